Context: an optimization exercise on an open-source flow, tuned for small area. The choices shown serve that exercise and are no tape-out recipe.
RTL that was checked went through simulation tests only; none was proved equivalent to the original.
Order is by start time. A run may have started before the one above it ended, and the first run may already hold edits.
The series may have gaps, and a smaller design here may also do less where the tests do not look.
The RTL of run 2 was laid out without a check of its function.
Power is estimated from default activity; no workload was simulated.

`flow/design.v`:
```
`default_nettype none
package game_pkg;
	localparam logic [9:0] lane_base_y = 10'd579;
	localparam logic [9:0] player_start_y = 10'd10;
	localparam logic [31:0] lane_table = {
		2'd2, 2'd1, 2'd3, 2'd3, 2'd0, 2'd2, 2'd1, 2'd3,
		2'd0, 2'd2, 2'd1, 2'd1, 2'd0, 2'd2, 2'd3, 2'd0
	};
	localparam logic [2:0] c_black = 3'd0;
	localparam logic [2:0] c_border = 3'd1;
	localparam logic [2:0] c_stripe = 3'd2;
	localparam logic [2:0] c_end = 3'd3;
	localparam logic [2:0] c_obstacle = 3'd4;
	localparam logic [2:0] c_player = 3'd5;
	localparam logic [2:0] c_back = 3'd6;
	function automatic logic ult(input logic [11:0] a, input logic [11:0] b);
		logic c;
		c = 1'b0;
		for (int i = 0; i < 12; i++) begin
			c = (~a[i] & b[i]) | (~a[i] & c) | (b[i] & c);
		end
		ult = c;
	endfunction
	function automatic logic [11:0] add(input logic [11:0] a, input logic [11:0] b, input logic ci);
		logic c;
		c = ci;
		for (int i = 0; i < 12; i++) begin
			add[i] = a[i] ^ b[i] ^ c;
			c = (a[i] & b[i]) | (a[i] & c) | (b[i] & c);
		end
	endfunction
	function automatic logic [9:0] sub_small(input logic [9:0] t, input logic [2:0] s);
		logic b;
		b = 1'b0;
		for (int i = 0; i < 10; i++) begin
			if (i < 3) begin
				sub_small[i] = t[i] ^ s[i] ^ b;
				b = (~t[i] & s[i]) | (~t[i] & b) | (s[i] & b);
			end else begin
				sub_small[i] = t[i] ^ b;
				b = ~t[i] & b;
			end
		end
	endfunction
	function automatic logic [2:0] step_of(input logic [1:0] sw);
		case (sw)
			2'd0: step_of = 3'd2;
			2'd1: step_of = 3'd3;
			2'd2: step_of = 3'd4;
			default: step_of = 3'd5;
		endcase
	endfunction
endpackage
`default_nettype wire
`timescale 1ns/1ps
`default_nettype none
module obstacle_field (
	input  logic        clk_50m,
	input  logic        rst,
	input  logic        pause,
	input  logic [1:0]  sw,
	input  logic [10:0] vector_x,
	input  logic [9:0]  vector_y,
	output logic [4:0]  lanes_en,
	output logic [49:0] lanes_top
);
	logic [2:0] step;
	logic [3:0] wrap_top;
	logic launch_hi;
	logic fe;
	logic [3:0] seq_idx;
	logic [4:0] ret;
	logic [4:0] lau;
	logic [4:0] en_n;
	logic [49:0] top_n;
	logic [3:0] idx [6];
	logic [1:0] entry [5];
	logic [4:0] tgt [5];
	assign step = game_pkg::step_of(sw);
	always_comb begin
		case (sw)
			2'd0: wrap_top = 4'd3;
			2'd1: wrap_top = 4'd3;
			2'd2: wrap_top = 4'd7;
			default: wrap_top = 4'd9;
		endcase
	end
	assign launch_hi = (sw == 2'd1);
	assign fe = (vector_x == 11'd799) && (vector_y == 10'd599) && !pause;
	function automatic logic [1:0] table_at(input logic [3:0] k);
		case (k)
			4'd0: table_at = 2'd0;
			4'd1: table_at = 2'd3;
			4'd2: table_at = 2'd2;
			4'd3: table_at = 2'd0;
			4'd4: table_at = 2'd1;
			4'd5: table_at = 2'd1;
			4'd6: table_at = 2'd2;
			4'd7: table_at = 2'd0;
			4'd8: table_at = 2'd3;
			4'd9: table_at = 2'd1;
			4'd10: table_at = 2'd2;
			4'd11: table_at = 2'd0;
			4'd12: table_at = 2'd3;
			4'd13: table_at = 2'd3;
			4'd14: table_at = 2'd1;
			4'd15: table_at = 2'd2;
			default: table_at = 2'd0;
		endcase
	endfunction
	function automatic logic [3:0] inc(input logic [3:0] k, input logic e);
		logic c;
		c = e;
		for (int b = 0; b < 4; b++) begin
			inc[b] = k[b] ^ c;
			c = c & k[b];
		end
	endfunction
	always_comb begin
		for (int i = 0; i < 5; i++) begin
			ret[i] = lanes_en[i] && (lanes_top[i*10 +: 10] == {6'd0, wrap_top});
			lau[i] = lanes_en[i] && (lanes_top[i*10 +: 10] == (launch_hi ? 10'd381 : 10'd379));
		end
		idx[0] = seq_idx;
		for (int i = 0; i < 5; i++) begin
			idx[i+1] = inc(idx[i], ret[i] | lau[i]);
			entry[i] = table_at(idx[i]);
			tgt[i] = '0;
			for (int e = 0; e < 4; e++) begin
				if (entry[i] == e[1:0]) tgt[i][(i + 1 + e) % 5] = lau[i];
			end
		end
		for (int j = 0; j < 5; j++) begin
			en_n[j] = lanes_en[j] && !ret[j];
			for (int i = 0; i < 5; i++) begin
				if (tgt[i][j] && (i > j || !ret[j])) en_n[j] = 1'b1;
			end
		end
	end
	always_comb begin
		for (int j = 0; j < 5; j++) begin
			logic [9:0] d;
			d = game_pkg::sub_small(lanes_top[j*10 +: 10], (fe && lanes_en[j]) ? step : 3'd0);
			top_n[j*10 +: 10] = (fe && (ret[j] || !lanes_en[j])) ? game_pkg::lane_base_y : d;
		end
	end
	always_ff @(posedge clk_50m or negedge rst) begin
		if (!rst) begin
			lanes_en <= 5'b10000;
			lanes_top[49:40] <= game_pkg::lane_base_y;
			seq_idx <= '0;
		end else begin
			lanes_top[49:40] <= top_n[49:40];
			if (fe) begin
				lanes_en <= en_n;
				seq_idx <= idx[5];
			end
		end
	end
	always_ff @(posedge clk_50m) begin
		lanes_top[39:0] <= top_n[39:0];
	end
endmodule
`default_nettype wire
`timescale 1ns/1ps
`default_nettype none
module player_motion (
	input  logic               clk_50m,
	input  logic               rst,
	input  logic               pause,
	input  logic [1:0]         sw,
	input  logic [10:0]        vector_x,
	input  logic [9:0]         vector_y,
	input  logic signed [11:0] rel_x,
	input  logic [4:0]         lanes_en,
	input  logic [49:0]        lanes_top,
	output logic [9:0]         player_y_top,
	output logic [11:0]        player_y_b50,
	output logic               player_ended
);
	logic [2:0] step;
	logic fs;
	logic player_touching;
	logic [11:0] rel_u;
	logic [4:0] col_ok;
	logic [11:0] b58;
	logic [2:0] grp_ok;
	logic [9:0] grp_top [3];
	logic hit;
	logic [11:0] moved;
	logic fall;
	logic under;
	logic [9:0] y_n;
	assign step = game_pkg::step_of(sw);
	assign fs = (vector_x == '0) && (vector_y == '0) && !player_ended && !pause;
	assign rel_u = {~rel_x[11], rel_x[10:0]};
	function automatic logic rel_in(input logic [11:0] r, input integer lo, input integer hi);
		rel_in = !game_pkg::ult(r, 12'(lo + 2048)) && game_pkg::ult(r, 12'(hi + 2049));
	endfunction
	assign col_ok[0] = rel_in(rel_u, 100, 300);
	assign col_ok[1] = rel_in(rel_u, 0, 200);
	assign col_ok[2] = rel_in(rel_u, -100, 100);
	assign col_ok[3] = rel_in(rel_u, -250, -50);
	assign col_ok[4] = rel_in(rel_u, -300, -100);
	assign player_y_b50 = game_pkg::add({2'd0, player_y_top}, 12'd50, 1'b0);
	assign b58 = game_pkg::add({2'd0, player_y_top}, 12'd58, 1'b0);
	always_comb begin
		logic [9:0] t0;
		logic [9:0] t1;
		logic [9:0] t3;
		logic [9:0] t4;
		t0 = lanes_top[0 +: 10];
		t1 = lanes_top[10 +: 10];
		t3 = lanes_top[30 +: 10];
		t4 = lanes_top[40 +: 10];
		grp_ok[0] = (lanes_en[0] && col_ok[0]) || (lanes_en[3] && col_ok[3]);
		grp_top[0] = col_ok[0] ? t0 : t3;
		grp_ok[1] = (lanes_en[1] && col_ok[1]) || (lanes_en[4] && col_ok[4]);
		grp_top[1] = col_ok[1] ? t1 : t4;
		grp_ok[2] = lanes_en[2] && col_ok[2];
		grp_top[2] = lanes_top[20 +: 10];
	end
	always_comb begin
		logic [11:0] t;
		hit = 1'b0;
		for (int g = 0; g < 3; g++) begin
			t = {2'd0, grp_top[g]};
			if (grp_ok[g] && !game_pkg::ult(t, player_y_b50) && !game_pkg::ult(b58, t)) hit = 1'b1;
		end
	end
	assign moved = game_pkg::add({2'd0, player_y_top},
		!fs ? 12'd0 : player_touching ? {9'h1ff, ~step} : {9'd0, step}, fs && player_touching);
	assign under = player_touching && moved[11];
	assign fall = game_pkg::ult(12'd579, {2'd0, player_y_top});
	always_comb begin
		if (fs && fall) y_n = game_pkg::player_start_y;
		else if (fs && under) y_n = '0;
		else y_n = moved[9:0];
	end
	always_ff @(posedge clk_50m or negedge rst) begin
		if (!rst) begin
			player_y_top <= game_pkg::player_start_y;
			player_touching <= 1'b0;
			player_ended <= 1'b0;
		end else begin
			player_touching <= hit;
			if (game_pkg::ult(12'd577, {2'd0, player_y_top})) player_ended <= 1'b1;
			player_y_top <= y_n;
		end
	end
endmodule
`default_nettype wire
`timescale 1ns/1ps
`default_nettype none
module pixel_composer (
	input  logic               clk_50m,
	input  logic               rst,
	input  logic [10:0]        vector_x,
	input  logic [9:0]         vector_y,
	input  logic signed [11:0] rel_x,
	input  logic [4:0]         lanes_en,
	input  logic [49:0]        lanes_top,
	input  logic [9:0]         player_y_top,
	input  logic [11:0]        player_y_b50,
	input  logic               player_ended,
	output logic [2:0]         vga_red,
	output logic [2:0]         vga_green,
	output logic [1:0]         vga_blue
);
	logic [2:0] code;
	logic [2:0] code_q;
	logic [11:0] x;
	logic [11:0] y;
	logic [11:0] y19;
	logic stripe_col;
	logic stripe_row;
	logic [4:0] lane_col;
	logic [1:0] grp_ok;
	logic [9:0] grp_top [2];
	logic in_lane;
	logic in_box;
	logic [11:0] bx;
	assign x = {2'd0, vector_x[9:0]};
	assign y = {2'd0, vector_y};
	function automatic logic in_open(input logic [11:0] v, input integer lo, input integer hi);
		in_open = game_pkg::ult(12'(lo), v) && game_pkg::ult(v, 12'(hi));
	endfunction
	assign stripe_col = in_open(x, 80, 100) || in_open(x, 700, 720);
	assign stripe_row = game_pkg::ult(y, 12'd80) ||
		in_open(y, 100, 180) || in_open(y, 200, 280) || in_open(y, 300, 380) ||
		in_open(y, 400, 480) || in_open(y, 500, 580);
	assign lane_col[0] = in_open(x, 100, 300);
	assign lane_col[1] = in_open(x, 200, 400);
	assign lane_col[2] = in_open(x, 300, 500);
	assign lane_col[3] = in_open(x, 450, 650);
	assign lane_col[4] = in_open(x, 500, 700);
	always_comb begin
		grp_ok[0] = (lane_col[0] && lanes_en[0]) || (lane_col[2] && lanes_en[2]) ||
			(lane_col[4] && lanes_en[4]);
		grp_top[0] = ({10{lane_col[0]}} & lanes_top[0 +: 10]) |
			({10{lane_col[2]}} & lanes_top[20 +: 10]) | ({10{lane_col[4]}} & lanes_top[40 +: 10]);
		grp_ok[1] = (lane_col[1] && lanes_en[1]) || (lane_col[3] && lanes_en[3]);
		grp_top[1] = ({10{lane_col[1]}} & lanes_top[10 +: 10]) |
			({10{lane_col[3]}} & lanes_top[30 +: 10]);
	end
	assign y19 = game_pkg::add(y, 12'hfed, 1'b0);
	always_comb begin
		logic [11:0] t;
		in_lane = 1'b0;
		for (int g = 0; g < 2; g++) begin
			t = {2'd0, grp_top[g]};
			if (grp_ok[g] && game_pkg::ult(t, y) && (y19[11] || !game_pkg::ult(t, y19))) in_lane = 1'b1;
		end
	end
	assign bx = game_pkg::add(x, rel_x, 1'b0);
	assign in_box = !game_pkg::ult(bx, 12'd375) && game_pkg::ult(bx, 12'd426) &&
		!game_pkg::ult(y, {2'd0, player_y_top}) && game_pkg::ult(y, player_y_b50);
	always_comb begin
		if ((vector_x > 11'd799) || (vector_y > 10'd599)) code = game_pkg::c_black;
		else if (!in_open(x, 80, 720)) code = game_pkg::c_border;
		else if (stripe_col && stripe_row) code = game_pkg::c_stripe;
		else if (player_ended) code = game_pkg::c_end;
		else if (in_lane) code = game_pkg::c_obstacle;
		else if (in_box) code = game_pkg::c_player;
		else code = game_pkg::c_back;
	end
	always_ff @(posedge clk_50m or negedge rst) begin
		if (!rst) code_q <= game_pkg::c_black;
		else code_q <= code;
	end
	always_comb begin
		case (code_q)
			game_pkg::c_border: {vga_red, vga_green, vga_blue} = 8'h8b;
			game_pkg::c_stripe: {vga_red, vga_green, vga_blue} = 8'h1a;
			game_pkg::c_end: {vga_red, vga_green, vga_blue} = 8'hdc;
			game_pkg::c_obstacle: {vga_red, vga_green, vga_blue} = 8'h1c;
			game_pkg::c_player: {vga_red, vga_green, vga_blue} = 8'he0;
			game_pkg::c_back: {vga_red, vga_green, vga_blue} = 8'hff;
			default: {vga_red, vga_green, vga_blue} = 8'h00;
		endcase
	end
endmodule
`default_nettype wire
`timescale 1ns/1ps
`default_nettype none
module vga_game_top (
	input  logic               clk_50m,
	input  logic               rst,
	input  logic               pause,
	input  logic [1:0]         sw,
	input  logic [10:0]        vector_x,
	input  logic [9:0]         vector_y,
	input  logic signed [11:0] rel_x,
	output logic [2:0]         vga_red,
	output logic [2:0]         vga_green,
	output logic [1:0]         vga_blue,
	output logic               endgame
);
	logic [4:0] lanes_en;
	logic [49:0] lanes_top;
	logic [9:0] player_y_top;
	logic [11:0] player_y_b50;
	logic player_ended;
	obstacle_field obstacle_field_i (
		.clk_50m  (clk_50m),
		.rst      (rst),
		.pause    (pause),
		.sw       (sw),
		.vector_x (vector_x),
		.vector_y (vector_y),
		.lanes_en  (lanes_en),
		.lanes_top (lanes_top)
	);
	player_motion player_motion_i (
		.clk_50m  (clk_50m),
		.rst      (rst),
		.pause    (pause),
		.sw       (sw),
		.vector_x (vector_x),
		.vector_y (vector_y),
		.rel_x    (rel_x),
		.lanes_en     (lanes_en),
		.lanes_top    (lanes_top),
		.player_y_top (player_y_top),
		.player_y_b50 (player_y_b50),
		.player_ended (player_ended)
	);
	pixel_composer pixel_composer_i (
		.clk_50m   (clk_50m),
		.rst       (rst),
		.vector_x  (vector_x),
		.vector_y  (vector_y),
		.rel_x     (rel_x),
		.lanes_en     (lanes_en),
		.lanes_top    (lanes_top),
		.player_y_top (player_y_top),
		.player_y_b50 (player_y_b50),
		.player_ended (player_ended),
		.vga_red   (vga_red),
		.vga_green (vga_green),
		.vga_blue  (vga_blue)
	);
	assign endgame = player_ended;
endmodule
`default_nettype wire
```
`flow/run.sh`:
```
#!/bin/bash
# synth_recipe.tcl (not shown) runs the flow's synth.tcl, then flattens the netlist and writes it again
# the make line also repeats each setting of config.mk as NAME=value (left out here)
make -C /OpenROAD-flow-scripts/flow DESIGN_CONFIG=/design/flow/config.mk WORK_HOME=/design/flow/orfs CLKGATE_MAP_FILE= SYNTH_SCRIPT=/design/flow/synth_recipe.tcl finish
```
`flow/config.mk`:
```
export PLATFORM = sky130hd
export DESIGN_NAME = vga_game_top
export DESIGN_NICKNAME = vga_game_top
export VERILOG_FILES = /design/flow/design.v
export SDC_FILE = /design/flow/constraint.sdc
export NUM_CORES = 4
export LEC_CHECK = 0
export CAP_MARGIN = 20
export CORE_MARGIN = 2
export CORE_UTILIZATION = 40
export SLEW_MARGIN = 20
```
`flow/constraint.sdc`:
```
create_clock -name core_clock -period 12.0 [get_ports {clk_50m}]
set_input_delay 2.4000 -clock core_clock [delete_from_list [all_inputs] [get_ports {clk_50m}]]
set_output_delay 2.4000 -clock core_clock [all_outputs]
set_load 0.01 [all_outputs]
```
==> metrics.cfg, run 1 <==
[drt]
ant_nets = 0
route.detailed.drc = 0
finalWirelength_um = 29000
dr.pass1.iters = 11
drt-initial-drc-count = 752
wl_per_cell_um = 20.2
vias = 8760
drt-vias-per-instance = 6.11

[flow_run]
max-cap-violations = 0

[finish]
drive_gt1_frac = 0.0520
regArea_mm2 = 0.00166
final_nets = 1310
nFillCells = 2219
fin_cells = 1434
multi_input_comb_area_mm2 = 0.00644
diodes = 0
area_growth_syn_to_layout_pct = 10.4

[clock_network]
ctsRootBufferMaster = clkbuf_16
cts_setup_buffers = 0
cts_tree = built
cts_hold_buf = 0
cts_buffer_depth = 2
cts_resized = 0
htreeDepth = 3
cts_inserted_buffers = 9
cts.sinks = 74
worstSkewPairLatency_ps = 350
clkSlewWorstSetupHoldPaths_ps = 60

[placement]
place_congestion = 0.996
hpwl_um = 23000
portBuffers = 46
place_ws_ps = 2280
dp_cells = 1418

[die]
core-area_mm2 = 0.0218
initial_core_util = 0.405
io_pins = 47
chipWidth_um = 152
die_height_um = 152
dieArea_mm2 = 0.0232
rows = 54

[pwr]
max-vdd-ir-drop_v = 0.0000662
p_leak_nw = 4.49
p_per_area_mw_per_mm2 = 67.2

[synthesis]
yosysSeqAreaShare = 0.188
async_reset_ff_frac = 0.459
syn_avg_cell_area_um2 = 7.74
synth.cell_area_mm2 = 0.00881
synth_edf_count = 0
synth_top_flop_cell = dfxtp_1
synth_fp_nets = 1300
ys_warn_count = 8
syn_inst = 1139
ys_ff_latch = 74
synth_cell_type_count = 81

[timing]
fin_crit_sh = 0.782
whs_ps = 613
setup_viol_count_final = 0
grt_setup_unrepaired = no
finalCriticalPeriod_ps = 9380
relSlewSlack = 0.326
max_freq_ghz = 0.107
slew_viol_final = 0
worst_pin_slew_ps = 1010
fin_skew_ps = 10.5
hold_viol = 0
setup-tns-final_ps = 0
worst_slack_ps = 2620

[setup_path]
startpoint_type = input port
path_cells = clkdlybuf4s50_1 -> nor4_1 -> nand4_1 -> nor2_1 -> nand2_1 -> fa_1 -> fa_1 -> fa_1 -> fa_1 -> fa_1 -> fa_1 -> fa_1 -> fa_1 -> inv_1 -> fa_1 -> inv_1 -> fa_1 -> and3_1 -> nand2b_1 -> nor2_1
worst_setup_path_end_kind = register
crit_buf_inv = 3
critPathMaxFanout = 10
crit_path_frequent_cell = fa_1
crit_type = in2reg
cp_slowest_cell = nor4_1
cp.required_ps = 12260
crit_family = adder cells
max_stage_delay_ps = 670
worstPathArrival_ps = 9640

[grt]
grt_pass1_wl_um = 46200
first_global_vias = 8298
grt_max_degree = 35
grt_overflow_total = 0
antenna_found_initial = 0
grt.total_usage = 0.250

[status]
status = finished clean

[worst_hold_path]
hold_class = reg2reg

-- metal layers --
metal  vias to the layer above  GRT usage  share of wire
met5                         -          0              0
met4                         0      0.118          0.046
met3                       101     0.0458          0.073
met2                       386      0.404           0.45
met1                      4147      0.323           0.43
li1                       4126          -              -
-- tightest hold or removal path, cell delays in order (launching register included) --
cell	delay, ps
dfxtp_1	380
xnor2_1	150
nand2b_1	50
-- sequential cells by signal, summed over array words and instances (netlist names) --
name                             cells
obstacle_field_i.lanes_top          50
player_motion_i.player_y_top        10
obstacle_field_i.lanes_en            5
obstacle_field_i.seq_idx             4
pixel_composer_i.code_q              3
player_motion_i.player_ended         1
player_motion_i.player_touching      1
-- cell type report --
type / instances / area share
multi-input combinational: 881 / 0.662
sequential: 74 / 0.171
timing repair buffer: 52 / 0.0514
inverter: 131 / 0.0505
tap: 280 / 0.0360
clock buffer: 14 / 0.0283
clock inverter: 2 / 0.00103
-- worst paths after layout --
check                                                               start                                   endpoint  slack, ps  cells after the start
worst max register to register   player_motion_i.player_ended$_DFFE_PN0P_  player_motion_i.player_y_top[7]$_DFF_PN0_       5350                     19
worst min-delay path            obstacle_field_i.lanes_top[29]$_SDFF_PP1_  obstacle_field_i.lanes_top[29]$_SDFF_PP1_        610                      2
max in group asynchronous                                             rst   obstacle_field_i.lanes_en[3]$_DFFE_PN0P_       9340                      1
worst min register to register  obstacle_field_i.lanes_top[29]$_SDFF_PP1_  obstacle_field_i.lanes_top[29]$_SDFF_PP1_        610                      2
worst max-delay path                                          vector_x[3]  player_motion_i.player_y_top[7]$_DFF_PN0_       2620                     20
min in group asynchronous                                             rst       pixel_composer_i.code_q[0]$_DFF_PN0_       2130                      1
-- synth_stat cells, drive strengths merged, types with 12 or more instances --
cell type	count	area [um2]
a31oi	15	93.8
nor2b	14	87.6
clkbuf	35	131
nand2b	21	134
dfrtp	27	676
o21ai	67	335
mux2i	18	180
xnor2	13	114
nor2	116	435
nand4	14	87.6
nor3	39	200
a211oi	13	97.6
o22ai	14	93.8
fa	29	581
and3	18	113
ha	94	1180
a221oi	12	105
buf	18	88.8
inv	129	484
nor4	20	125
nand3	23	115
a21oi	58	298
dfxtp	40	801
maj3	39	398
nand2	88	330
-- metrics by stage --
step           instance area [um2]  utilization  power [W]
2_1_floorplan                 8810            -   0.000344
3_3_place_gp                  9450        0.434   0.000393
3_5_place_dp                  9450        0.434   0.000393
4_1_cts                       9730        0.447   0.000658
5_1_grt                       9730        0.447   0.000685
6_report                      9730        0.447   0.000655
-- where the power goes --
group | switching, W | internal, W
registers | 0.00000139 | 0.000248
logic | 0.0000836 | 0.0000579
clock network | 0.000106 | 0.000158
-- kinds of logic (layout without fill, tap and decap cells) --
logic type,after synthesis,in the layout,synth area share
DFF,74,74,0.188
buffers and inverters,184,199,0.0808
adders and majority gates,162,162,0.244
muxes,21,21,0.0243
and+or+nand+nor,391,391,0.215
xor gates and xnor gates,22,22,0.0227
AOI/OAI and AO/OA,285,285,0.224
-- cell usage in the layout (no fill, tap or decap), drive strengths merged, types with 20 or more instances in the layout --
| master | n |
|---|---|
| inv | 129 |
| nand3 | 23 |
| a21oi | 58 |
| nand2b | 21 |
| nor3 | 39 |
| maj3 | 39 |
| dfxtp | 40 |
| fa | 29 |
| nor4 | 20 |
| clkdlybuf4s50 | 45 |
| nor2 | 116 |
| o21ai | 67 |
| dfrtp | 27 |
| ha | 94 |
| nand2 | 88 |
==> inputs of run 2 (changes only) <==
--- a/flow/design.v
+++ b/flow/design.v
@@ -7,11 +7,11 @@
 		2'd0, 2'd2, 2'd1, 2'd1, 2'd0, 2'd2, 2'd3, 2'd0
 	};
-	localparam logic [2:0] c_black = 3'd0;
-	localparam logic [2:0] c_border = 3'd1;
-	localparam logic [2:0] c_stripe = 3'd2;
-	localparam logic [2:0] c_end = 3'd3;
-	localparam logic [2:0] c_obstacle = 3'd4;
-	localparam logic [2:0] c_player = 3'd5;
-	localparam logic [2:0] c_back = 3'd6;
+	localparam logic [2:0] c_black = 3'b000;
+	localparam logic [2:0] c_border = 3'b101;
+	localparam logic [2:0] c_stripe = 3'b011;
+	localparam logic [2:0] c_end = 3'b110;
+	localparam logic [2:0] c_obstacle = 3'b010;
+	localparam logic [2:0] c_player = 3'b100;
+	localparam logic [2:0] c_back = 3'b111;
 	function automatic logic ult(input logic [11:0] a, input logic [11:0] b);
 		logic c;
@@ -175,6 +175,5 @@
 	input  logic [4:0]         lanes_en,
 	input  logic [49:0]        lanes_top,
-	output logic [9:0]         player_y_top,
-	output logic [11:0]        player_y_b50,
+	output logic [9:0]         player_y_bot,
 	output logic               player_ended
 );
@@ -184,5 +183,4 @@
 	logic [11:0] rel_u;
 	logic [4:0] col_ok;
-	logic [11:0] b58;
 	logic [2:0] grp_ok;
 	logic [9:0] grp_top [3];
@@ -203,6 +201,4 @@
 	assign col_ok[3] = rel_in(rel_u, -250, -50);
 	assign col_ok[4] = rel_in(rel_u, -300, -100);
-	assign player_y_b50 = game_pkg::add({2'd0, player_y_top}, 12'd50, 1'b0);
-	assign b58 = game_pkg::add({2'd0, player_y_top}, 12'd58, 1'b0);
 	always_comb begin
 		logic [9:0] t0;
@@ -226,25 +222,25 @@
 		for (int g = 0; g < 3; g++) begin
 			t = {2'd0, grp_top[g]};
-			if (grp_ok[g] && !game_pkg::ult(t, player_y_b50) && !game_pkg::ult(b58, t)) hit = 1'b1;
+			if (grp_ok[g] && game_pkg::ult(game_pkg::add(t, {2'b11, ~player_y_bot}, 1'b1), 12'd9)) hit = 1'b1;
 		end
 	end
-	assign moved = game_pkg::add({2'd0, player_y_top},
+	assign moved = game_pkg::add({2'd0, player_y_bot},
 		!fs ? 12'd0 : player_touching ? {9'h1ff, ~step} : {9'd0, step}, fs && player_touching);
-	assign under = player_touching && moved[11];
-	assign fall = game_pkg::ult(12'd579, {2'd0, player_y_top});
+	assign under = player_touching && game_pkg::ult(moved, 12'd50);
+	assign fall = game_pkg::ult(12'd629, {2'd0, player_y_bot});
 	always_comb begin
-		if (fs && fall) y_n = game_pkg::player_start_y;
-		else if (fs && under) y_n = '0;
+		if (fs && fall) y_n = 10'd60;
+		else if (fs && under) y_n = 10'd50;
 		else y_n = moved[9:0];
 	end
 	always_ff @(posedge clk_50m or negedge rst) begin
 		if (!rst) begin
-			player_y_top <= game_pkg::player_start_y;
+			player_y_bot <= 10'd60;
 			player_touching <= 1'b0;
 			player_ended <= 1'b0;
 		end else begin
 			player_touching <= hit;
-			if (game_pkg::ult(12'd577, {2'd0, player_y_top})) player_ended <= 1'b1;
-			player_y_top <= y_n;
+			if (game_pkg::ult(12'd627, {2'd0, player_y_bot})) player_ended <= 1'b1;
+			player_y_bot <= y_n;
 		end
 	end
@@ -261,6 +257,5 @@
 	input  logic [4:0]         lanes_en,
 	input  logic [49:0]        lanes_top,
-	input  logic [9:0]         player_y_top,
-	input  logic [11:0]        player_y_b50,
+	input  logic [9:0]         player_y_bot,
 	input  logic               player_ended,
 	output logic [2:0]         vga_red,
@@ -310,10 +305,10 @@
 		for (int g = 0; g < 2; g++) begin
 			t = {2'd0, grp_top[g]};
-			if (grp_ok[g] && game_pkg::ult(t, y) && (y19[11] || !game_pkg::ult(t, y19))) in_lane = 1'b1;
+			if (grp_ok[g] && game_pkg::ult(game_pkg::add(y, ~t, 1'b0), 12'd19)) in_lane = 1'b1;
 		end
 	end
 	assign bx = game_pkg::add(x, rel_x, 1'b0);
 	assign in_box = !game_pkg::ult(bx, 12'd375) && game_pkg::ult(bx, 12'd426) &&
-		!game_pkg::ult(y, {2'd0, player_y_top}) && game_pkg::ult(y, player_y_b50);
+		!game_pkg::ult(game_pkg::add(y, {2'b11, ~player_y_bot}, 1'b1), 12'd4046);
 	always_comb begin
 		if ((vector_x > 11'd799) || (vector_y > 10'd599)) code = game_pkg::c_black;
@@ -329,15 +324,7 @@
 		else code_q <= code;
 	end
-	always_comb begin
-		case (code_q)
-			game_pkg::c_border: {vga_red, vga_green, vga_blue} = 8'h8b;
-			game_pkg::c_stripe: {vga_red, vga_green, vga_blue} = 8'h1a;
-			game_pkg::c_end: {vga_red, vga_green, vga_blue} = 8'hdc;
-			game_pkg::c_obstacle: {vga_red, vga_green, vga_blue} = 8'h1c;
-			game_pkg::c_player: {vga_red, vga_green, vga_blue} = 8'he0;
-			game_pkg::c_back: {vga_red, vga_green, vga_blue} = 8'hff;
-			default: {vga_red, vga_green, vga_blue} = 8'h00;
-		endcase
-	end
+	assign vga_red = {code_q[2], code_q[2] & (code_q[1] | ~code_q[0]), code_q[2] & ~(code_q[1] ^ code_q[0])};
+	assign vga_green = {code_q[1], code_q[1] | code_q[0], code_q[1] & (code_q[2] | ~code_q[0])};
+	assign vga_blue = {code_q[0], code_q[2] & code_q[0]};
 endmodule
 `default_nettype wire
@@ -359,6 +346,5 @@
 	logic [4:0] lanes_en;
 	logic [49:0] lanes_top;
-	logic [9:0] player_y_top;
-	logic [11:0] player_y_b50;
+	logic [9:0] player_y_bot;
 	logic player_ended;
 	obstacle_field obstacle_field_i (
@@ -382,6 +368,5 @@
 		.lanes_en     (lanes_en),
 		.lanes_top    (lanes_top),
-		.player_y_top (player_y_top),
-		.player_y_b50 (player_y_b50),
+		.player_y_bot (player_y_bot),
 		.player_ended (player_ended)
 	);
@@ -394,6 +379,5 @@
 		.lanes_en     (lanes_en),
 		.lanes_top    (lanes_top),
-		.player_y_top (player_y_top),
-		.player_y_b50 (player_y_b50),
+		.player_y_bot (player_y_bot),
 		.player_ended (player_ended),
 		.vga_red   (vga_red),
==> flow/flow/run.sh (new file) <==
#!/bin/bash
# Layout flow: the standard layout, except that synthesis maps the logic
# with an area-oriented ABC script (flow/abc_area.script, deep AIG
# resynthesis then area mapping) and without the full/half-adder extraction.
# The registers come out of the same synthesis passes as the standard
# synthesis; that is checked against a standard synthesis run, and the flow
# falls back to the standard synthesis if they differ. The ports get
# buffers of the smallest buffer cell.
set -euo pipefail
W=$PWD
R=orfs/results/sky130hd/vga_game_top/base

# ORFS scripts with the ABC area script swapped for ours
rm -rf "$W/scripts"
cp -r "$FLOW_HOME/scripts" "$W/scripts"
cp "$W/flow/abc_area.script" "$W/scripts/abc_area.script"

# reference: the standard synthesis, in a work home of its own
sed -e "s#WORK_HOME=[^ ]*#WORK_HOME=$W/std#" standard.sh > std.sh
bash std.sh synth > std_synth.log 2>&1

# our synthesis, in the standard work home
sed -e "s#CLKGATE_MAP_FILE= #CLKGATE_MAP_FILE= SCRIPTS_DIR=$W/scripts ABC_AREA=1 ADDER_MAP_FILE= #" standard.sh > area.sh
bash area.sh synth > area_synth.log 2>&1

# registers: cell type and name, one per line
regs() {
  grep -E '^\s*sky130_fd_sc_hd__(df|ed|sdf|dl)[a-z]*_[0-9]+ ' "$1" |
    sed -E 's/^\s*sky130_fd_sc_hd__([a-z]+)_[0-9]+\s+(\S+).*/\1 \2/' | sort
}
regs std/results/sky130hd/vga_game_top/base/1_2_yosys.v > regs_std.txt
regs $R/1_2_yosys.v > regs_area.txt
if ! cmp -s regs_std.txt regs_area.txt || [[ ! -s regs_std.txt ]]; then
  echo "registers differ from the standard synthesis, using it instead" | tee fallback.txt
  rm -rf orfs
fi

# the rest of the standard layout, with the port buffers made of the
# smallest buffer cell
sed -e "s#CLKGATE_MAP_FILE= #CLKGATE_MAP_FILE= BUFFER_PORTS_ARGS='-buffer_cell sky130_fd_sc_hd__buf_1' #" standard.sh > finish.sh
bash finish.sh finish > finish.log 2>&1
==> flow/flow/abc_area.script (new file) <==
strash
&get -n
&deepsyn -T 120
&put
dch -f
amap
topo
==> flow/standard.sh (new file) <==
#!/bin/bash
# synth_recipe.tcl (not shown) runs the flow's synth.tcl, then flattens the netlist and writes it again
# the make line also repeats each setting of config.mk as NAME=value (left out here)
make -C /OpenROAD-flow-scripts/flow DESIGN_CONFIG=/design/flow/config.mk WORK_HOME=/design/flow/orfs CLKGATE_MAP_FILE= SYNTH_SCRIPT=/design/flow/synth_recipe.tcl "${@:-finish}"
--- a/flow/config.mk
+++ b/flow/config.mk
@@ -9,3 +9,4 @@
 export CORE_MARGIN = 2
 export CORE_UTILIZATION = 40
+export CTS_BUF_LIST = sky130_fd_sc_hd__clkbuf_8
 export SLEW_MARGIN = 20
removed: flow/run.sh
==> metrics.cfg, run 2 <==
[synthesis]
syn_inst = 1129
synth_area_leaders = nor2_1 16%, dfxtp_1 12%, dfrtp_1 9.0%, clkinv_1 7.9%, a21oi_1 6.3%
ys_warn_count = 8
async_reset_ff_frac = 0.459
yosys.area.top_type = nor2_1
synth.most_common_cell = nor2_1
synth_cell_type_count = 50
synth_top_flop_cell = dfxtp_1
ys_ff_latch = 74
synthDominantCellAreaShare = 0.162
synth_fp_nets = 1167
synth.cell_area_mm2 = 0.00692
yosysSeqAreaShare = 0.240
synth_edf_count = 0
ys_top_cells_by_count = 298 x nor2_1, 145 x clkinv_1, 87 x a21oi_1
syn_avg_cell_area_um2 = 6.13

[timing]
finalCriticalPeriod_ps = 7770
setup-tns-final_ps = 0
setup_viol_count_final = 0
fin_crit_sh = 0.647
hold_viol = 0
max_freq_ghz = 0.129
relSlewSlack = 0.336
worst_pin_slew_ps = 996
fin_skew_ps = 24.3
slew_viol_final = 0
grt_setup_unrepaired = no

[finish]
top_register = obstacle_field_i.lanes_top
final_common_cell = nor2_1
layout_common_cells = 298 x nor2_1, 145 x clkinv_1, 87 x a21oi_1, 84 x nand2_1, 81 x o21ai_0
largest_registers = obstacle_field_i.lanes_top (50), player_motion_i.player_y_bot (10), obstacle_field_i.lanes_en (5)
diodes = 0
drive_gt1_frac = 0.0284
post-route-util = 0.448
nFillCells = 1850
design_area_mm2 = 0.00766
largest_reg_flops = 50
area_growth_syn_to_layout_pct = 10.7
final_nets = 1230

[die]
core-area_mm2 = 0.0171
die_height_um = 136
chipWidth_um = 136
initial_core_util = 0.404
dieArea_mm2 = 0.0184
io_pins = 47
rows = 48

[drt]
vias = 8696
finalWirelength_um = 27300
wl_per_cell_um = 19.2
top_layer = met4
drt-initial-drc-count = 813
route.detailed.drc = 0
drt-vias-per-instance = 6.12
wl_met2_um = 12200
dr.pass1.iters = 7
wl_met1_um = 11400
ant_nets = 0
route.met3.wl_um = 2290

[grt]
antenna_found_initial = 0
grt_pass1_wl_um = 42200
grt_overflow_total = 0
first_global_vias = 7804
grt.total_usage = 0.298
grt_max_degree = 35

[setup_path]
r2r_cells = 24
startpoint_type = input port
cp_slowest_cell = clkinv_1
critPathMaxFanout = 13
crit_type = in2reg
cp.required_ps = 12300
crit_path_frequent_cell = nor2_1
max_stage_delay_ps = 460
worstPathArrival_ps = 8070
worst_setup_path_end_kind = register

[placement]
post_dp_cell_area_mm2 = 0.00743
hpwl_um = 21500
place_congestion = 1.05
portBuffers = 46

[pwr]
p_leak_nw = 2.62
p_per_area_mw_per_mm2 = 74.9
max-vdd-ir-drop_v = 0.0000512
power_w = 0.000574

[clock_network]
cts_tree = built
cts_inserted_buffers = 9
ctsRootBufferMaster = clkbuf_8
clkSlewWorstSetupHoldPaths_ps = 100
worstSkewPairLatency_ps = 400
cts_setup_buffers = 0
cts_resized = 0
cts.sinks = 74
cts_buffer_depth = 2
cts_hold_buf = 0
htreeDepth = 3

[worst_hold_path]
worst_hold_path.num_cells = 1
hold_class = reg2reg

[status]
status = finished clean

[flow_run]
max-cap-violations = 0

-- run 2: cell types whose count changed after synthesis, moves of 29 or more --
cell	previous run	this run
a21oi_1	56	87
clkbuf_1	35	0
clkinv_1	2	145
fa_1	29	0
ha_1	94	0
inv_1	128	0
maj3_1	33	0
nor2_1	116	298
o22ai_1	13	47
-- run 2: where the power goes --
group	total [W]	switching (W)	internal (W)
Clock	0.000229	0.000110	0.000119
Combinational	0.0000968	0.0000673	0.0000296
Sequential	0.000249	0.000000620	0.000248
-- run 2: cell type report --
class | count | area [um2] | area share
repair buffers | 52 | 216 | 0.0282
inverters | 145 | 544 | 0.0710
clock buffers | 9 | 124 | 0.0162
multi-input cells | 910 | 4740 | 0.618
well taps | 225 | 282 | 0.0367
flip-flops and latches | 74 | 1660 | 0.217
clock inverters | 7 | 100 | 0.0131
-- run 2: path summary, 6_finish.rpt --
path                                                           start                                         to  slack, ps
max in group asynchronous                                        rst   obstacle_field_i.lanes_top[48]$_DFF_PN0_       9210
min                        obstacle_field_i.lanes_top[30]$_SDFF_PP1_  obstacle_field_i.lanes_top[30]$_SDFF_PP1_        570
min reg2reg                obstacle_field_i.lanes_top[30]$_SDFF_PP1_  obstacle_field_i.lanes_top[30]$_SDFF_PP1_        570
max                                                            sw[1]   obstacle_field_i.lanes_en[2]$_DFFE_PN0P_       4230
max reg2reg                 obstacle_field_i.lanes_en[0]$_DFFE_PN0P_   obstacle_field_i.lanes_en[2]$_DFFE_PN0P_       6730
min in group asynchronous                                        rst   player_motion_i.player_ended$_DFFE_PN0P_       2150
-- run 2: cell families after synthesis --
kind of cell	Yosys count	share of synthesized area
AND/OR/NAND/NOR	544	0.342
AO/OA/AOI/OAI	366	0.339
buffers and inverters	145	0.0786
flip-flops	74	0.240
-- run 2: metrics by stage --
step | setup slack (ps) | hold slack [ps] | std cells
after floorplan | 5390 | 479 | 1129
after global placement | 4340 | 542 | 1405
after detailed placement | 4020 | 546 | 1405
after CTS | 4410 | 565 | 1421
after global routing | 3650 | 568 | 1422
final | 4230 | 568 | 1422
-- run 2: per-layer routing --
| metal | GRT usage | vias to the layer above |
|---|---|---|
| li1 | - | 4233 |
| met1 | 0.376 | 3950 |
| met2 | 0.482 | 427 |
| met3 | 0.0576 | 86 |
| met4 | 0.156 | 0 |
| met5 | 0 | - |
-- run 2: critical path: cells and delay by family --
kind / cells / cell delay (ps)
AOI/OAI and AO/OA: 10 / 2310
and+or+nand+nor: 11 / 1760
buffers and inverters: 6 / 1590
==> inputs of run 3 (changes only) <==
--- a/flow/design.v
+++ b/flow/design.v
@@ -141,5 +141,5 @@
 		for (int j = 0; j < 5; j++) begin
 			logic [9:0] d;
-			d = game_pkg::sub_small(lanes_top[j*10 +: 10], (fe && lanes_en[j]) ? step : 3'd0);
+			d = game_pkg::sub_small(lanes_top[j*10 +: 10], fe ? step : 3'd0);
 			top_n[j*10 +: 10] = (fe && (ret[j] || !lanes_en[j])) ? game_pkg::lane_base_y : d;
 		end
@@ -211,7 +211,7 @@
 		t4 = lanes_top[40 +: 10];
 		grp_ok[0] = (lanes_en[0] && col_ok[0]) || (lanes_en[3] && col_ok[3]);
-		grp_top[0] = col_ok[0] ? t0 : t3;
+		grp_top[0] = rel_x[11] ? t3 : t0;
 		grp_ok[1] = (lanes_en[1] && col_ok[1]) || (lanes_en[4] && col_ok[4]);
-		grp_top[1] = col_ok[1] ? t1 : t4;
+		grp_top[1] = rel_x[11] ? t4 : t1;
 		grp_ok[2] = lanes_en[2] && col_ok[2];
 		grp_top[2] = lanes_top[20 +: 10];
@@ -293,9 +293,8 @@
 		grp_ok[0] = (lane_col[0] && lanes_en[0]) || (lane_col[2] && lanes_en[2]) ||
 			(lane_col[4] && lanes_en[4]);
-		grp_top[0] = ({10{lane_col[0]}} & lanes_top[0 +: 10]) |
-			({10{lane_col[2]}} & lanes_top[20 +: 10]) | ({10{lane_col[4]}} & lanes_top[40 +: 10]);
+		grp_top[0] = game_pkg::ult(x, 12'd300) ? lanes_top[0 +: 10] :
+			game_pkg::ult(x, 12'd500) ? lanes_top[20 +: 10] : lanes_top[40 +: 10];
 		grp_ok[1] = (lane_col[1] && lanes_en[1]) || (lane_col[3] && lanes_en[3]);
-		grp_top[1] = ({10{lane_col[1]}} & lanes_top[10 +: 10]) |
-			({10{lane_col[3]}} & lanes_top[30 +: 10]);
+		grp_top[1] = game_pkg::ult(x, 12'd448) ? lanes_top[10 +: 10] : lanes_top[30 +: 10];
 	end
 	assign y19 = game_pkg::add(y, 12'hfed, 1'b0);
==> metrics.cfg, run 3 <==
[worst_hold_path]
hold_class = reg2reg
worst_hold_path.num_cells = 2

[pwr]
p_per_area_mw_per_mm2 = 73.8
p_leak_nw = 2.49
max-vdd-ir-drop_v = 0.0000468

[die]
initial_core_util = 0.404
chipWidth_um = 135
rows = 48
io_pins = 47
die_height_um = 135
core-area_mm2 = 0.0171
dieArea_mm2 = 0.0183

[setup_path]
cp_slowest_cell = a2111oi_0
crit_buf_inv = 6
cp.required_ps = 12300
cp.depth = 25
r2r_cells = 21
worst_setup_path_end_kind = register
crit_type = in2reg
critPathMaxFanout = 17
crit_family = compound AO/OA/AOI/OAI gates
max_stage_delay_ps = 550
crit_path_frequent_cell = a21oi_1
startpoint_type = input port
worstPathArrival_ps = 7530

[synthesis]
synth.most_common_cell = nor2_1
syn_avg_cell_area_um2 = 6.23
ys_ff_latch = 74
yosysSeqAreaShare = 0.241
synth_top_flop_cell = dfxtp_1
synth_area_leaders = nor2_1 14%, dfxtp_1 12%, dfrtp_1 9.1%, clkinv_1 8.8%, a21oi_1 6.0%
syn_inst = 1108
ys_warn_count = 8
yosys.area.top_type = nor2_1
async_reset_ff_frac = 0.459
ys_top_cells_by_count = 262 x nor2_1, 162 x clkinv_1, 83 x a21oi_1, 83 x o21ai_0, 76 x nand2_1
synth_edf_count = 0
synth_cell_type_count = 48
synth.cell_area_mm2 = 0.00690
synth_fp_nets = 1146
synthDominantCellAreaShare = 0.143

[grt]
antenna_found_initial = 0
grt_overflow_total = 0
first_global_vias = 7452
grt.total_usage = 0.302
grt_pass1_wl_um = 42200
grt_max_degree = 35

[timing]
setup_viol_count_final = 0
max_freq_ghz = 0.138
slew_viol_final = 0
setup-tns-final_ps = 0
fin_skew_ps = 11.9
hold_viol = 0
worst_slack_ps = 4770
relSlewSlack = 0.392
whs_ps = 502
worst_pin_slew_ps = 912
fin_crit_sh = 0.603
finalCriticalPeriod_ps = 7230
grt_setup_unrepaired = no

[finish]
largest_reg_flops = 50
largest_registers = obstacle_field_i.lanes_top (50), player_motion_i.player_y_bot (10), obstacle_field_i.lanes_en (5)
design_area_mm2 = 0.00760
final_nets = 1210
layout_common_cells = 262 x nor2_1, 162 x clkinv_1, 83 x a21oi_1, 83 x o21ai_0, 76 x nand2_1
drive_gt1_frac = 0.0272
diodes = 0
post-route-util = 0.446
top_register = obstacle_field_i.lanes_top
area_growth_syn_to_layout_pct = 10.2
final_common_cell = nor2_1

[clock_network]
ctsRootBufferMaster = clkbuf_8
cts_setup_buffers = 0
cts_buffer_depth = 2
cts_tree = built
cts_inserted_buffers = 9
worstSkewPairLatency_ps = 380
htreeDepth = 3
cts_resized = 0
cts_hold_buf = 0
cts.sinks = 74
clkSlewWorstSetupHoldPaths_ps = 90

[drt]
route.detailed.drc = 0
vias = 8720
dr.pass1.iters = 5
wl_per_cell_um = 20.0
drt-vias-per-instance = 6.22
drt-initial-drc-count = 831
ant_nets = 0
finalWirelength_um = 28000

[placement]
place_congestion = 1.00
hpwl_um = 22100
post_dp_cell_area_mm2 = 0.00741
place_ws_ps = 4520
portBuffers = 46

[status]
status = finished clean

[flow_run]
max-cap-violations = 0

## run 3: path summary, 6_finish.rpt
check | from | endpoint | slack, ps
max in group asynchronous | rst | obstacle_field_i.seq_idx[0]$_DFFE_PN0P_ | 9290
min in group asynchronous | rst | pixel_composer_i.code_q[0]$_DFF_PN0_ | 2140
worst max-delay path | sw[1] | obstacle_field_i.lanes_en[1]$_DFFE_PN0P_ | 4770
worst max register to register | obstacle_field_i.lanes_top[0]$_SDFF_PP1_ | obstacle_field_i.lanes_en[1]$_DFFE_PN0P_ | 7110
worst min register to register | obstacle_field_i.lanes_top[4]$_SDFF_PP0_ | obstacle_field_i.lanes_top[4]$_SDFF_PP0_ | 500
worst min-delay path | obstacle_field_i.lanes_top[4]$_SDFF_PP0_ | obstacle_field_i.lanes_top[4]$_SDFF_PP0_ | 500
## run 3: final cells by class
class,instances,area (um2)
Clock buffer,9,124
Clock inverter,7,70.1
Fill cell,1868,9460
Inverter,162,608
Multi-Input combinational cell,872,4630
Sequential cell,74,1660
Tap cell,225,282
Timing Repair Buffer,53,226
## run 3: metal layers
layer  track usage  vias up  share of wire
met2         0.463      469           0.44
met5             0        -              0
met3        0.0513       73          0.090
li1              -     4172              -
met4         0.123        0          0.035
met1         0.421     4006           0.44
## run 3: through the flow
step	power, W	std cells
floorplan	0.000321	1108
global placement	0.000360	1386
detailed placement	0.000360	1386
CTS	0.000562	1402
global route	0.000585	1402
finish	0.000561	1402
## run 3: cell families after synthesis
| group | share of synthesized area |
|---|---|
| buf+inv | 0.0882 |
| simple gates | 0.319 |
| compound gates | 0.352 |
| flops | 0.241 |
## run 3: power breakdown
group / leakage, nW / switching, W / total [W] / internal (W)
clock: 0.105 / 0.000107 / 0.000203 / 0.0000960
sequential: 0.702 / 0.00000271 / 0.000252 / 0.000249
combinational: 1.69 / 0.0000730 / 0.000106 / 0.0000327
total: 2.49 / 0.000182 / 0.000561 / 0.000378
## run 3: tightest hold or removal path, cell delays in order (launching register included)
cell and delay (ps):
dfxtp_1 340, nand2_1 60, a21oi_1 50
==> inputs of run 4 (changes only) <==
--- a/flow/config.mk
+++ b/flow/config.mk
@@ -6,7 +6,8 @@
 export NUM_CORES = 4
 export LEC_CHECK = 0
-export CAP_MARGIN = 20
+export CAP_MARGIN = 0
 export CORE_MARGIN = 2
 export CORE_UTILIZATION = 40
 export CTS_BUF_LIST = sky130_fd_sc_hd__clkbuf_8
-export SLEW_MARGIN = 20
+export GPL_TIMING_DRIVEN = 0
+export SLEW_MARGIN = 0
==> metrics.cfg, run 4 <==
[timing]
slew_viol_final = 0
worst_pin_slew_ps = 1210
whs_ps = 497
hold_viol = 0
setup-tns-final_ps = 0
setup_viol_count_final = 0
fin_skew_ps = 15.1
fin_crit_sh = 0.702
max_freq_ghz = 0.119
worst_slack_ps = 3580
relSlewSlack = 0.185
finalCriticalPeriod_ps = 8420
grt_setup_unrepaired = no

[grt]
grt_pass1_wl_um = 41900
grt_overflow_total = 0
antenna_found_initial = 0
grt.total_usage = 0.296
grt_max_degree = 35
first_global_vias = 7646

[synthesis]
ys_ff_latch = 74
synth_cell_type_count = 48
synthMuxAreaShare = 0
yosysSeqAreaShare = 0.241
synth_comb_area_leader = compound AO/OA/AOI/OAI gates
ys_top_cells_by_count = 262 x nor2_1, 162 x clkinv_1, 83 x a21oi_1, 83 x o21ai_0, 76 x nand2_1
synth_area_leaders = nor2_1 14%, dfxtp_1 12%, dfrtp_1 9.1%, clkinv_1 8.8%, a21oi_1 6.0%
synthAdderAreaFrac = 0
async_reset_ff_frac = 0.459
synth.most_common_cell = nor2_1
syn_inst = 1108
synth.cell_area_mm2 = 0.00690
synth_simple_gate_area_share = 0.319
synth_xor_area_frac = 0
synth_fp_nets = 1146
ys_warn_count = 8
yosys.area.top_type = nor2_1
syn_avg_cell_area_um2 = 6.23
synthDominantCellAreaShare = 0.143
synth_top_flop_cell = dfxtp_1
synth_compound_gate_area_share = 0.352
synth_edf_count = 0

[pwr]
p_per_area_mw_per_mm2 = 82.7
p_leak_nw = 2.49
max-vdd-ir-drop_v = 0.0000608

[finish]
fin_cells = 1395
nFillCells = 1903
drive_gt1_frac = 0.0231
area_growth_syn_to_layout_pct = 10.7
largest_reg_flops = 50
final_nets = 1203
final_common_cell = nor2_1
diodes = 0
top_register = obstacle_field_i.lanes_top
largest_registers = obstacle_field_i.lanes_top (50), player_motion_i.player_y_bot (10), obstacle_field_i.lanes_en (5)
layout_common_cells = 262 x nor2_1, 162 x clkinv_1, 83 x a21oi_1, 83 x o21ai_0, 76 x nand2_1

[setup_path]
crit_type = in2reg
cp.required_ps = 12280
max_stage_delay_ps = 660
cp_slowest_cell = buf_1
crit_family = compound AO/OA/AOI/OAI gates
startpoint_type = input port
critPathMaxFanout = 17
worstPathArrival_ps = 8710
path_cells = buf_1 -> clkinv_1 -> nor2_1 -> clkinv_1 -> a221oi_1 -> a21oi_1 -> a2111oi_0 -> a21oi_1 -> nor2_1 -> nor2_1 -> o21ai_0 -> nand2_1 -> o21ai_0 -> clkinv_1 -> nand2_1 -> o21ai_0 -> o21ai_0 -> o22ai_1 -> a21oi_1 -> clkinv_1 -> or2_0 -> a32oi_1
crit_buf_inv = 5
r2r-start = obstacle_field_i.lanes_top[2]$_SDFF_PP0_
startpoint = sw[1]
worst_setup_path_end_kind = register

[die]
die_height_um = 135
dieArea_mm2 = 0.0183
io_pins = 47
rows = 48
initial_core_util = 0.404
chipWidth_um = 135
core-area_mm2 = 0.0171

[clock_network]
cts_inserted_buffers = 9
cts_resized = 0
cts_hold_buf = 0
ctsRootBufferMaster = clkbuf_8
worstSkewPairLatency_ps = 390
clkSlewWorstSetupHoldPaths_ps = 90
cts_setup_buffers = 0
cts.sinks = 74
htreeDepth = 3
cts_tree = built
cts_buffer_depth = 2

[drt]
finalWirelength_um = 26900
dr.pass1.iters = 5
drt-vias-per-instance = 6.16
wl_per_cell_um = 19.3
drt-initial-drc-count = 795
vias = 8600
ant_nets = 0
route.detailed.drc = 0

[worst_hold_path]
hold_start = obstacle_field_i.lanes_top[4]$_SDFF_PP0_
hold_class = reg2reg

[placement]
hpwl_um = 21000
portBuffers = 46
place_ws_ps = 3460
dp_cells = 1379
place_congestion = 0.973

[status]
status = finished clean

[flow_run]
max-cap-violations = 0

## run 4: final cells by class
type	count	area [um2]	area share
tap	225	282	0.0369
inverter	162	608	0.0797
clock inverter	6	138	0.0180
sequential	74	1660	0.218
timing repair buffer	46	174	0.0228
clock buffer	10	138	0.0180
multi-input combinational	872	4630	0.607
## run 4: power breakdown
part | switching [W] | total (W) | internal (W)
Clock | 0.000108 | 0.000273 | 0.000166
Sequential | 0.00000269 | 0.000252 | 0.000249
Combinational | 0.0000737 | 0.000106 | 0.0000323
Total | 0.000184 | 0.000631 | 0.000447
## run 4: per-stage QoR
step / power (W) / instance area, um2 / util
after floorplan: 0.000321 / 6900 / -
after global placement: 0.000360 / 7350 / 0.431
after detailed placement: 0.000360 / 7360 / 0.431
after CTS: 0.000633 / 7630 / 0.448
after global routing: 0.000659 / 7630 / 0.448
final: 0.000631 / 7630 / 0.448
## run 4: logic make-up (layout without fill, tap and decap cells)
family | Yosys count | in the layout
compound gates | 374 | 374
simple gates | 498 | 498
buf+inv | 162 | 224
flops | 74 | 74
## run 4: worst reg2reg max path, stage by stage (launching register included)
cell and delay [ps]:
dfxtp_1 400, clkinv_1 200, a221oi_1 320, a21oi_1 60
a2111oi_0 590, a21oi_1 190, nor2_1 250, nor2_1 120
o21ai_0 510, nand2_1 190, o21ai_0 490, clkinv_1 160
nand2_1 90, o21ai_0 160, o21ai_0 210, o22ai_1 150
a21oi_1 300, clkinv_1 170, or2_0 260, a32oi_1 190
## run 4: worst paths after layout
path                            slack, ps                                        to  depth (start not counted)
worst max-delay path                 3580  obstacle_field_i.lanes_en[1]$_DFFE_PN0P_                         22
worst min-delay path                  500  obstacle_field_i.lanes_top[4]$_SDFF_PP0_                          2
worst max register to register       6880  obstacle_field_i.lanes_en[1]$_DFFE_PN0P_                         19
worst min register to register        500  obstacle_field_i.lanes_top[4]$_SDFF_PP0_                          2
max in group asynchronous            9360  obstacle_field_i.lanes_en[1]$_DFFE_PN0P_                          1
min in group asynchronous            2090      pixel_composer_i.code_q[1]$_DFF_PN0_                          1
## run 4: routing by layer
metal | up-vias | global-route usage | part of all wire
met5 | - | 0 | 0
met2 | 414 | 0.449 | 0.43
li1 | 4173 | - | -
met1 | 3930 | 0.408 | 0.44
met3 | 83 | 0.0479 | 0.083
met4 | 0 | 0.145 | 0.048
==> inputs of run 5 (changes only) <==
--- a/flow/flow/run.sh
+++ b/flow/flow/run.sh
@@ -38,4 +38,4 @@
 # the rest of the standard layout, with the port buffers made of the
 # smallest buffer cell
-sed -e "s#CLKGATE_MAP_FILE= #CLKGATE_MAP_FILE= BUFFER_PORTS_ARGS='-buffer_cell sky130_fd_sc_hd__buf_1' #" standard.sh > finish.sh
+sed -e "s#CLKGATE_MAP_FILE= #CLKGATE_MAP_FILE= BUFFER_PORTS_ARGS='-buffer_cell sky130_fd_sc_hd__buf_1' CTS_ARGS='-sink_clustering_enable -repair_clock_nets -buf_list sky130_fd_sc_hd__clkbuf_8 -dont_use_dummy_load' #" standard.sh > finish.sh
 bash finish.sh finish > finish.log 2>&1
==> flow/flow/abc_area.script (replaced) <==
strash
&get -n
&deepsyn -T 180
&put
dch -f
amap -F 10 -A 30 -x
topo
--- a/flow/config.mk
+++ b/flow/config.mk
@@ -6,8 +6,8 @@
 export NUM_CORES = 4
 export LEC_CHECK = 0
-export CAP_MARGIN = 0
+export CAP_MARGIN = 20
 export CORE_MARGIN = 2
 export CORE_UTILIZATION = 40
 export CTS_BUF_LIST = sky130_fd_sc_hd__clkbuf_8
 export GPL_TIMING_DRIVEN = 0
-export SLEW_MARGIN = 0
+export SLEW_MARGIN = 20
==> metrics.cfg, run 5 <==
[clock_network]
cts_hold_buf = 0
clkSlewWorstSetupHoldPaths_ps = 80
cts_inserted_buffers = 9
cts_tree = built
cts_resized = 0
cts.sinks = 74
cts_setup_buffers = 0
htreeDepth = 3
ctsRootBufferMaster = clkbuf_8
worstSkewPairLatency_ps = 370
cts_buffer_depth = 2

[synthesis]
synth_top_flop_cell = dfxtp_1
synth.cell_area_mm2 = 0.00664
synth_area_leaders = dfxtp_1 12%, nor2_1 11%, clkinv_1 9.5%, dfrtp_1 9.4%, a21oi_1 6.0%
synth.most_common_cell = nor2_1
yosys.area.top_type = dfxtp_1
ys_ff_latch = 74
syn_avg_cell_area_um2 = 6.42
synth_edf_count = 0
ys_warn_count = 8
ys_top_cells_by_count = 195 x nor2_1, 168 x clkinv_1, 82 x nand2_1
synthDominantCellAreaShare = 0.121
synth_cell_type_count = 51
yosysSeqAreaShare = 0.251
synth_fp_nets = 1071
async_reset_ff_frac = 0.459
syn_inst = 1033

[setup_path]
crit_type = in2reg
path_cells = buf_1 -> clkinv_1 -> nor2_1 -> clkinv_1 -> o21ai_0 -> o2111ai_1 -> o21ai_0 -> o21ai_0 -> nor2_1 -> a21oi_1 -> nand2_1 -> clkinv_1 -> nor2_1 -> nand2_1 -> o21ai_0 -> nand2_1 -> o21ai_0 -> clkinv_1 -> o21ai_0 -> clkinv_1 -> nand2_1 -> o21a_1 -> o221ai_1 -> o21a_1
worst_setup_path_end_kind = register
startpoint_type = input port
cp_slowest_cell = nor2_1
max_stage_delay_ps = 660
crit_path_frequent_cell = o21ai_0
critPathMaxFanout = 16
ff2ff_setup_slack_ps = 6310
cp.required_ps = 12260
worstPathArrival_ps = 8800

[finish]
layout_common_cells = 195 x nor2_1, 168 x clkinv_1, 82 x nand2_1, 80 x a21oi_1, 77 x o21ai_0
top_register = obstacle_field_i.lanes_top
final_nets = 1131
drive_gt1_frac = 0.0211
final_common_cell = nor2_1
post-route-util = 0.442
largest_registers = obstacle_field_i.lanes_top (50), player_motion_i.player_y_bot (10), obstacle_field_i.lanes_en (5)
diodes = 0
largest_reg_flops = 50
area_growth_syn_to_layout_pct = 9.20

[placement]
portBuffers = 46
place_ws_ps = 3340
place_congestion = 0.980
hpwl_um = 19200

[worst_hold_path]
hold_class = reg2reg

[drt]
drt-vias-per-instance = 6.23
wl_per_cell_um = 18.6
drt-initial-drc-count = 850
route.detailed.drc = 0
dr.pass1.iters = 8
finalWirelength_um = 24400
ant_nets = 0
vias = 8166

[timing]
setup_viol_count_final = 0
worst_slack_ps = 3460
slew_viol_final = 0
whs_ps = 523
finalCriticalPeriod_ps = 8540
max_freq_ghz = 0.117
fin_crit_sh = 0.711
fin_skew_ps = 24.7
grt_setup_unrepaired = no
setup-tns-final_ps = 0
worst_pin_slew_ps = 1060
relSlewSlack = 0.293
hold_viol = 0

[grt]
grt_util_met1 = 0.378
gr-usage-met2 = 0.436
first_global_vias = 7117
grt_pass1_wl_um = 38500
grt_most_used_layer = met2
antenna_found_initial = 0
grt.total_usage = 0.275
grt_max_degree = 27
gr-usage-met3 = 0.0460
grt_overflow_total = 0

[status]
status = finished clean

[die]
dieArea_mm2 = 0.0176
initial_core_util = 0.404
rows = 47
chipWidth_um = 133
io_pins = 47
core-area_mm2 = 0.0164
die_height_um = 133

[pwr]
p_leak_nw = 2.29
power_w = 0.000492
max-vdd-ir-drop_v = 0.0000524
p_per_area_mw_per_mm2 = 67.9

[flow_run]
max-cap-violations = 0

## run 5: cell count changes after synthesis, sizes merged, moves of 6 or more
cell | before | now
a221oi | 11 | 5
a222oi | 0 | 9
a31oi | 20 | 30
clkinv | 162 | 168
nand2 | 76 | 82
nand4 | 16 | 6
nor2 | 262 | 195
nor3 | 61 | 48
o2111ai | 2 | 10
o211ai | 5 | 14
o21ai | 83 | 77
or2 | 17 | 4
## run 5: through the flow
| stage | instances | cell area [um2] |
|---|---|---|
| 2_1_floorplan | 1033 | 6640 |
| 3_3_place_gp | 1299 | 7080 |
| 3_5_place_dp | 1302 | 7120 |
| 4_1_cts | 1311 | 7250 |
| 5_1_grt | 1311 | 7250 |
| 6_report | 1311 | 7250 |
## run 5: worst max-delay path: cells and delay by family
kind	cells	cell delay, ps
compound gates	11	2280
simple gates	7	1940
buf+inv	6	2160
## run 5: logic make-up after synthesis
group	Yosys count	share of synthesized area
buf+inv	168	0.0950
flops	74	0.251
simple gates	391	0.255
compound gates	400	0.399
## run 5: layer usage
| metal | vias to the layer above | routed length, um |
|---|---|---|
| li1 | 3977 | - |
| met1 | 3701 | 10600 |
| met2 | 421 | 10900 |
| met3 | 67 | 2070 |
| met4 | 0 | 835 |
| met5 | - | 0 |
## run 5: path summary, 6_finish.rpt
kind                       cells after the start                                       from                                        end
max in group asynchronous                      2                                        rst   obstacle_field_i.lanes_top[40]$_DFF_PN1_
hold reg to reg                                1  obstacle_field_i.lanes_top[29]$_SDFF_PP1_  obstacle_field_i.lanes_top[29]$_SDFF_PP1_
min in group asynchronous                      1                                        rst  player_motion_i.player_y_bot[7]$_DFF_PN0_
hold / removal                                 1  obstacle_field_i.lanes_top[29]$_SDFF_PP1_  obstacle_field_i.lanes_top[29]$_SDFF_PP1_
setup reg to reg                              23   obstacle_field_i.lanes_top[0]$_SDFF_PP1_   obstacle_field_i.lanes_en[1]$_DFFE_PN0P_
setup / recovery                              24                                      sw[1]   obstacle_field_i.lanes_en[1]$_DFFE_PN0P_
## run 5: area by class of cell
class | instances | area (um2)
fillers | 1771 | 9160
flip-flops and latches | 74 | 1660
clock buffers | 9 | 124
well taps | 220 | 275
multi-input cells | 791 | 4350
inverters | 168 | 631
repair buffers | 49 | 204
## run 5: power breakdown
| group | leakage (nW) | switching [W] | internal, W |
|---|---|---|---|
| clock | 0.0647 | 0.0000881 | 0.0000670 |
| sequential | 0.702 | 0.000000729 | 0.000248 |
| combinational | 1.52 | 0.0000609 | 0.0000268 |
| total | 2.29 | 0.000150 | 0.000342 |
==> inputs of run 6 (changes only) <==
--- a/flow/flow/run.sh
+++ b/flow/flow/run.sh
@@ -38,4 +38,4 @@
 # the rest of the standard layout, with the port buffers made of the
 # smallest buffer cell
-sed -e "s#CLKGATE_MAP_FILE= #CLKGATE_MAP_FILE= BUFFER_PORTS_ARGS='-buffer_cell sky130_fd_sc_hd__buf_1' CTS_ARGS='-sink_clustering_enable -repair_clock_nets -buf_list sky130_fd_sc_hd__clkbuf_8 -dont_use_dummy_load' #" standard.sh > finish.sh
+sed -e "s#CLKGATE_MAP_FILE= #CLKGATE_MAP_FILE= BUFFER_PORTS_ARGS='-buffer_cell sky130_fd_sc_hd__buf_1' CTS_ARGS='-sink_clustering_enable -repair_clock_nets -buf_list {sky130_fd_sc_hd__clkbuf_4 sky130_fd_sc_hd__clkbuf_8} -dont_use_dummy_load' #" standard.sh > finish.sh
 bash finish.sh finish > finish.log 2>&1
==> metrics.cfg, run 6 <==
[synthesis]
synth.most_common_cell = nor2_1
synth_fp_nets = 1071
syn_avg_cell_area_um2 = 6.42
synthDominantCellAreaShare = 0.121
ys_warn_count = 8
yosys.area.top_type = dfxtp_1
ys_top_cells_by_count = 195 x nor2_1, 168 x clkinv_1, 82 x nand2_1
syn_inst = 1033
synth_area_leaders = dfxtp_1 12%, nor2_1 11%, clkinv_1 9.5%, dfrtp_1 9.4%, a21oi_1 6.0%
synth_cell_type_count = 51
yosysSeqAreaShare = 0.251
async_reset_ff_frac = 0.459
synth_edf_count = 0
synth_top_flop_cell = dfxtp_1
synth.cell_area_mm2 = 0.00664
ys_ff_latch = 74

[timing]
hold_viol = 0
setup_viol_count_final = 0
whs_ps = 523
finalCriticalPeriod_ps = 8540
relSlewSlack = 0.293
grt_setup_unrepaired = no
fin_skew_ps = 24.7
fin_crit_sh = 0.711
setup-tns-final_ps = 0
worst_pin_slew_ps = 1060
worst_slack_ps = 3460
max_freq_ghz = 0.117
slew_viol_final = 0

[grt]
grt_max_degree = 27
grt_overflow_total = 0
grt.total_usage = 0.275
first_global_vias = 7117
grt_pass1_wl_um = 38500
antenna_found_initial = 0

[finish]
largest_reg_flops = 50
nFillCells = 1771
layout_common_cells = 195 x nor2_1, 168 x clkinv_1, 82 x nand2_1, 80 x a21oi_1, 77 x o21ai_0
top_register = obstacle_field_i.lanes_top
diodes = 0
final_nets = 1131
largest_registers = obstacle_field_i.lanes_top (50), player_motion_i.player_y_bot (10), obstacle_field_i.lanes_en (5)
regArea_mm2 = 0.00166
final_common_cell = nor2_1
multi_input_comb_area_mm2 = 0.00435
drive_gt1_frac = 0.0211
area_growth_syn_to_layout_pct = 9.20

[drt]
drt-initial-drc-count = 850
ant_nets = 0
route.detailed.drc = 0
finalWirelength_um = 24400
vias = 8166
dr.pass1.iters = 8
wl_per_cell_um = 18.6
drt-vias-per-instance = 6.23

[setup_path]
endpoint = obstacle_field_i.lanes_en[1]$_DFFE_PN0P_
cp.required_ps = 12260
ff2ff_setup_slack_ps = 6310
worst_setup_path_end_kind = register
startpoint = sw[1]
crit_type = in2reg
r2r_cells = 23
critPathMaxFanout = 16
reg2reg_to = obstacle_field_i.lanes_en[1]$_DFFE_PN0P_
worstPathArrival_ps = 8800
startpoint_type = input port
r2r-start = obstacle_field_i.lanes_top[0]$_SDFF_PP1_

[placement]
portBuffers = 46
place_congestion = 0.980
hpwl_um = 19200
place_ws_ps = 3340

[clock_network]
cts_resized = 0
cts_hold_buf = 0
cts_inserted_buffers = 9
clkSlewWorstSetupHoldPaths_ps = 80
ctsRootBufferMaster = clkbuf_8
cts_tree = built
worstSkewPairLatency_ps = 370
cts_buffer_depth = 2
htreeDepth = 3
cts.sinks = 74
cts_setup_buffers = 0

[die]
rows = 47
io_pins = 47
core-area_mm2 = 0.0164
chipWidth_um = 133
dieArea_mm2 = 0.0176
initial_core_util = 0.404
die_height_um = 133

[status]
status = finished clean

[pwr]
power_w = 0.000492
p_per_area_mw_per_mm2 = 67.9
max-vdd-ir-drop_v = 0.0000524
p_leak_nw = 2.29

[worst_hold_path]
hold_class = reg2reg
hold_start = obstacle_field_i.lanes_top[29]$_SDFF_PP1_

[flow_run]
max-cap-violations = 0

==> run 6: cell counts in the layout (fill, tap and decap cells not counted) <==
No cell type changed its count.
==> run 6: kinds of logic after synthesis <==
| logic type | after synthesis | synth area share |
|---|---|---|
| simple gates | 391 | 0.255 |
| buf+inv | 168 | 0.0950 |
| compound gates | 400 | 0.399 |
| flops | 74 | 0.251 |
==> run 6: power by group <==
part / total [W] / switching [W] / internal (W)
Sequential: 0.000249 / 0.000000729 / 0.000248
Clock: 0.000155 / 0.0000881 / 0.0000670
Combinational: 0.0000878 / 0.0000609 / 0.0000268
==> run 6: metrics by stage <==
step	util	cells	area (um2)
final	0.442	1311	7250
after global routing	0.442	1311	7250
after detailed placement	0.434	1302	7120
after CTS	0.442	1311	7250
after global placement	0.432	1299	7080
after floorplan	-	1033	6640
==> run 6: cell type report <==
cell class	instances	share of cell area
multi-input cells	791	0.600
well taps	220	0.0380
flip-flops and latches	74	0.229
inverters	168	0.0870
repair buffers	49	0.0281
clock buffers	9	0.0171
==> run 6: worst min path at each step <==
stage                                                      endpoint  cells past startpoint
after detailed placement  obstacle_field_i.lanes_top[29]$_SDFF_PP1_                      1
after floorplan           obstacle_field_i.lanes_top[29]$_SDFF_PP1_                      1
after CTS                 obstacle_field_i.lanes_top[29]$_SDFF_PP1_                      1
after global routing      obstacle_field_i.lanes_top[10]$_SDFF_PP1_                      1
after global placement    obstacle_field_i.lanes_top[29]$_SDFF_PP1_                      1
final                     obstacle_field_i.lanes_top[29]$_SDFF_PP1_                      1
==> run 6: layer usage <==
metal | track usage | routed length, um
met4 | 0.0962 | 835
met5 | 0 | 0
met1 | 0.378 | 10600
met2 | 0.436 | 10900
met3 | 0.0460 | 2070
==> run 6: critical path, cell delays in order <==
cell,delay (ps)
buf_1,610
clkinv_1,610
nor2_1,660
clkinv_1,450
o21ai_0,180
o2111ai_1,180
o21ai_0,340
o21ai_0,240
nor2_1,180
a21oi_1,80
nand2_1,140
clkinv_1,130
nor2_1,570
nand2_1,180
o21ai_0,310
nand2_1,100
o21ai_0,300
clkinv_1,200
o21ai_0,280
clkinv_1,160
nand2_1,110
o21a_1,120
o221ai_1,110
o21a_1,140
==> inputs of run 7 (changes only) <==
==> flow/flow/run.sh (replaced) <==
#!/bin/bash
# Layout flow: the standard layout, except for two things.
# 1. Synthesis maps the logic with an area-oriented ABC script
#    (flow/abc_area.script: deep AIG resynthesis, then area mapping) and
#    without the full/half-adder extraction. The resynthesis is randomised,
#    so it runs with eight seeds, four at a time, and the smallest netlist is
#    kept. The registers come out of the same synthesis passes as the
#    standard synthesis; each candidate's registers (names and cell types)
#    are checked against a standard synthesis run, and the flow falls back
#    to the standard synthesis if no candidate matches.
# 2. The ports get buffers of the smallest buffer cell, and clock tree
#    synthesis inserts no dummy loads.
# Each tool's output goes to a log file of its own in this folder.
set -euo pipefail
W=$PWD
R=results/sky130hd/vga_game_top/base

# reference: the standard synthesis, in a work home of its own
sed -e "s#WORK_HOME=[^ ]*#WORK_HOME=$W/std#" standard.sh > std.sh
bash std.sh synth > std_synth.log 2>&1 &

# candidates: ORFS scripts with the ABC area script swapped for ours
SEEDS="0 1 2 3 4 5 6 7"
for s in $SEEDS; do
  rm -rf "$W/scripts$s" "$W/cand$s"
  cp -r "$FLOW_HOME/scripts" "$W/scripts$s"
  sed -e "s/@SEED@/$s/" "$W/flow/abc_area.script" > "$W/scripts$s/abc_area.script"
  sed -e "s#WORK_HOME=[^ ]*#WORK_HOME=$W/cand$s#" \
    -e "s#CLKGATE_MAP_FILE= #CLKGATE_MAP_FILE= SCRIPTS_DIR=$W/scripts$s ABC_AREA=1 ADDER_MAP_FILE= #" \
    standard.sh > area$s.sh
done
for s in 0 1 2 3; do bash area$s.sh synth > area${s}_synth.log 2>&1 & done
wait
for s in 4 5 6 7; do bash area$s.sh synth > area${s}_synth.log 2>&1 & done
wait

# registers: cell type and name, one per line
regs() {
  grep -E '^\s*sky130_fd_sc_hd__(df|ed|sdf|dl)[a-z]*_[0-9]+ ' "$1" |
    sed -E 's/^\s*sky130_fd_sc_hd__([a-z]+)_[0-9]+\s+(\S+).*/\1 \2/' | sort
}
area() {
  grep "Chip area for module" "$1/reports/sky130hd/vga_game_top/base/synth_stat.txt" | awk '{print $NF}'
}
regs std/$R/1_2_yosys.v > regs_std.txt
best=""
best_area=""
for s in $SEEDS; do
  [[ -f cand$s/$R/1_synth.odb ]] || continue
  regs cand$s/$R/1_2_yosys.v > regs_cand$s.txt
  if [[ -s regs_std.txt ]] && cmp -s regs_std.txt regs_cand$s.txt; then
    a=$(area cand$s)
    echo "candidate $s: area $a" | tee -a candidates.txt
    if [[ -z "$best" ]] || awk "BEGIN{exit !($a < $best_area)}"; then
      best=$s
      best_area=$a
    fi
  else
    echo "candidate $s: registers differ from the standard synthesis" | tee -a candidates.txt
  fi
done
rm -rf orfs
if [[ -n "$best" ]]; then
  echo "using candidate $best" | tee -a candidates.txt
  mv "cand$best" orfs
else
  echo "no candidate matches, using the standard synthesis" | tee -a candidates.txt
fi

# the rest of the standard layout (or all of it, after a fallback)
sed -e "s#CLKGATE_MAP_FILE= #CLKGATE_MAP_FILE= BUFFER_PORTS_ARGS='-buffer_cell sky130_fd_sc_hd__buf_1' CTS_ARGS='-sink_clustering_enable -repair_clock_nets -buf_list sky130_fd_sc_hd__clkbuf_8 -dont_use_dummy_load' #" standard.sh > finish.sh
bash finish.sh finish > finish.log 2>&1
==> flow/flow/abc_area.script (replaced) <==
strash
&get -n
&deepsyn -T 180 -S @SEED@
&put
dch -f
amap -F 10 -A 30 -x
topo
==> metrics.cfg, run 7 <==
[status]
status = finished clean

[timing]
max_freq_ghz = 0.117
setup-tns-final_ps = 0
grt_setup_unrepaired = no
hold_viol = 0
finalCriticalPeriod_ps = 8540
fin_crit_sh = 0.711
worst_pin_slew_ps = 1060
fin_skew_ps = 24.7
setup_viol_count_final = 0
slew_viol_final = 0
relSlewSlack = 0.293

[die]
initial_core_util = 0.404
chipWidth_um = 133
die_height_um = 133
dieArea_mm2 = 0.0176
io_pins = 47
rows = 47
core-area_mm2 = 0.0164

[pwr]
p_switching_w = 0.000150
p_per_area_mw_per_mm2 = 67.9
sw_frac_of_total = 0.305
max-vdd-ir-drop_v = 0.0000524
clock_power_share = 0.315
p_int_w = 0.000342
p_leak_nw = 2.29
power_frac_seq = 0.506
combPwrFrac = 0.178
power_w = 0.000492

[setup_path]
r2r_cells = 23
ff2ff_setup_slack_ps = 6310
worstPathArrival_ps = 8800
cp.required_ps = 12260
cp_slowest_cell = nor2_1
crit_path_frequent_cell = o21ai_0
startpoint_type = input port
startpoint = sw[1]
crit_type = in2reg
endpoint = obstacle_field_i.lanes_en[1]$_DFFE_PN0P_
critPathMaxFanout = 16
worst_setup_path_end_kind = register
r2r-start = obstacle_field_i.lanes_top[0]$_SDFF_PP1_
path_cells = buf_1 -> clkinv_1 -> nor2_1 -> clkinv_1 -> o21ai_0 -> o2111ai_1 -> o21ai_0 -> o21ai_0 -> nor2_1 -> a21oi_1 -> nand2_1 -> clkinv_1 -> nor2_1 -> nand2_1 -> o21ai_0 -> nand2_1 -> o21ai_0 -> clkinv_1 -> o21ai_0 -> clkinv_1 -> nand2_1 -> o21a_1 -> o221ai_1 -> o21a_1
reg2reg_to = obstacle_field_i.lanes_en[1]$_DFFE_PN0P_
max_stage_delay_ps = 660

[worst_hold_path]
hold_start = obstacle_field_i.lanes_top[29]$_SDFF_PP1_
hold_class = reg2reg
worst_hold_path.num_cells = 1

[finish]
drive_gt1_frac = 0.0211
largest_reg_flops = 50
largest_registers = obstacle_field_i.lanes_top (50), player_motion_i.player_y_bot (10), obstacle_field_i.lanes_en (5)
final_common_cell = nor2_1
fin_cells = 1311
area_growth_syn_to_layout_pct = 9.20
final_nets = 1131
design_area_mm2 = 0.00725
diodes = 0
layout_common_cells = 195 x nor2_1, 168 x clkinv_1, 82 x nand2_1, 80 x a21oi_1, 77 x o21ai_0
top_register = obstacle_field_i.lanes_top

[synthesis]
synth_cell_type_count = 51
yosysSeqAreaShare = 0.251
synth.most_common_cell = nor2_1
yosys.area.top_type = dfxtp_1
synth_fp_nets = 1071
async_reset_ff_frac = 0.459
ys_top_cells_by_count = 195 x nor2_1, 168 x clkinv_1, 82 x nand2_1
synth_top_flop_cell = dfxtp_1
synth_edf_count = 0
syn_inst = 1033
ys_warn_count = 8
synthDominantCellAreaShare = 0.121
ys_ff_latch = 74
synth.cell_area_mm2 = 0.00664
synth_area_leaders = dfxtp_1 12%, nor2_1 11%, clkinv_1 9.5%, dfrtp_1 9.4%, a21oi_1 6.0%
syn_avg_cell_area_um2 = 6.42

[drt]
drt-vias-per-instance = 6.23
drt-initial-drc-count = 850
finalWirelength_um = 24400
wl_per_cell_um = 18.6
vias = 8166
route.detailed.drc = 0
ant_nets = 0
dr.pass1.iters = 8

[clock_network]
cts_setup_buffers = 0
cts_hold_buf = 0
cts_inserted_buffers = 9
clkSlewWorstSetupHoldPaths_ps = 80
cts.sinks = 74
ctsRootBufferMaster = clkbuf_8
htreeDepth = 3
cts_resized = 0
cts_buffer_depth = 2
cts_tree = built
worstSkewPairLatency_ps = 370

[grt]
grt.total_usage = 0.275
first_global_vias = 7117
grt_max_degree = 27
grt_overflow_total = 0
antenna_found_initial = 0
grt_pass1_wl_um = 38500

[placement]
place_congestion = 0.980
dp_cells = 1302
portBuffers = 46
post_dp_cell_area_mm2 = 0.00712
hpwl_um = 19200

[flow_run]
max-cap-violations = 0

==> run 7: cell counts after synthesis <==
No cell type changed its count.
==> run 7: logic make-up after synthesis <==
logic type	Yosys count	share of synthesized area
AOI/OAI and AO/OA	400	0.399
buffers and inverters	168	0.0950
DFF	74	0.251
and+or+nand+nor	391	0.255
==> run 7: metal layers <==
metal  share of wire  GRT usage  wire length [um]
met5               0          0                 0
met4           0.034     0.0962               835
met3           0.085     0.0460              2070
met2            0.45      0.436             10900
met1            0.43      0.378             10600
==> run 7: power by group through the flow <==
stage / sequential [W] / combinational, W / clock (W)
floorplan: 0.000254 / 0.0000513 / 0
global placement: 0.000254 / 0.0000843 / 0
detailed placement: 0.000254 / 0.0000855 / 0
CTS: 0.000249 / 0.0000860 / 0.000160
global route: 0.000249 / 0.0000963 / 0.000167
finish: 0.000249 / 0.0000878 / 0.000155
==> run 7: cell type report <==
type | count | area (um2)
Clock buffer | 9 | 124
Fill cell | 1771 | 9160
Inverter | 168 | 631
Multi-Input combinational cell | 791 | 4350
Sequential cell | 74 | 1660
Tap cell | 220 | 275
Timing Repair Buffer | 49 | 204
==> run 7: how the worst min path moves through the flow <==
stage / slack (ps) / end
3_3_place_gp: 500 / obstacle_field_i.lanes_top[29]$_SDFF_PP1_
4_1_cts: 520 / obstacle_field_i.lanes_top[29]$_SDFF_PP1_
5_1_grt: 560 / obstacle_field_i.lanes_top[10]$_SDFF_PP1_
3_5_place_dp: 510 / obstacle_field_i.lanes_top[29]$_SDFF_PP1_
6_report: 520 / obstacle_field_i.lanes_top[29]$_SDFF_PP1_
2_1_floorplan: 480 / obstacle_field_i.lanes_top[29]$_SDFF_PP1_
==> run 7: stage by stage <==
step           hold WS (ps)  utilization  setup WS [ps]
6_report                523        0.442           3460
3_3_place_gp            501        0.432           2410
2_1_floorplan           477            -           5350
3_5_place_dp            510        0.434           3340
5_1_grt                 564        0.442           2890
4_1_cts                 524        0.442           3720
==> run 7: worst max-delay path, delay by kind of cell <==
family / cells / cell delay, ps
AOI/OAI and AO/OA: 11 / 2280
buffers and inverters: 6 / 2160
and+or+nand+nor: 7 / 1940
==> inputs of run 8 (changes only) <==
--- a/flow/flow/run.sh
+++ b/flow/flow/run.sh
@@ -2,7 +2,8 @@
 # Layout flow: the standard layout, except for two things.
 # 1. Synthesis maps the logic with an area-oriented ABC script
-#    (flow/abc_area.script: deep AIG resynthesis, then area mapping) and
+#    (flow/abc_area.script: deep AIG resynthesis, then three rounds of area
+#    mapping) and
 #    without the full/half-adder extraction. The resynthesis is randomised,
-#    so it runs with eight seeds, four at a time, and the smallest netlist is
+#    so it runs with four seeds side by side and the smallest netlist is
 #    kept. The registers come out of the same synthesis passes as the
 #    standard synthesis; each candidate's registers (names and cell types)
@@ -21,5 +22,5 @@
 
 # candidates: ORFS scripts with the ABC area script swapped for ours
-SEEDS="0 1 2 3 4 5 6 7"
+SEEDS="0 1 2 3"
 for s in $SEEDS; do
   rm -rf "$W/scripts$s" "$W/cand$s"
@@ -31,6 +32,4 @@
 done
 for s in 0 1 2 3; do bash area$s.sh synth > area${s}_synth.log 2>&1 & done
-wait
-for s in 4 5 6 7; do bash area$s.sh synth > area${s}_synth.log 2>&1 & done
 wait
 
==> flow/flow/abc_area.script (replaced) <==
strash
&get -n
&deepsyn -T 180 -S @SEED@
&put
dch -f
amap -F 10 -A 30 -x
strash
dch -f
amap -F 10 -A 30 -x
strash
dch -f
amap -F 10 -A 30 -x
topo
==> metrics.cfg, run 8 <==
[setup_path]
r2r_cells = 25
cp.required_ps = 12290
startpoint_type = input port
r2r-start = obstacle_field_i.lanes_top[4]$_SDFF_PP0_
worstPathArrival_ps = 9130
crit_type = in2reg
reg2reg_to = obstacle_field_i.lanes_en[0]$_DFFE_PN0P_
worst_setup_path_end_kind = register
endpoint = obstacle_field_i.lanes_en[0]$_DFFE_PN0P_
critPathMaxFanout = 20
ff2ff_setup_slack_ps = 6520
startpoint = sw[1]

[drt]
drt-vias-per-instance = 6.23
drt-initial-drc-count = 849
wl_per_cell_um = 18.9
dr.pass1.iters = 9
route.detailed.drc = 0
vias = 8065
ant_nets = 0
finalWirelength_um = 24400

[die]
initial_core_util = 0.411
chipWidth_um = 132
die_height_um = 132
io_pins = 47
rows = 46
dieArea_mm2 = 0.0175
core-area_mm2 = 0.0160

[synthesis]
ys_warn_count = 8
synth_area_leaders = dfxtp_1 12%, nor2_1 11%, dfrtp_1 9.5%, clkinv_1 9.0%, o21ai_0 7.0%
yosys.area.top_type = dfxtp_1
yosysSeqAreaShare = 0.253
ys_top_cells_by_count = 188 x nor2_1, 158 x clkinv_1, 92 x o21ai_0
synth_fp_nets = 1060
synth_cell_type_count = 49
async_reset_ff_frac = 0.459
synth_top_flop_cell = dfxtp_1
synth_edf_count = 0
ys_ff_latch = 74
synth.most_common_cell = nor2_1
synth.cell_area_mm2 = 0.00658
synthDominantCellAreaShare = 0.122
syn_inst = 1022
syn_avg_cell_area_um2 = 6.44

[placement]
place_congestion = 0.974
hpwl_um = 19200
post_dp_cell_area_mm2 = 0.00705
portBuffers = 46
dp_cells = 1285

[pwr]
p_per_area_mw_per_mm2 = 69.8
power_w = 0.000502
p_leak_nw = 2.30
max-vdd-ir-drop_v = 0.0000414

[grt]
grt.total_usage = 0.279
antenna_found_initial = 0
grt_overflow_total = 0
grt_pass1_wl_um = 38600
first_global_vias = 7169
grt_max_degree = 28

[finish]
largest_reg_flops = 50
final_common_cell = nor2_1
area_growth_syn_to_layout_pct = 9.28
diodes = 0
drive_gt1_frac = 0.0204
largest_registers = obstacle_field_i.lanes_top (50), player_motion_i.player_y_bot (10), obstacle_field_i.lanes_en (5)
regArea_mm2 = 0.00166
layout_common_cells = 188 x nor2_1, 158 x clkinv_1, 92 x o21ai_0, 80 x a21oi_1, 72 x nand2_1
top_register = obstacle_field_i.lanes_top
final_nets = 1119
multi_input_comb_area_mm2 = 0.00433
fin_cells = 1295
nFillCells = 1737
design_area_mm2 = 0.00719

[status]
status = finished clean

[clock_network]
cts_tree = built
cts_buffer_depth = 2
worstSkewPairLatency_ps = 370
cts_inserted_buffers = 9
ctsRootBufferMaster = clkbuf_8
cts.sinks = 74
cts_setup_buffers = 0
cts_hold_buf = 0
htreeDepth = 3
clkSlewWorstSetupHoldPaths_ps = 70
cts_resized = 0

[worst_hold_path]
hold_class = reg2reg

[timing]
whs_ps = 534
setup_viol_count_final = 0
finalCriticalPeriod_ps = 8840
grt_setup_unrepaired = no
slew_viol_final = 0
fin_skew_ps = 13.8
worst_pin_slew_ps = 1180
setup-tns-final_ps = 0
fin_crit_sh = 0.737
hold_viol = 0
max_freq_ghz = 0.113
relSlewSlack = 0.209

[flow_run]
max-cap-violations = 0

[run 8: cell families after synthesis]
family	after synthesis	share of synthesized area
compound gates	407	0.403
simple gates	383	0.255
buf+inv	158	0.0901
flops	74	0.253
[run 8: per-stage QoR]
step	setup slack (ps)	util
after global routing	2420	0.450
after CTS	3310	0.448
after global placement	2960	0.439
after floorplan	5510	-
after detailed placement	2920	0.440
final	3160	0.450
[run 8: routing by layer]
layer  up-vias  track usage  share of wire
met3        60       0.0423          0.081
li1       3970            -              -
met2       363        0.435           0.44
met5         -            0              0
met1      3672        0.384           0.44
met4         0        0.121          0.038
[run 8: power by group]
part | total [W] | switching, W | internal (W)
sequential | 0.000249 | 0.000000701 | 0.000248
clock | 0.000154 | 0.0000867 | 0.0000669
combinational | 0.0000994 | 0.0000680 | 0.0000314
total | 0.000502 | 0.000155 | 0.000346
[run 8: worst min path at each step]
stage / start / to / slack [ps] / cells past startpoint
6_report: obstacle_field_i.lanes_top[46]$_DFF_PN1_ / obstacle_field_i.lanes_top[46]$_DFF_PN1_ / 530 / 2
4_1_cts: obstacle_field_i.lanes_top[46]$_DFF_PN1_ / obstacle_field_i.lanes_top[46]$_DFF_PN1_ / 530 / 2
3_5_place_dp: obstacle_field_i.lanes_top[46]$_DFF_PN1_ / obstacle_field_i.lanes_top[46]$_DFF_PN1_ / 520 / 2
5_1_grt: obstacle_field_i.lanes_top[46]$_DFF_PN1_ / obstacle_field_i.lanes_top[46]$_DFF_PN1_ / 570 / 2
3_3_place_gp: obstacle_field_i.lanes_top[46]$_DFF_PN1_ / obstacle_field_i.lanes_top[46]$_DFF_PN1_ / 510 / 2
2_1_floorplan: obstacle_field_i.lanes_top[46]$_DFF_PN1_ / obstacle_field_i.lanes_top[46]$_DFF_PN1_ / 480 / 2
[run 8: final cells by class]
cell class | instances | area share
tap | 216 | 0.0376
multi-input combinational | 790 | 0.603
clock buffer | 9 | 0.0172
sequential | 74 | 0.231
timing repair buffer | 48 | 0.0290
inverter | 158 | 0.0824
[run 8: worst max-delay path, stage by stage]
cell and delay [ps]:
buf_1 780, clkinv_1 580, nor2_1 630, clkinv_1 450, a21oi_1 230, nor4b_1 70
o21ai_0 140, o21ai_0 180, o21ai_0 440, nor2_1 120, nor2_1 130, nand2_1 120
o21ai_0 190, clkinv_1 310, o21ai_0 570, clkinv_1 210, nand2_1 100, o21ai_0 170
clkinv_1 150, a21oi_1 90, o21ai_0 380, nor2b_1 250, clkinv_1 80, o21ai_0 140
nor4_1 70, a21oi_1 150

## port drivers added, routing unchanged
How much do the figures lean on ideal ports? The routed layouts below were timed once more, with nothing changed but the port constraints. Step 1, drivers: a clkbuf_16 drives clk_50m and a buf_2 each remaining input, both assumed. Step 2 also shifts input and output timing later by t, the mid clock arrival at the registers, as if the neighbouring blocks saw the same clock. a / b / c = ideal ports / drivers / drivers and shift; a / b = the first two.
| run | shift t [ns] | slack for setup (ns) | worst setup path after step 2 | slew at the worst register clock pin (ns) | worst data-port slew with drivers (ns) |
|---|---|---|---|---|---|
| run 1 | 0.391 | 2.621 / 2.643 / 2.252 | input to register | 0.06 / 0.06 | 0.06 |
| run 2 | 0.422 | 4.232 / 4.235 / 3.813 | input to register | 0.10 / 0.10 | 0.04 |
| run 3 | 0.418 | 4.770 / 4.781 / 4.363 | input to register | 0.09 / 0.09 | 0.04 |
| run 4 | 0.419 | 3.576 / 3.570 / 3.150 | input to register | 0.09 / 0.09 | 0.04 |
| run 5 | 0.396 | 3.464 / 3.475 / 3.079 | input to register | 0.08 / 0.08 | 0.04 |
| run 6 | 0.396 | 3.464 / 3.475 / 3.079 | input to register | 0.08 / 0.08 | 0.04 |
| run 7 | 0.396 | 3.464 / 3.475 / 3.079 | input to register | 0.08 / 0.08 | 0.04 |
| run 8 | 0.401 | 3.159 / 3.170 / 2.768 | input to register | 0.07 / 0.07 | 0.03 |
After both steps setup and hold are still met in every run listed. The setup slack of run 4, which loses most, moves by -0.006 ns with the drivers and by -0.426 ns with both steps.
